Source: an optimization exercise on an open RTL-to-GDS flow (aim: small area). Production flows keep margins and buffers that such runs may drop. The RTL was checked by simulation tests, not by an equivalence proof against the original design. Order is by start time. A run may have started before the one above it ended, and the first run may already hold edits. The series may have gaps, and a smaller design here may also do less where the tests do not look. Power is estimated from default activity; no workload was simulated.

**flow/run.sh**
```bash
#!/bin/bash
# synth_recipe.tcl (not shown) runs the flow's synth.tcl, then flattens the netlist and writes it again
# the make line also repeats each setting of config.mk as NAME=value (left out here)
make -C /OpenROAD-flow-scripts/flow DESIGN_CONFIG=/design/flow/config.mk WORK_HOME=/design/flow/orfs CLKGATE_MAP_FILE= SYNTH_SCRIPT=/design/flow/synth_recipe.tcl finish
```
**flow/config.mk**
```make
export PLATFORM = sky130hd
export DESIGN_NAME = router
export DESIGN_NICKNAME = router
export VERILOG_FILES = /design/flow/design.v
export SDC_FILE = /design/flow/constraint.sdc
export NUM_CORES = 4
export LEC_CHECK = 0
export CAP_MARGIN = 20
export CORE_MARGIN = 2
export CORE_UTILIZATION = 40
export SLEW_MARGIN = 20
```
**flow/constraint.sdc**
```tcl
create_clock -name core_clock -period 9.0 [get_ports {clk_local}]
set_input_delay 1.8000 -clock core_clock [delete_from_list [all_inputs] [get_ports {clk_local}]]
set_output_delay 1.8000 -clock core_clock [all_outputs]
set_load 0.01 [all_outputs]
```
**flow/design.v**
```verilog
`timescale 1ns/1ps
package noc_pkg;
	localparam int FLIT_WIDTH = 4;
	localparam int PACKET_WIDTH = 32;
	localparam int PACKET_FLITS = PACKET_WIDTH / FLIT_WIDTH;
	localparam int NUM_PORTS = 5;
	localparam int PORT_LOCAL = 0;
	localparam int PORT_NORTH = 1;
	localparam int PORT_SOUTH = 2;
	localparam int PORT_EAST = 3;
	localparam int PORT_WEST = 4;
	localparam logic PS_HEAD = 1'b0;
	localparam logic PS_BODY = 1'b1;
endpackage
`timescale 1ns/1ps
module flit_fifo #(
	parameter int DEPTH = 8
) (
	input logic clk_local,
	input logic reset,
	input logic wr,
	input logic [3:0] wr_flit,
	input logic rd,
	output logic [3:0] rd_flit,
	output logic empty,
	output logic full
);
	localparam int AW = (DEPTH > 1) ? $clog2(DEPTH) : 1;
	localparam int CW = $clog2(DEPTH + 1);
	logic [3:0] mem [DEPTH];
	logic [AW-1:0] wr_ptr;
	logic [AW-1:0] rd_ptr;
	logic [CW-1:0] count;
	logic do_wr;
	logic do_rd;
	assign do_wr = wr && !full;  
	assign do_rd = rd && !empty;
	assign empty = (count == '0);
	assign full = (count == CW'(DEPTH));
	assign rd_flit = mem[rd_ptr];
	always_ff @(posedge clk_local)
	begin
		if (do_wr)
			mem[wr_ptr] <= wr_flit;
	end
	always_ff @(posedge clk_local)
	begin
		if (reset)
		begin
			wr_ptr <= '0;
			rd_ptr <= '0;
			count <= '0;
		end
		else
		begin
			if (do_wr)
				wr_ptr <= (wr_ptr == AW'(DEPTH - 1)) ? '0 : wr_ptr + 1'b1;
			if (do_rd)
				rd_ptr <= (rd_ptr == AW'(DEPTH - 1)) ? '0 : rd_ptr + 1'b1;
			if (do_wr && !do_rd)
				count <= count + 1'b1;
			else if (do_rd && !do_wr)
				count <= count - 1'b1;
		end
	end
endmodule
`timescale 1ns/1ps
module packet_serializer (
	input logic clk_local,
	input logic reset,
	input logic wr,
	input logic [31:0] packet,
	input logic rd,
	output logic [3:0] flit,
	output logic empty,
	output logic full
);
	logic [31:0] shift;
	logic [2:0] idx;
	logic loaded;
	logic accept;
	assign accept = wr && !loaded;  
	assign flit = shift[31:28];
	assign empty = !loaded;
	assign full = loaded;
	always_ff @(posedge clk_local)
	begin
		if (accept)
			shift <= packet;
		else if (rd)
			shift <= {shift[27:0], 4'h0};  
	end
	always_ff @(posedge clk_local)
	begin
		if (reset)
		begin
			loaded <= 1'b0;
			idx <= '0;
		end
		else if (accept)
		begin
			loaded <= 1'b1;
			idx <= '0;
		end
		else if (rd && loaded)
		begin
			idx <= idx + 1'b1;
			if (idx == 3'(noc_pkg::PACKET_FLITS - 1))
				loaded <= 1'b0;
		end
	end
endmodule
`timescale 1ns/1ps
module input_port #(
	parameter logic [1:0] X_COORD = 2'd1,
	parameter logic [1:0] Y_COORD = 2'd1
) (
	input logic clk_local,
	input logic reset,
	input logic empty,
	input logic [3:0] flit_in,
	input logic grant,
	output logic rd,
	output logic [3:0] flit_out,
	output logic send,
	output logic [4:0] request
);
	logic state;
	logic [4:0] dest;
	logic [4:0] route;
	logic [2:0] cnt;
	logic [1:0] dst_x;
	logic [1:0] dst_y;
	assign dst_x = flit_in[3:2];
	assign dst_y = flit_in[1:0];
	always_comb
	begin
		route = '0;
		if (dst_x > X_COORD)
			route[noc_pkg::PORT_EAST] = 1'b1;
		else if (dst_x < X_COORD)
			route[noc_pkg::PORT_WEST] = 1'b1;
		else if (dst_y > Y_COORD)
			route[noc_pkg::PORT_NORTH] = 1'b1;
		else if (dst_y < Y_COORD)
			route[noc_pkg::PORT_SOUTH] = 1'b1;
		else
			route[noc_pkg::PORT_LOCAL] = 1'b1;
	end
	assign request = (state == noc_pkg::PS_BODY) ? dest : '0;
	assign send = (state == noc_pkg::PS_BODY) && grant && !empty;
	assign rd = send;
	assign flit_out = flit_in;
	always_ff @(posedge clk_local)
	begin
		if (state == noc_pkg::PS_HEAD && !empty)
			dest <= route;  
	end
	always_ff @(posedge clk_local)
	begin
		if (reset)
		begin
			state <= noc_pkg::PS_HEAD;
			cnt <= '0;
		end
		else
		begin
			case (state)
				noc_pkg::PS_HEAD:
				begin
					cnt <= '0;
					if (!empty)
						state <= noc_pkg::PS_BODY;
				end
				default:
				begin
					if (send)
					begin
						cnt <= cnt + 1'b1;
						if (cnt == 3'(noc_pkg::PACKET_FLITS - 1))
							state <= noc_pkg::PS_HEAD;  
					end
				end
			endcase
		end
	end
endmodule
`timescale 1ns/1ps
module rr_arbiter (
	input logic clk_local,
	input logic reset,
	input logic [4:0] request,
	input logic dest_full,
	output logic [4:0] grant,
	output logic [2:0] select
);
	logic lock;
	logic [2:0] owner;
	logic [2:0] ptr;
	logic [2:0] base;
	logic [2:0] pick;
	logic pick_valid;
	logic owner_hold;
	function automatic logic [2:0] next_port(input logic [2:0] p);
		if (p == 3'(noc_pkg::NUM_PORTS - 1))
			next_port = 3'd0;
		else
			next_port = p + 3'd1;
	endfunction
	assign owner_hold = lock && request[owner];
	assign base = lock ? next_port(owner) : ptr;
	always_comb
	begin
		logic [2:0] idx;
		idx = base;
		pick = owner;
		pick_valid = 1'b0;
		if (owner_hold)
			pick_valid = 1'b1;
		else
		begin
			for (int i = 0; i < noc_pkg::NUM_PORTS; i++)
			begin
				if (!pick_valid && request[idx])
				begin
					pick = idx;
					pick_valid = 1'b1;
				end
				idx = next_port(idx);
			end
		end
	end
	assign grant = (pick_valid && !dest_full) ? (5'd1 << pick) : 5'd0;
	assign select = pick;
	always_ff @(posedge clk_local)
	begin
		if (reset)
		begin
			lock <= 1'b0;
			owner <= '0;
			ptr <= '0;  
		end
		else if (!dest_full)  
		begin
			if (lock && !request[owner])
				ptr <= next_port(owner);
			if (!owner_hold)
			begin
				lock <= pick_valid;
				if (pick_valid)
					owner <= pick;
			end
		end
	end
endmodule
`timescale 1ns/1ps
module crossbar (
	input logic clk_local,
	input logic reset,
	input logic [19:0] in_flit,    
	input logic [4:0] in_send,
	input logic [14:0] sel,        
	input logic [4:0] sel_valid,
	output logic [24:0] out        
);
	always_ff @(posedge clk_local)
	begin
		for (int o = 0; o < noc_pkg::NUM_PORTS; o++)
		begin
			if (reset)
				out[5*o+4] <= 1'b0;
			else
				out[5*o+4] <= sel_valid[o] && in_send[sel[3*o +: 3]];
			out[5*o +: 4] <= in_flit[4*sel[3*o +: 3] +: 4];  
		end
	end
endmodule
`timescale 1ns/1ps
module router #(
	parameter logic [1:0] X_COORD = 2'd1,
	parameter logic [1:0] Y_COORD = 2'd1,
	parameter int FIFO_DEPTH = 8
) (
	input logic clk_local,
	input logic reset,
	input logic [31:0] local_in,
	input logic write_en_local,
	input logic [4:0] north_in,    
	input logic [4:0] south_in,
	input logic [4:0] east_in,
	input logic [4:0] west_in,
	input logic local_neuron_full,
	input logic north_neighbor_full,
	input logic south_neighbor_full,
	input logic east_neighbor_full,
	input logic west_neighbor_full,
	output logic local_full,
	output logic north_full,
	output logic south_full,
	output logic east_full,
	output logic west_full,
	output logic [4:0] local_out,  
	output logic [4:0] north_out,
	output logic [4:0] south_out,
	output logic [4:0] east_out,
	output logic [4:0] west_out
);
	logic [4:0] src_empty;
	logic [4:0] src_rd;
	logic [19:0] src_flit;         
	logic [19:0] port_flit;
	logic [4:0] port_send;
	logic [4:0] port_grant;
	logic [24:0] port_req;         
	logic [24:0] arb_req;          
	logic [24:0] arb_grant;        
	logic [14:0] arb_sel;
	logic [4:0] arb_valid;
	logic [4:0] dest_full;
	logic [19:0] nb_in;            
	logic [4:1] nb_full;
	logic [24:0] out_link;
	assign nb_in = {west_in, east_in, south_in, north_in};
	assign {west_full, east_full, south_full, north_full} = nb_full;
	assign dest_full = {west_neighbor_full, east_neighbor_full, south_neighbor_full,
		north_neighbor_full, local_neuron_full};
	assign {west_out, east_out, south_out, north_out, local_out} = out_link;
	packet_serializer local_ser_i (
		.clk_local(clk_local),
		.reset(reset),
		.wr(write_en_local),
		.packet(local_in),
		.rd(src_rd[noc_pkg::PORT_LOCAL]),
		.flit(src_flit[3:0]),
		.empty(src_empty[noc_pkg::PORT_LOCAL]),
		.full(local_full)
	);
	for (genvar j = 1; j < noc_pkg::NUM_PORTS; j++)
	begin : g_fifo
		flit_fifo #(.DEPTH(FIFO_DEPTH)) fifo_i (
			.clk_local(clk_local),
			.reset(reset),
			.wr(nb_in[5*j-1]),
			.wr_flit(nb_in[5*j-5 +: 4]),
			.rd(src_rd[j]),
			.rd_flit(src_flit[4*j +: 4]),
			.empty(src_empty[j]),
			.full(nb_full[j])
		);
	end
	for (genvar j = 0; j < noc_pkg::NUM_PORTS; j++)
	begin : g_port
		input_port #(.X_COORD(X_COORD), .Y_COORD(Y_COORD)) port_i (
			.clk_local(clk_local),
			.reset(reset),
			.empty(src_empty[j]),
			.flit_in(src_flit[4*j +: 4]),
			.grant(port_grant[j]),
			.rd(src_rd[j]),
			.flit_out(port_flit[4*j +: 4]),
			.send(port_send[j]),
			.request(port_req[5*j +: 5])
		);
	end
	always_comb
	begin
		for (int j = 0; j < noc_pkg::NUM_PORTS; j++)
		begin
			port_grant[j] = 1'b0;
			for (int k = 0; k < noc_pkg::NUM_PORTS; k++)
			begin
				arb_req[5*k+j] = port_req[5*j+k];
				port_grant[j] = port_grant[j] | arb_grant[5*k+j];
			end
		end
	end
	for (genvar k = 0; k < noc_pkg::NUM_PORTS; k++)
	begin : g_arb
		rr_arbiter arb_i (
			.clk_local(clk_local),
			.reset(reset),
			.request(arb_req[5*k +: 5]),
			.dest_full(dest_full[k]),
			.grant(arb_grant[5*k +: 5]),
			.select(arb_sel[3*k +: 3])
		);
		assign arb_valid[k] = |arb_grant[5*k +: 5];
	end
	crossbar xbar_i (
		.clk_local(clk_local),
		.reset(reset),
		.in_flit(port_flit),
		.in_send(port_send),
		.sel(arb_sel),
		.sel_valid(arb_valid),
		.out(out_link)
	);
endmodule
```
==> impl_summary.log, run 1 <==
INFO  metric top_level_ports = 90
INFO  metric syn_to_final_growth = 13.6%
INFO  metric grt_antenna_before_repair = 0
INFO  metric core = 49800 sq um
INFO  metric global_route.overflow_total = 0
INFO  metric postSynthRegisterBits = 321
INFO  metric fp.dieArea = 51900 sq um
INFO  metric most_common_library_cells_after_synthesis = sky130_fd_sc_hd__nor2_1 (190), sky130_fd_sc_hd__edfxtp_1 (185), sky130_fd_sc_hd__nand2_1 (170)
INFO  metric clock_latency_of_the_later_clocked_register_in_the_worst_skew_pair = 0.53 ns
INFO  metric clkSinkCount = 321
INFO  metric postCtsSetupBuffers = 0
INFO  metric grt_start_max_net_pins = 58
INFO  metric maxSlewViolCount = 0
INFO  metric startpoint_type_of_the_worst_setup_path = register
INFO  metric crit_fanout = 22
INFO  metric synth_cell_area = 20000 sq um
INFO  metric final_net_count = 2212
INFO  metric finalWorstPathRequiredPeriod = 8.22 ns
INFO  metric ys.flop_type = sky130_fd_sc_hd__edfxtp_1
INFO  metric timing.critical_path.from = g_arb[2].arb_i.lock
INFO  metric critical_path_required = 9.45 ns
INFO  metric fp.dieH = 228 um
INFO  metric final_hold_viol_count = 0
INFO  metric drtAntennaViolNets = 0
INFO  metric first_global_vias = 16000
INFO  metric drt-vias-per-instance = 5.89
INFO  metric rsz0062_at_grt = no
INFO  metric core.rowCount = 82
INFO  metric total_negative_slack = 0 ns
INFO  metric gp_congestion = 0.916
INFO  metric syn_avg_cell_area = 9.95 sq um
INFO  metric timing.final.setup_violations = 0
INFO  metric detail_route.first_pass.iterations = 7
INFO  metric ctsRootBufferMaster = sky130_fd_sc_hd__clkbuf_16
INFO  metric synth-warning-count = 6
INFO  metric globalRouteTotalUtil = 0.203
INFO  metric floorplan.die.width = 228 um
INFO  metric routed-via-count = 16300
INFO  metric cell_types_with_the_largest_area_share_after_synthesis = sky130_fd_sc_hd__edfxtp_1 (28%), sky130_fd_sc_hd__dfxtp_1 (14%), sky130_fd_sc_hd__ha_1 (5.1%)
INFO  metric routed_wl = 54000 um
INFO  metric status = finished clean
INFO  metric port_buffers = 89
INFO  metric wl_per_cell = 19.5 um
INFO  metric floorplan.initialDensity = 0.402
INFO  metric reg2reg_from = g_arb[2].arb_i.lock
INFO  metric tightestPinTransition = 1.05 ns
INFO  metric cts.clk_slew.worst_paths = 0.06 ns
INFO  metric hold_path_class = reg -> reg
INFO  metric worst_case_clock_skew = 0.0268 ns
INFO  metric timing.hold.worst.start = g_arb[0].arb_i.ptr[0]
INFO  metric max_cap_viol_count = 0
INFO  metric numCtsBuffers = 36
INFO  metric final_min_period_over_clock_period = 0.913
INFO  metric synth.distinct_cells = 110
INFO  metric slowest_delay = 0.76 ns
INFO  metric worstSetupPathType = reg -> reg
INFO  metric first_pass_grt_wire_length = 86200 um
INFO  metric synth-edff-count = 185
INFO  metric postSynthNetCount = 2154
INFO  metric clock_path_buffers = 3
INFO  metric share_of_the_yosys_chip_area_belonging_to_registers = 0.413
INFO  metric detailedPlacementHpwl = 39700 um
INFO  metric drc = 0
INFO  metric highest_achievable_clock_rate = 122 MHz
INFO  metric cts_hold_fix_bufs = 0
INFO  metric post-synth-top-count-cell = sky130_fd_sc_hd__nor2_1
INFO  metric crit_top_cell = sky130_fd_sc_hd__ha_1
INFO  metric htreeDepth = 2
INFO  metric drt_first_iter_violations = 1375
INFO  metric synth_top_area_frac = 0.277
INFO  metric post_cts.resized_instances = 0
INFO  metric synth_top_cell_by_area = sky130_fd_sc_hd__edfxtp_1
INFO  metric netlist_instances = 2012
INFO  metric critical_path_arrival = 8.66 ns
INFO  metric n_fill_cell = 4668
INFO  metric cts_tree = done
INFO  metric relSlewSlack = 0.292
INFO  metric timing.critical_path.slowest_stage_cell = sky130_fd_sc_hd__dfxtp_1
INFO  metric proportion_of_register_bits_with_asynchronous_set_or_reset_after_synthesis = 0
INFO  metric post_route_cells_drive_above_1_share = 0.126
INFO  metric antennaDiodeCount = 0
INFO  metric critical_path.endpoint_type = register
==> cell usage in the layout (no fill, tap or decap), drive strengths merged, types with 9 or more instances in the layout <==
master / count
or3: 22
clkinv: 9
or2: 15
o22ai: 17
nor3b: 12
o21a: 10
nor2: 191
buf: 23
nand3: 38
o21ai: 78
a31o: 9
nand4: 11
clkbuf: 53
a211oi: 37
mux2i: 101
nand2b: 27
and2: 33
a21o: 10
mux4: 41
or3b: 13
o31ai: 36
a31oi: 29
nor2b: 28
edfxtp: 185
xor2: 12
mux2: 73
o311ai: 11
o211ai: 29
dfxtp: 136
nor3: 72
inv: 83
xnor2: 9
nand2: 171
ha: 81
nor4: 17
a211o: 9
a21oi: 115
and3: 14
clkdlybuf4s50: 88
==> state kept, by name (all words and copies together) (netlist names), named ones only <==
name,cells
g_fifo.fifo_i.mem,128
local_ser_i.shift,32
g_port.port_i.dest,25
xbar_i.out,25
g_fifo.fifo_i.count,16
g_arb.arb_i.owner,15
g_arb.arb_i.ptr,15
g_port.port_i.cnt,15
g_fifo.fifo_i.rd_ptr,12
g_fifo.fifo_i.wr_ptr,12
g_arb.arb_i.lock,5
g_port.port_i.state,5
local_ser_i.idx,3
local_ser_i.loaded,1
==> stage by stage <==
stage           util  worst slack [ns]  cell area, sq um  instances  hold WS [ns]
2_1_floorplan      -              1.98             20000       2012         0.427
3_3_place_gp   0.433              1.12             21500       2704         0.437
3_5_place_dp   0.433             0.852             21500       2704         0.448
4_1_cts        0.457             0.841             22800       2770         0.458
5_1_grt        0.457            0.0177             22800       2770         0.497
6_report       0.457             0.783             22800       2770         0.451
==> worst max-delay path, delay by kind of cell, from the launching register on <==
family / cells / cell delay, ns
AOI/OAI and AO/OA: 15 / 3.81
and+or+nand+nor: 7 / 1.60
adders and majority gates: 5 / 1.44
DFF: 1 / 0.76
buffers and inverters: 3 / 0.27
muxes: 1 / 0.16
xor gates and xnor gates: 1 / 0.10
==> cell type report <==
cell class / count / area [sq um] / area share
Sequential cell: 321 / 8280 / 0.364
Clock buffer: 53 / 1080 / 0.0475
Inverter: 82 / 310 / 0.0136
Multi-Input combinational cell: 1518 / 11100 / 0.486
Timing Repair Buffer: 111 / 1050 / 0.0463
Clock inverter: 13 / 139 / 0.00610
Tap cell: 672 / 841 / 0.0369
==> logic make-up (layout without fill, tap and decap cells) <==
family,after synthesis,in the layout,share of synthesized area
multiplexers,215,215,0.139
buffers and inverters,173,259,0.0347
adder cells (fa/ha/maj),82,82,0.0516
AND/OR/NAND/NOR,692,692,0.171
AO/OA/AOI/OAI,508,508,0.181
flip-flops,321,321,0.413
XOR/XNOR,21,21,0.00918
==> routing by layer <==
metal  global-route usage  vias up  wire length [um]
met4               0.0660        0              1570
met1                0.260     7880             23400
li1                     -     7790                 -
met5                    0        -                 0
met2                0.348      534             25900
met3               0.0338      113              3070
==> final timing paths <==
check,cells after the start,slack (ns),to
max,32,0.78,g_fifo[2].fifo_i.count[3]
min,2,0.45,g_arb[0].arb_i.ptr[0]
max reg2reg,32,0.78,g_fifo[2].fifo_i.count[3]
min reg2reg,2,0.45,g_arb[0].arb_i.ptr[0]
Power of run 1 is not shown: the default activity estimate is doubtful for this run.
==> run 2: changes to the inputs <==
==> flow/design.v (replaced) <==
`timescale 1ns/1ps
package noc_pkg;
	localparam int FLIT_WIDTH = 4;
	localparam int PACKET_WIDTH = 32;
	localparam int PACKET_FLITS = PACKET_WIDTH / FLIT_WIDTH;
	localparam int NUM_PORTS = 5;
	localparam int PORT_LOCAL = 0;
	localparam int PORT_NORTH = 1;
	localparam int PORT_SOUTH = 2;
	localparam int PORT_EAST = 3;
	localparam int PORT_WEST = 4;
	localparam logic PS_HEAD = 1'b0;
	localparam logic PS_BODY = 1'b1;
endpackage
`timescale 1ns/1ps
module flit_fifo (
	input logic clk_local,
	input logic reset,
	input logic wr,
	input logic [3:0] wr_flit,
	input logic rd,
	output logic [3:0] rd_flit,
	output logic empty,
	output logic full
);
	logic [31:0] m;
	logic [3:0] lvl;
	logic do_wr;
	assign empty = lvl[3];
	assign full = (lvl == 4'd7);
	assign do_wr = wr && !full;  
	always_comb
	begin
		case (lvl[2:0])
			3'd0: rd_flit = m[3:0];
			3'd1: rd_flit = m[7:4];
			3'd2: rd_flit = m[11:8];
			3'd3: rd_flit = m[15:12];
			3'd4: rd_flit = m[19:16];
			3'd5: rd_flit = m[23:20];
			3'd6: rd_flit = m[27:24];
			default: rd_flit = m[31:28];
		endcase
	end
	always_ff @(posedge clk_local)
	begin
		if (do_wr)
			m <= {m[27:0], wr_flit};
	end
	always_ff @(posedge clk_local)
	begin
		if (reset)
			lvl <= 4'hf;
		else if (do_wr && !rd)
			lvl <= lvl + 4'd1;
		else if (rd && !do_wr)
			lvl <= lvl - 4'd1;
	end
endmodule
`timescale 1ns/1ps
module packet_serializer (
	input logic clk_local,
	input logic reset,
	input logic wr,
	input logic [31:0] packet,
	input logic rd,
	output logic [3:0] flit,
	output logic last,
	output logic loaded
);
	logic [31:0] pkt;
	logic [2:0] idx;
	always_comb
	begin
		case (idx)
			3'd0: flit = pkt[31:28];
			3'd1: flit = pkt[27:24];
			3'd2: flit = pkt[23:20];
			3'd3: flit = pkt[19:16];
			3'd4: flit = pkt[15:12];
			3'd5: flit = pkt[11:8];
			3'd6: flit = pkt[7:4];
			default: flit = pkt[3:0];
		endcase
	end
	assign last = (idx == 3'd7);
	always_ff @(posedge clk_local)
	begin
		if (!loaded)
			pkt <= packet;
	end
	always_ff @(posedge clk_local)
	begin
		if (!loaded)
			idx <= 3'd0;
		else if (rd)
			idx <= idx + 3'd1;
	end
	always_ff @(posedge clk_local)
	begin
		if (reset)
			loaded <= 1'b0;
		else if (!loaded)
			loaded <= wr;
		else if (rd && last)
			loaded <= 1'b0;
	end
endmodule
`timescale 1ns/1ps
module input_port #(
	parameter logic [1:0] X_COORD = 2'd1,
	parameter logic [1:0] Y_COORD = 2'd1,
	parameter bit HAS_CNT = 1'b1
) (
	input logic clk_local,
	input logic reset,
	input logic empty,
	input logic [3:0] flit_in,
	input logic grant,
	input logic ext_last,
	output logic send,
	output logic [4:0] request
);
	logic [2:0] st;
	logic [2:0] cnt;
	logic [2:0] route;
	logic last;
	logic [1:0] dst_x;
	logic [1:0] dst_y;
	assign dst_x = flit_in[3:2];
	assign dst_y = flit_in[1:0];
	always_comb
	begin
		if (dst_x > X_COORD)
			route = 3'(noc_pkg::PORT_EAST + 1);
		else if (dst_x < X_COORD)
			route = 3'(noc_pkg::PORT_WEST + 1);
		else if (dst_y > Y_COORD)
			route = 3'(noc_pkg::PORT_NORTH + 1);
		else if (dst_y < Y_COORD)
			route = 3'(noc_pkg::PORT_SOUTH + 1);
		else
			route = 3'(noc_pkg::PORT_LOCAL + 1);
	end
	always_comb
	begin
		for (int k = 0; k < noc_pkg::NUM_PORTS; k++)
			request[k] = (st == 3'(k + 1));
	end
	assign send = (st != 3'd0) && grant && !empty;
	assign last = HAS_CNT ? (cnt == 3'd7) : ext_last;
	always_ff @(posedge clk_local)
	begin
		if (reset)
			st <= 3'd0;
		else if (st == 3'd0)
		begin
			if (!empty)
				st <= route;
		end
		else if (send && last)
			st <= 3'd0;  
	end
	always_ff @(posedge clk_local)
	begin
		if (st == 3'd0)
			cnt <= 3'd0;
		else if (send)
			cnt <= cnt + 3'd1;
	end
endmodule
`timescale 1ns/1ps
module rr_arbiter (
	input logic clk_local,
	input logic reset,
	input logic [4:0] request,
	input logic dest_full,
	output logic [4:0] pick,
	output logic [4:0] grant
);
	logic lock;
	logic [4:0] q;
	logic [4:0] b;
	logic any;
	assign any = |request;
	assign b = lock ? q : {q[3:0], q[4]};
	always_comb
	begin
		for (int j = 0; j < 5; j++)
		begin
			pick[j] = request[j] && (b[j] ||
				(!request[(j+4)%5] && (b[(j+4)%5] ||
				(!request[(j+3)%5] && (b[(j+3)%5] ||
				(!request[(j+2)%5] && (b[(j+2)%5] ||
				(!request[(j+1)%5] && b[(j+1)%5]))))))));
		end
	end
	assign grant = dest_full ? 5'd0 : pick;
	always_ff @(posedge clk_local)
	begin
		if (reset)
		begin
			lock <= 1'b0;
			q <= 5'b10000;
		end
		else if (!dest_full)  
		begin
			lock <= any;
			if (any)
				q <= pick;
		end
	end
endmodule
`timescale 1ns/1ps
module crossbar (
	input logic clk_local,
	input logic reset,
	input logic [19:0] in_flit,    
	input logic [4:0] in_send,
	input logic [24:0] sel,        
	input logic [4:0] sel_valid,
	output logic [24:0] out        
);
	logic [3:0] flit [5];
	logic [4:0] send;
	always_comb
	begin
		for (int o = 0; o < noc_pkg::NUM_PORTS; o++)
		begin
			flit[o] = '0;
			send[o] = 1'b0;
			for (int j = 0; j < noc_pkg::NUM_PORTS; j++)
			begin
				flit[o] = flit[o] | ({4{sel[5*o+j]}} & in_flit[4*j +: 4]);
				send[o] = send[o] | (sel[5*o+j] & in_send[j]);
			end
		end
	end
	always_ff @(posedge clk_local)
	begin
		for (int o = 0; o < noc_pkg::NUM_PORTS; o++)
		begin
			if (reset)
				out[5*o+4] <= 1'b0;
			else
				out[5*o+4] <= sel_valid[o] && send[o];
			out[5*o +: 4] <= flit[o];  
		end
	end
endmodule
`timescale 1ns/1ps
module router #(
	parameter logic [1:0] X_COORD = 2'd1,
	parameter logic [1:0] Y_COORD = 2'd1,
	parameter int FIFO_DEPTH = 8
) (
	input logic clk_local,
	input logic reset,
	input logic [31:0] local_in,
	input logic write_en_local,
	input logic [4:0] north_in,    
	input logic [4:0] south_in,
	input logic [4:0] east_in,
	input logic [4:0] west_in,
	input logic local_neuron_full,
	input logic north_neighbor_full,
	input logic south_neighbor_full,
	input logic east_neighbor_full,
	input logic west_neighbor_full,
	output logic local_full,
	output logic north_full,
	output logic south_full,
	output logic east_full,
	output logic west_full,
	output logic [4:0] local_out,  
	output logic [4:0] north_out,
	output logic [4:0] south_out,
	output logic [4:0] east_out,
	output logic [4:0] west_out
);
	logic [4:0] src_empty;
	logic [19:0] src_flit;         
	logic [4:0] port_send;
	logic [4:0] port_grant;
	logic [24:0] port_req;         
	logic [24:0] arb_req;          
	logic [24:0] arb_grant;        
	logic [24:0] arb_sel;
	logic [4:0] arb_valid;
	logic [4:0] dest_full;
	logic [19:0] nb_in;            
	logic [4:1] nb_full;
	logic [24:0] out_link;
	logic local_loaded;
	logic local_last;
	assign nb_in = {west_in, east_in, south_in, north_in};
	assign {west_full, east_full, south_full, north_full} = nb_full;
	assign dest_full = {west_neighbor_full, east_neighbor_full, south_neighbor_full,
		north_neighbor_full, local_neuron_full};
	assign {west_out, east_out, south_out, north_out, local_out} = out_link;
	packet_serializer local_ser_i (
		.clk_local(clk_local),
		.reset(reset),
		.wr(write_en_local),
		.packet(local_in),
		.rd(port_send[noc_pkg::PORT_LOCAL]),
		.flit(src_flit[3:0]),
		.last(local_last),
		.loaded(local_loaded)
	);
	assign local_full = local_loaded;
	assign src_empty[noc_pkg::PORT_LOCAL] = !local_loaded;
	for (genvar j = 1; j < noc_pkg::NUM_PORTS; j++)
	begin : g_fifo
		flit_fifo fifo_i (
			.clk_local(clk_local),
			.reset(reset),
			.wr(nb_in[5*j-1]),
			.wr_flit(nb_in[5*j-5 +: 4]),
			.rd(port_send[j]),
			.rd_flit(src_flit[4*j +: 4]),
			.empty(src_empty[j]),
			.full(nb_full[j])
		);
	end
	for (genvar j = 0; j < noc_pkg::NUM_PORTS; j++)
	begin : g_port
		input_port #(.X_COORD(X_COORD), .Y_COORD(Y_COORD), .HAS_CNT(j != 0)) port_i (
			.clk_local(clk_local),
			.reset(reset),
			.empty(src_empty[j]),
			.flit_in(src_flit[4*j +: 4]),
			.grant(port_grant[j]),
			.ext_last(local_last),
			.send(port_send[j]),
			.request(port_req[5*j +: 5])
		);
	end
	always_comb
	begin
		for (int j = 0; j < noc_pkg::NUM_PORTS; j++)
		begin
			port_grant[j] = 1'b0;
			for (int k = 0; k < noc_pkg::NUM_PORTS; k++)
			begin
				arb_req[5*k+j] = port_req[5*j+k];
				port_grant[j] = port_grant[j] | arb_grant[5*k+j];
			end
		end
	end
	for (genvar k = 0; k < noc_pkg::NUM_PORTS; k++)
	begin : g_arb
		rr_arbiter arb_i (
			.clk_local(clk_local),
			.reset(reset),
			.request(arb_req[5*k +: 5]),
			.dest_full(dest_full[k]),
			.pick(arb_sel[5*k +: 5]),
			.grant(arb_grant[5*k +: 5])
		);
		assign arb_valid[k] = !dest_full[k];
	end
	crossbar xbar_i (
		.clk_local(clk_local),
		.reset(reset),
		.in_flit(src_flit),
		.in_send(port_send),
		.sel(arb_sel),
		.sel_valid(arb_valid),
		.out(out_link)
	);
endmodule
--- a/flow/config.mk
+++ b/flow/config.mk
@@ -5,6 +5,7 @@
 export SDC_FILE = /design/flow/constraint.sdc
 export NUM_CORES = 4
 export LEC_CHECK = 0
+export ABC_AREA = 1
 export CAP_MARGIN = 20
 export CORE_MARGIN = 2
 export CORE_UTILIZATION = 40
==> run 2 against run 1 <==
  * Still clean on timing, DRC and antenna
  * Register-to-register slack improved by 4.7 ns
  * Sequential share of layout area grew 9.8 points
  * Critical path depth shrank 29
  * Via count shrank 38%
  * Design area shrank 35%
  * Wire length is 41% lower
  * First-iteration DRC count fell by 34%
  * Maximum frequency up 95%
  * Synthesized cell count is 29% lower
  * Hold slack worse by 0.0058 ns
==> impl_summary.log, run 2 <==
INFO  metric status = finished clean
INFO  metric drt_first_iter_violations = 912 (-34%)
INFO  metric worst_case_clock_skew = 0.0170 ns (-0.00981 ns)
INFO  metric critical_path.endpoint_type = output pin
INFO  metric clock_path_buffers = 3 (unchanged)
INFO  metric grt_start_max_net_pins = 41 (-29%)
INFO  metric postCtsSetupBuffers = 0 (unchanged)
INFO  metric globalRoute.busiestLayer = met2
INFO  metric met2_track_demand_over_resource = 0.298 (-0.0509)
INFO  metric htreeDepth = 1 (-1)
INFO  metric port_buffers = 89 (unchanged)
INFO  metric globalRouteTotalUtil = 0.191 (-0.0117)
INFO  metric final.hold.worst_slack = 0.446 ns (-0.00580 ns)
INFO  metric post_cts.resized_instances = 0 (unchanged)
INFO  metric floorplan.die.width = 180 um (-21%)
INFO  metric largest_register_ffs = 128 (unchanged)
INFO  metric cell_types_with_the_largest_area_share_after_synthesis = sky130_fd_sc_hd__edfxtp_1 (39%), sky130_fd_sc_hd__dfxtp_1 (16%), sky130_fd_sc_hd__nand2_1 (11%)
INFO  metric startpoint_type_of_the_worst_setup_path = register
INFO  metric clkSinkCount = 262 (-18%)
INFO  metric global_route.overflow_total = 0 (unchanged)
INFO  metric detailedPlacementHpwl = 23400 um (-41%)
INFO  metric syn_to_final_growth = 19.4%
INFO  metric top_regs = g_fifo.fifo_i.m x128, local_ser_i.pkt x32
INFO  metric final_hold_viol_count = 0 (unchanged)
INFO  metric switching_share = 0.360
INFO  metric power.sequential.fraction = 0.395
INFO  metric timing.final.setup_violations = 0 (unchanged)
INFO  metric proportion_of_register_bits_with_asynchronous_set_or_reset_after_synthesis = 0 (unchanged)
INFO  metric gp_congestion = 0.946 (+3.2%)
INFO  metric share_of_the_yosys_chip_area_belonging_to_registers = 0.551 (+0.138)
INFO  metric drt-vias-per-instance = 5.19 (-12%)
INFO  metric critical_path_arrival = 2.42 ns (-6.24 ns)
INFO  metric power.share.combinational = 0.306
INFO  metric post-synth-top-count-cell = sky130_fd_sc_hd__nand2_1
INFO  metric crit_fanout = 9 (-59%)
INFO  metric synth_top_area_frac = 0.387 (+0.109)
INFO  metric first_global_vias = 9496 (-41%)
INFO  metric synth-edff-count = 160 (-14%)
INFO  metric syn_avg_cell_area = 8.74 sq um (-12%)
INFO  metric reg2reg_setup_slack = 5.49 ns (+4.71 ns)
INFO  metric drc = 0 (unchanged)
INFO  metric numCtsBuffers = 29 (-19%)
INFO  metric globalRouteMet3Util = 0.0358 (+0.00202)
INFO  metric max_cap_viol_count = 0 (unchanged)
INFO  metric highest_achievable_clock_rate = 237 MHz (+95%)
INFO  metric final_min_period_over_clock_period = 0.469 (-0.444)
INFO  metric power.share.clock = 0.299
INFO  metric grt_use_met1 = 0.269 (+0.00935)
INFO  metric core.rowCount = 64 (-22%)
INFO  metric critPathBufInv = 2 (-1)
INFO  metric postSynthRegisterBits = 262 (-18%)
INFO  metric power_report.internal_total = 2.63 mW
INFO  metric fp.dieArea = 32500 sq um (-37%)
INFO  metric mostFrequentLayoutCell = sky130_fd_sc_hd__nand2_1
INFO  metric relSlewSlack = 0.215 (-0.0771)
INFO  metric synth_top_cell_by_area = sky130_fd_sc_hd__edfxtp_1
INFO  metric critical_path_required = 7.20 ns (-2.25 ns)
INFO  metric dp_worst_slack = 4.34 ns (+3.49 ns)
INFO  metric cts.clk_slew.worst_paths = 0.06 ns (about the same)
INFO  metric worstSetupPathType = reg -> out
INFO  metric top_level_ports = 90 (unchanged)
INFO  metric power.switching = 1.48 mW
INFO  metric final_net_count = 1625 (-27%)
INFO  metric n_fill_cell = 2911 (-38%)
INFO  metric power_per_standard_cell_area = 277 nW/um^2
INFO  metric timing.critical_path.slowest_stage_cell = sky130_fd_sc_hd__clkdlybuf4s50_1
INFO  metric total_negative_slack = 0 ns (unchanged)
INFO  metric ctsRootBufferMaster = sky130_fd_sc_hd__clkbuf_16
INFO  metric rsz0062_at_grt = no
INFO  metric clock_latency_of_the_later_clocked_register_in_the_worst_skew_pair = 0.56 ns (+0.03 ns)
INFO  metric netlist_instances = 1422 (-29%)
INFO  metric tightestPinTransition = 1.17 ns (+0.113 ns)
INFO  metric fin_util = 0.485 (+0.0276)
INFO  metric synth-warning-count = 8 (+2)
INFO  metric max-vdd-ir-drop = 0.173 mV
INFO  metric post_route_worst_setup_slack = 4.78 ns (+3.99 ns)
INFO  metric most_common_library_cells_after_synthesis = sky130_fd_sc_hd__nand2_1 (349), sky130_fd_sc_hd__inv_1 (219), sky130_fd_sc_hd__edfxtp_1 (160)
INFO  metric postSynthNetCount = 1512 (-30%)
INFO  metric finalWorstPathRequiredPeriod = 4.22 ns (-3.99 ns)
INFO  metric layout_common_cells = sky130_fd_sc_hd__nand2_1 (349), sky130_fd_sc_hd__inv_1 (219), sky130_fd_sc_hd__edfxtp_1 (160)
INFO  metric cts_tree = done
INFO  metric detail_route.first_pass.iterations = 5 (-2)
INFO  metric routed_wl = 31700 um (-41%)
INFO  metric maxSlewViolCount = 0 (unchanged)
INFO  metric largest_reg_by_ff_count = g_fifo.fifo_i.m
INFO  metric fp.dieH = 180 um (-21%)
INFO  metric ys.flop_type = sky130_fd_sc_hd__edfxtp_1
INFO  metric grt_antenna_before_repair = 0 (unchanged)
INFO  metric core = 30600 sq um (-39%)
INFO  metric total_power = 4.11 mW
INFO  metric cp_top_family = buffers and inverters
INFO  metric hold_path_class = reg -> reg
INFO  metric first_pass_grt_wire_length = 50400 um (-42%)
INFO  metric worstPathCellList = inv_1 > nor4_1 > clkdlybuf4s50_1
INFO  metric routed-via-count = 10100 (-38%)
INFO  metric antennaDiodeCount = 0 (unchanged)
INFO  metric synth_cell_area = 12400 sq um (-38%)
INFO  metric drtAntennaViolNets = 0 (unchanged)
INFO  metric p_leak = 6.45 nW
INFO  metric wl_per_cell = 16.2 um (-17%)
INFO  metric post_route_cells_drive_above_1_share = 0.0591 (-0.0673)
INFO  metric slowest_delay = 0.64 ns (-0.12 ns)
INFO  metric cts_hold_fix_bufs = 0 (unchanged)
INFO  metric synth.distinct_cells = 50 (-55%)
INFO  metric floorplan.initialDensity = 0.406 (+0.00372)
-- run 2: cell types whose count changed in the layout (fill, tap and decap cells not counted), sizes merged, moves of 36 or more --
cell	before	now
nor2	191	91
nand2	171	358
inv	83	236
mux4	41	0
nor3	72	20
mux2i	101	0
ha	81	26
nand3	38	126
o31ai	36	0
mux2	73	0
-- run 2: through the flow --
stage | area (sq um) | cells
after floorplan | 12400 | 1422
after global placement | 13800 | 1898
after detailed placement | 13800 | 1899
after CTS | 14800 | 1953
after global routing | 14800 | 1954
final | 14800 | 1954
-- run 2: worst paths after layout --
| kind | startpoint | to | cells after the start |
|---|---|---|---|
| hold reg to reg | g_fifo[4].fifo_i.m[11] | g_fifo[4].fifo_i.m[15] | 0 |
| setup reg to reg | g_port[4].port_i.st[0] | g_fifo[1].fifo_i.lvl[3] | 21 |
| setup / recovery | g_fifo[4].fifo_i.lvl[0] | west_full | 3 |
| hold / removal | g_fifo[4].fifo_i.m[11] | g_fifo[4].fifo_i.m[15] | 0 |
-- run 2: metal layers --
layer / wire (um) / vias up
li1: - / 5046
met1: 14600 / 4658
met2: 14000 / 355
met3: 2090 / 75
met4: 1010 / 0
met5: 0 / -
-- run 2: area by class of cell --
cell class | count | area [sq um] | share of cell area
multi-input combinational | 908 | 4630 | 0.312
inverter | 236 | 888 | 0.0599
timing repair buffer | 98 | 971 | 0.0654
clock buffer | 43 | 828 | 0.0558
sequential | 262 | 6850 | 0.461
tap | 396 | 495 | 0.0334
clock inverter | 11 | 174 | 0.0117
-- run 2: power by group through the flow --
stage / Combinational [mW] / Sequential [mW] / Clock (mW)
after floorplan: 0.836 / 1.61 / 0
after global placement: 1.22 / 1.64 / 0
final: 1.26 / 1.62 / 1.23
after detailed placement: 1.23 / 1.65 / 0
after global routing: 1.39 / 1.65 / 1.31
after CTS: 1.24 / 1.63 / 1.26
-- run 2: cell families (layout without fill, tap and decap cells) --
logic type,count (synthesis),count (layout),synth area share
and+or+nand+nor,616,616,0.211
DFF,262,262,0.551
AOI/OAI and AO/OA,260,260,0.127
buffers and inverters,252,388,0.0770
adders and majority gates,30,30,0.0326
xor gates and xnor gates,2,2,0.00141
-- run 2: worst register-to-register path: stages, from the launching register on --
cell	delay [ns]
sky130_fd_sc_hd__dfxtp_1	0.45
sky130_fd_sc_hd__nand3_1	0.35
sky130_fd_sc_hd__nand2_1	0.24
sky130_fd_sc_hd__nand3_1	0.09
sky130_fd_sc_hd__nand2_1	0.07
sky130_fd_sc_hd__nand2_1	0.06
sky130_fd_sc_hd__nand2_1	0.19
sky130_fd_sc_hd__nor2_1	0.07
sky130_fd_sc_hd__nor2_1	0.16
sky130_fd_sc_hd__nand2_2	0.18
sky130_fd_sc_hd__nand2_2	0.15
sky130_fd_sc_hd__ha_1	0.20
sky130_fd_sc_hd__inv_1	0.09
sky130_fd_sc_hd__ha_1	0.34
sky130_fd_sc_hd__nand2_1	0.08
sky130_fd_sc_hd__nor2_1	0.04
sky130_fd_sc_hd__a211oi_1	0.25
sky130_fd_sc_hd__nand2_1	0.08
sky130_fd_sc_hd__nand2_1	0.07
sky130_fd_sc_hd__nor2_1	0.05
sky130_fd_sc_hd__a21oi_1	0.10
sky130_fd_sc_hd__o21ai_0	0.08
==> run 3: changes to the inputs <==
--- a/flow/config.mk
+++ b/flow/config.mk
@@ -8,5 +8,5 @@
 export ABC_AREA = 1
 export CAP_MARGIN = 20
 export CORE_MARGIN = 2
-export CORE_UTILIZATION = 40
+export CORE_UTILIZATION = 70
 export SLEW_MARGIN = 20
==> run 3 against run 2 <==
  * Still clean on timing, DRC and antenna
  * Global-route usage grew 18 points
  * Clock power down 14%
  * Total power fell by 2.7%
  * Core utilization up 35 points
  * Largest cell class unchanged
  * Largest power group unchanged
==> impl_summary.log, run 3 <==
INFO  metric routed-via-count = 11000 (+8.3%)
INFO  metric post_synth_and_or_nand_nor_area_fraction = 0.211 (unchanged)
INFO  metric htreeDepth = 1 (unchanged)
INFO  metric share_of_the_yosys_chip_area_belonging_to_registers = 0.551 (unchanged)
INFO  metric synth_cell_area = 12400 sq um (unchanged)
INFO  metric power_per_standard_cell_area = 277 nW/um^2 (about the same)
INFO  metric final_hold_viol_count = 0 (unchanged)
INFO  metric cts_hold_fix_bufs = 0 (unchanged)
INFO  metric detail_route.first_pass.iterations = 8 (+3)
INFO  metric critical_path_arrival = 4.76 ns (+2.34 ns)
INFO  metric synth_top_cell_by_area = sky130_fd_sc_hd__edfxtp_1
INFO  metric critical_path_required = 9.42 ns (+2.22 ns)
INFO  metric n_fill_cell = 1038 (-64%)
INFO  metric synth-edff-count = 160 (unchanged)
INFO  metric synth_compound_area_frac = 0.127 (unchanged)
INFO  metric tightestPinTransition = 1.31 ns (+0.148 ns)
INFO  metric floorplan.die.width = 137 um (-24%)
INFO  metric postSynthNetCount = 1512 (unchanged)
INFO  metric synth-warning-count = 8 (unchanged)
INFO  metric clkSinkCount = 262 (unchanged)
INFO  metric routed_wl = 34400 um (+8.5%)
INFO  metric highest_achievable_clock_rate = 231 MHz (-2.7%)
INFO  metric numCtsBuffers = 26 (-10%)
INFO  metric netlist_instances = 1422 (unchanged)
INFO  metric status = finished clean
INFO  metric hold_path_class = reg -> reg
INFO  metric first_global_vias = 10600 (+11%)
INFO  metric post_route_cells_drive_above_1_share = 0.0549 (-0.00418)
INFO  metric fin_util = 0.834 (+0.349)
INFO  metric clock_path_buffers = 3 (unchanged)
INFO  metric postSynthRegisterBits = 262 (unchanged)
INFO  metric p_leak = 6.35 nW (-1.6%)
INFO  metric post_cts.resized_instances = 0 (unchanged)
INFO  metric antennaDiodeCount = 0 (unchanged)
INFO  metric top_level_ports = 90 (unchanged)
INFO  metric post-synth-top-count-cell = sky130_fd_sc_hd__nand2_1
INFO  metric drt_first_iter_violations = 1272 (+39%)
INFO  metric reg2reg_from = g_port[0].port_i.st[2]
INFO  metric timing.final.setup_violations = 0 (unchanged)
INFO  metric ys.flop_type = sky130_fd_sc_hd__edfxtp_1
INFO  metric post_synth_mux_area_share = 0 (unchanged)
INFO  metric startpoint_type_of_the_worst_setup_path = input pin
INFO  metric final_area = 14400 sq um (-2.7%)
INFO  metric drc = 0 (unchanged)
INFO  metric synth_adder_area_share = 0.0326 (unchanged)
INFO  metric core = 17300 sq um (-43%)
INFO  metric synth_top_area_frac = 0.387 (unchanged)
INFO  metric core.rowCount = 48 (-25%)
INFO  metric wl_per_cell = 19.4 um (+20%)
INFO  metric clock_latency_of_the_later_clocked_register_in_the_worst_skew_pair = 0.55 ns (about the same)
INFO  metric cell_types_with_the_largest_area_share_after_synthesis = sky130_fd_sc_hd__edfxtp_1 (39%), sky130_fd_sc_hd__dfxtp_1 (16%), sky130_fd_sc_hd__nand2_1 (11%)
INFO  metric dp_worst_slack = 4.28 ns (-0.0551 ns)
INFO  metric main_combinational_cell_family_by_area_after_synthesis = simple AND/OR/NAND/NOR gates
INFO  metric postCtsSetupBuffers = 0 (unchanged)
INFO  metric worstSetupPathType = in -> reg
INFO  metric synth.distinct_cells = 50 (unchanged)
INFO  metric largest_reg_by_ff_count = g_fifo.fifo_i.m
INFO  metric final_net_count = 1620 (-0.31%)
INFO  metric timing.hold.worst.start = g_fifo[3].fifo_i.m[10]
INFO  metric worst_case_clock_skew = 0.0208 ns (+0.00385 ns)
INFO  metric rsz0062_at_grt = no
INFO  metric final_min_period_over_clock_period = 0.482 (+0.0128)
INFO  metric proportion_of_register_bits_with_asynchronous_set_or_reset_after_synthesis = 0 (unchanged)
INFO  metric non_filler_cells_final = 1774 (-9.2%)
INFO  metric globalRouteTotalUtil = 0.368 (+0.177)
INFO  metric global_route.overflow_total = 0 (unchanged)
INFO  metric fp.dieArea = 18800 sq um (-42%)
INFO  metric gp_congestion = 1.04 (+9.8%)
INFO  metric post_route_worst_setup_slack = 4.66 ns (-0.115 ns)
INFO  metric grt_start_max_net_pins = 41 (unchanged)
INFO  metric cts.clk_slew.worst_paths = 0.06 ns (about the same)
INFO  metric max_cap_viol_count = 0 (unchanged)
INFO  metric total_negative_slack = 0 ns (unchanged)
INFO  metric finalWorstPathRequiredPeriod = 4.34 ns (+0.115 ns)
INFO  metric most_common_library_cells_after_synthesis = sky130_fd_sc_hd__nand2_1 (349), sky130_fd_sc_hd__inv_1 (219), sky130_fd_sc_hd__edfxtp_1 (160)
INFO  metric cts_tree = done
INFO  metric port_buffers = 89 (unchanged)
INFO  metric final.hold.worst_slack = 0.447 ns (+0.00169 ns)
INFO  metric syn_to_final_growth = 16.1%
INFO  metric syn_avg_cell_area = 8.74 sq um (unchanged)
INFO  metric ctsRootBufferMaster = sky130_fd_sc_hd__clkbuf_16
INFO  metric crit_fanout = 5 (-4)
INFO  metric dpl.cell_count = 1726 (-9.1%)
INFO  metric dpl-instance-area = 13600 sq um (-1.6%)
INFO  metric layout_common_cells = sky130_fd_sc_hd__nand2_1 (349), sky130_fd_sc_hd__inv_1 (218), sky130_fd_sc_hd__edfxtp_1 (160)
INFO  metric detailedPlacementHpwl = 23700 um (+1.3%)
INFO  metric grt_antenna_before_repair = 1 (+1)
INFO  metric relSlewSlack = 0.115 (-0.0999)
INFO  metric drtAntennaViolNets = 0 (unchanged)
INFO  metric post_synth_xor_area_fraction = 0.00141 (unchanged)
INFO  metric critical_path.endpoint_type = register
INFO  metric total_power = 4.00 mW (-2.7%)
INFO  metric drt-vias-per-instance = 6.19 (+19%)
INFO  metric floorplan.initialDensity = 0.718 (+0.312)
INFO  metric maxSlewViolCount = 0 (unchanged)
INFO  metric first_pass_grt_wire_length = 53700 um (+6.7%)
INFO  metric mostFrequentLayoutCell = sky130_fd_sc_hd__nand2_1
INFO  metric fp.dieH = 137 um (-24%)
INFO  metric max-vdd-ir-drop = 0.255 mV (+47%)
INFO  metric largest_register_ffs = 128 (unchanged)
INFO  metric top_regs = g_fifo.fifo_i.m x128, local_ser_i.pkt x32
INFO  metric timing.critical_path.from = east_neighbor_full
run 3: cell counts after synthesis:
Identical to the previous run, type by type.
run 3: per-layer routing:
| metal | GRT usage | routed length [um] | vias to the layer above |
|---|---|---|---|
| met5 | 0 | 13 | - |
| met4 | 0.159 | 1560 | 2 |
| met3 | 0.0629 | 3550 | 140 |
| met2 | 0.615 | 16400 | 741 |
| met1 | 0.476 | 12900 | 5074 |
| li1 | - | - | 5021 |
run 3: power by group:
part	total, mW	switching [mW]	leakage (nW)	internal [mW]
Combinational	1.30	0.910	3.55	0.389
Clock	1.06	0.460	0.402	0.599
Sequential	1.64	0.153	2.40	1.49
Total	4.00	1.52	6.35	2.48
run 3: worst max-delay path, stage by stage:
cell                              delay [ns]
sky130_fd_sc_hd__clkdlybuf4s50_1        0.56
sky130_fd_sc_hd__inv_1                  0.14
sky130_fd_sc_hd__nand3_1                0.17
sky130_fd_sc_hd__nand2_1                0.08
sky130_fd_sc_hd__nor2_1                 0.09
sky130_fd_sc_hd__nand3_1                0.13
sky130_fd_sc_hd__nand2_2                0.16
sky130_fd_sc_hd__ha_1                   0.22
sky130_fd_sc_hd__inv_1                  0.11
sky130_fd_sc_hd__ha_1                   0.36
sky130_fd_sc_hd__nand2_1                0.10
sky130_fd_sc_hd__nor2_1                 0.05
sky130_fd_sc_hd__a211oi_1               0.33
sky130_fd_sc_hd__nand2_1                0.11
sky130_fd_sc_hd__nand2_1                0.09
sky130_fd_sc_hd__nor2_1                 0.05
sky130_fd_sc_hd__a21oi_1                0.10
sky130_fd_sc_hd__o21ai_0                0.10
run 3: area by class of cell:
cell class / instances / area [sq um] / share of cell area
sequential: 262 / 6850 / 0.475
clock inverter: 12 / 95.1 / 0.00659
multi-input combinational: 908 / 4630 / 0.321
timing repair buffer: 96 / 951 / 0.0659
tap: 225 / 282 / 0.0195
inverter: 236 / 888 / 0.0616
clock buffer: 35 / 734 / 0.0509
run 3: logic make-up after synthesis:
logic type      after synthesis
xor+xnor                      2
simple gates                616
buf+inv                     252
fa+ha+maj                    30
flops                       262
compound gates              260
run 3: worst paths after layout:
check,end,slack (ns),cells past startpoint
hold reg to reg,g_fifo[3].fifo_i.m[14],0.45,0
setup reg to reg,g_fifo[4].fifo_i.lvl[3],5.24,22
hold / removal,g_fifo[3].fifo_i.m[14],0.45,0
setup / recovery,g_fifo[4].fifo_i.lvl[3],4.66,18
==> run 4: changes to the inputs <==
--- a/flow/config.mk
+++ b/flow/config.mk
@@ -8,5 +8,6 @@
 export ABC_AREA = 1
 export CAP_MARGIN = 20
 export CORE_MARGIN = 2
-export CORE_UTILIZATION = 70
+export CORE_UTILIZATION = 40
+export CTS_BUF_LIST = sky130_fd_sc_hd__clkbuf_4
 export SLEW_MARGIN = 20
==> run 4 against run 3 <==
  * Cell count is 15% higher
  * Core utilization is 35 points lower
  * Wire length is 6.1% lower
  * Critical path type is now reg -> out
  * Critical endpoint is now west_full
==> impl_summary.log, run 4 <==
INFO  metric share_of_the_yosys_chip_area_belonging_to_registers = 0.551 (unchanged)
INFO  metric layout_common_cells = sky130_fd_sc_hd__nand2_1 (349), sky130_fd_sc_hd__inv_1 (219), sky130_fd_sc_hd__edfxtp_1 (160)
INFO  metric postSynthRegisterBits = 262 (unchanged)
INFO  metric globalRouteTotalUtil = 0.197 (-0.171)
INFO  metric post-synth-top-count-cell = sky130_fd_sc_hd__nand2_1
INFO  metric maxSlewViolCount = 0 (unchanged)
INFO  metric clock_path_buffers = 3 (unchanged)
INFO  metric post_cts.resized_instances = 0 (unchanged)
INFO  metric final.hold.worst_slack = 0.414 ns (-0.0335 ns)
INFO  metric worstPathCellList = inv_1 > nor4_1 > clkdlybuf4s50_1
INFO  metric hold_path_class = reg -> reg
INFO  metric total_power = 3.99 mW (-0.19%)
INFO  metric startpoint_type_of_the_worst_setup_path = register
INFO  metric grt_antenna_before_repair = 1 (unchanged)
INFO  metric largest_register_ffs = 128 (unchanged)
INFO  metric post_synth_and_or_nand_nor_area_fraction = 0.211 (unchanged)
INFO  metric detail_route.first_pass.iterations = 6 (-2)
INFO  metric fp.dieH = 180 um (+31%)
INFO  metric tightestPinTransition = 1.25 ns (-0.0608 ns)
INFO  metric core.rowCount = 64 (+33%)
INFO  metric drc = 0 (unchanged)
INFO  metric dpl.cell_count = 1899 (+10%)
INFO  metric detailedPlacementHpwl = 23400 um (-1.3%)
INFO  metric max_cap_viol_count = 0 (unchanged)
INFO  metric routed-via-count = 10400 (-5.1%)
INFO  metric post_synth_xor_area_fraction = 0.00141 (unchanged)
INFO  metric most_common_library_cells_after_synthesis = sky130_fd_sc_hd__nand2_1 (349), sky130_fd_sc_hd__inv_1 (219), sky130_fd_sc_hd__edfxtp_1 (160)
INFO  metric critical_path_arrival = 2.53 ns (-2.23 ns)
INFO  metric max-vdd-ir-drop = 0.117 mV (-54%)
INFO  metric ctsRootBufferMaster = sky130_fd_sc_hd__clkbuf_4
INFO  metric post_route_worst_setup_slack = 4.67 ns (+0.0125 ns)
INFO  metric cts.clk_slew.worst_paths = 0.06 ns (about the same)
INFO  metric clock_latency_of_the_later_clocked_register_in_the_worst_skew_pair = 0.70 ns (+0.15 ns)
INFO  metric htreeDepth = 3 (+2)
INFO  metric final_min_period_over_clock_period = 0.481 (-0.00139)
INFO  metric largest_reg_by_ff_count = g_fifo.fifo_i.m
INFO  metric final_area = 14800 sq um (+2.6%)
INFO  metric core = 30600 sq um (+77%)
INFO  metric postCtsSetupBuffers = 0 (unchanged)
INFO  metric status = finished clean
INFO  metric finalWorstPathRequiredPeriod = 4.33 ns (-0.0125 ns)
INFO  metric p_leak = 6.54 nW (+3.0%)
INFO  metric cts_hold_fix_bufs = 0 (unchanged)
INFO  metric drt-vias-per-instance = 5.13 (-17%)
INFO  metric first_pass_grt_wire_length = 51400 um (-4.4%)
INFO  metric relSlewSlack = 0.156 (+0.0409)
INFO  metric fp.dieArea = 32500 sq um (+73%)
INFO  metric timing.critical_path.slowest_stage_cell = sky130_fd_sc_hd__clkdlybuf4s50_1
INFO  metric reg2reg_setup_slack = 5.49 ns (+0.25 ns)
INFO  metric dpl-instance-area = 13800 sq um (+1.6%)
INFO  metric final_hold_viol_count = 0 (unchanged)
INFO  metric crit_fanout = 9 (+4)
INFO  metric synth_compound_area_frac = 0.127 (unchanged)
INFO  metric timing.final.setup_violations = 0 (unchanged)
INFO  metric fin_util = 0.484 (-0.350)
INFO  metric global_route.overflow_total = 0 (unchanged)
INFO  metric cell_types_with_the_largest_area_share_after_synthesis = sky130_fd_sc_hd__edfxtp_1 (39%), sky130_fd_sc_hd__dfxtp_1 (16%), sky130_fd_sc_hd__nand2_1 (11%)
INFO  metric synth_top_cell_by_area = sky130_fd_sc_hd__edfxtp_1
INFO  metric power_per_standard_cell_area = 270 nW/um^2 (-2.7%)
INFO  metric gp_congestion = 0.946 (-8.9%)
INFO  metric post_route_cells_drive_above_1_share = 0.105 (+0.0497)
INFO  metric final_net_count = 1667 (+2.9%)
INFO  metric syn_avg_cell_area = 8.74 sq um (unchanged)
INFO  metric numCtsBuffers = 71 (+170%)
INFO  metric netlist_instances = 1422 (unchanged)
INFO  metric main_combinational_cell_family_by_area_after_synthesis = simple AND/OR/NAND/NOR gates
INFO  metric synth_adder_area_share = 0.0326 (unchanged)
INFO  metric top_regs = g_fifo.fifo_i.m x128, local_ser_i.pkt x32
INFO  metric synth_top_area_frac = 0.387 (unchanged)
INFO  metric synth.distinct_cells = 50 (unchanged)
INFO  metric critical_path_required = 7.20 ns (-2.22 ns)
INFO  metric critical_path.endpoint_type = output pin
INFO  metric cts_tree = done
INFO  metric clkSinkCount = 262 (unchanged)
INFO  metric rsz0062_at_grt = no
INFO  metric non_filler_cells_final = 2032 (+15%)
INFO  metric dp_worst_slack = 4.34 ns (+0.0551 ns)
INFO  metric proportion_of_register_bits_with_asynchronous_set_or_reset_after_synthesis = 0 (unchanged)
INFO  metric syn_to_final_growth = 19.1%
INFO  metric mostFrequentLayoutCell = sky130_fd_sc_hd__nand2_1
INFO  metric total_negative_slack = 0 ns (unchanged)
INFO  metric routed_wl = 32300 um (-6.1%)
INFO  metric floorplan.initialDensity = 0.406 (-0.312)
INFO  metric post_synth_mux_area_share = 0 (unchanged)
INFO  metric top_level_ports = 90 (unchanged)
INFO  metric floorplan.die.width = 180 um (+31%)
INFO  metric synth-warning-count = 8 (unchanged)
INFO  metric slowest_delay = 0.63 ns (+0.07 ns)
INFO  metric drtAntennaViolNets = 0 (unchanged)
INFO  metric wl_per_cell = 15.9 um (-18%)
INFO  metric ys.flop_type = sky130_fd_sc_hd__edfxtp_1
INFO  metric grt_start_max_net_pins = 41 (unchanged)
INFO  metric postSynthNetCount = 1512 (unchanged)
INFO  metric drt_first_iter_violations = 995 (-22%)
INFO  metric worst_case_clock_skew = 0.0416 ns (+0.0207 ns)
INFO  metric port_buffers = 89 (unchanged)
INFO  metric first_global_vias = 9985 (-5.6%)
INFO  metric synth-edff-count = 160 (unchanged)
INFO  metric highest_achievable_clock_rate = 231 MHz (+0.29%)
INFO  metric cp_top_family = buffers and inverters
INFO  metric synth_cell_area = 12400 sq um (unchanged)
INFO  metric worstSetupPathType = reg -> out
INFO  metric critPathBufInv = 2 (-1)
## run 4: changes by cell type in the layout (fill, tap and decap cells not counted), sizes merged
cell / delta
clkbuf: +81
buf: +3
clkinv: +2
inv: +2
clkdlybuf4s50: -1
clkinvlp: -1
diode: +1
## run 4: worst register-to-register path, stage by stage (launching register included)
cell and delay, ns:
sky130_fd_sc_hd__dfxtp_1 0.35, sky130_fd_sc_hd__inv_1 0.12, sky130_fd_sc_hd__nand3_1 0.24, sky130_fd_sc_hd__nand2_1 0.19, sky130_fd_sc_hd__nor2_1 0.07, sky130_fd_sc_hd__nor2_2 0.17, sky130_fd_sc_hd__o21ai_1 0.09, sky130_fd_sc_hd__nand2_1 0.23
sky130_fd_sc_hd__nor2_1 0.11, sky130_fd_sc_hd__nor2_1 0.11, sky130_fd_sc_hd__nand3_1 0.18, sky130_fd_sc_hd__nand2_2 0.18, sky130_fd_sc_hd__ha_1 0.20, sky130_fd_sc_hd__inv_1 0.10, sky130_fd_sc_hd__ha_1 0.34, sky130_fd_sc_hd__nand2_1 0.07
sky130_fd_sc_hd__nor2_1 0.04, sky130_fd_sc_hd__a211oi_1 0.22, sky130_fd_sc_hd__nand2_1 0.08, sky130_fd_sc_hd__nand2_1 0.06, sky130_fd_sc_hd__nor2_1 0.04, sky130_fd_sc_hd__a21oi_1 0.10, sky130_fd_sc_hd__o21ai_0 0.09
## run 4: kinds of logic (layout without fill, tap and decap cells)
| family | Yosys count | in the layout |
|---|---|---|
| AND/OR/NAND/NOR | 616 | 616 |
| flip-flops | 262 | 262 |
| AO/OA/AOI/OAI | 260 | 260 |
| buffers and inverters | 252 | 465 |
| adder cells (fa/ha/maj) | 30 | 30 |
| XOR/XNOR | 2 | 2 |
| other | 0 | 1 |
## run 4: worst paths after layout
kind                             end                     from  cells past startpoint
max reg2reg  g_fifo[4].fifo_i.lvl[3]   g_port[0].port_i.st[2]                     22
max                        west_full  g_fifo[4].fifo_i.lvl[0]                      3
min reg2reg   g_fifo[3].fifo_i.m[14]   g_fifo[3].fifo_i.m[10]                      0
min           g_fifo[3].fifo_i.m[14]   g_fifo[3].fifo_i.m[10]                      0
## run 4: where the power goes
| group | total [mW] | switching, mW | internal (mW) |
|---|---|---|---|
| registers | 1.62 | 0.136 | 1.49 |
| clock network | 1.11 | 0.495 | 0.612 |
| logic | 1.26 | 0.872 | 0.389 |
## run 4: per-layer routing
metal	track usage	wire length (um)
met1	0.265	14400
met2	0.301	14200
met3	0.0507	2610
met4	0.0861	1130
met5	0	0
## run 4: final cells by class
cell class,instances,area [sq um]
multi-input combinational,908,4630
inverter,236,888
sequential,262,6850
clock inverter,15,92.6
fill,2972,15800
tap,396,495
antenna,1,2.50
clock buffer,116,871
timing repair buffer,98,971
==> run 5: changes to the inputs <==
--- a/flow/design.v
+++ b/flow/design.v
@@ -179,11 +179,17 @@
 	output logic [4:0] grant
 );
 	logic lock;
-	logic [4:0] q;
+	logic [2:0] q;
+	logic [4:0] qo;
 	logic [4:0] b;
 	logic any;
 	assign any = |request;
-	assign b = lock ? q : {q[3:0], q[4]};
+	always_comb
+	begin
+		for (int j = 0; j < 5; j++)
+			qo[j] = (q == 3'(j));
+	end
+	assign b = lock ? qo : {qo[3:0], qo[4]};
 	always_comb
 	begin
 		for (int j = 0; j < 5; j++)
@@ -201,13 +207,13 @@
 		if (reset)
 		begin
 			lock <= 1'b0;
-			q <= 5'b10000;
+			q <= 3'd4;
 		end
 		else if (!dest_full)  
 		begin
 			lock <= any;
 			if (any)
-				q <= pick;
+				q <= {pick[4], pick[3] | pick[2], pick[3] | pick[1]};
 		end
 	end
 endmodule
==> flow/flow/run.sh (new file) <==
#!/bin/bash
# Own layout flow: the standard flow, with three changes.
#  - synthesis: the same script (synth_recipe.tcl), but Yosys's abc call uses
#    flow/abc_min.script (area-oriented mapping, no upsizing or buffering).
#  - port buffers: buf_1 instead of the flow's default choice.
#  - clock tree: settings from flow/cts_args.txt.
set -euo pipefail
W=$PWD
cat > "$W/own_synth.tcl" <<TCL
proc abc {args} {
  set i [lsearch -exact \$args -script]
  if {\$i >= 0} { set args [lreplace \$args \$i [expr {\$i + 1}] -script $W/flow/abc_min.script] }
  yosys abc {*}\$args
}
source $W/synth_recipe.tcl
TCL
CTS="$(cat "$W/flow/cts_args.txt")"
bash "$W/standard.sh" "SYNTH_SCRIPT=$W/own_synth.tcl" \
	"BUFFER_PORTS_ARGS=-buffer_cell sky130_fd_sc_hd__buf_1" \
	"CTS_ARGS=$CTS" finish > "$W/own_flow.log" 2>&1
==> flow/flow/abc_min.script (new file) <==
strash
&get -n
&st
&dch
&nf -R 1000
&put
topo
==> flow/flow/cts_args.txt (new file) <==
-sink_clustering_enable -repair_clock_nets -dont_use_dummy_load -buf_list sky130_fd_sc_hd__clkbuf_4 -sink_clustering_size 10 -sink_clustering_max_diameter 40
==> flow/standard.sh (new file) <==
#!/bin/bash
# synth_recipe.tcl (not shown) runs the flow's synth.tcl, then flattens the netlist and writes it again
# the make line also repeats each setting of config.mk as NAME=value (left out here)
make -C /OpenROAD-flow-scripts/flow DESIGN_CONFIG=/design/flow/config.mk WORK_HOME=/design/flow/orfs CLKGATE_MAP_FILE= SYNTH_SCRIPT=/design/flow/synth_recipe.tcl "${@:-finish}"
--- a/flow/config.mk
+++ b/flow/config.mk
@@ -8,6 +8,5 @@
 export ABC_AREA = 1
 export CAP_MARGIN = 20
 export CORE_MARGIN = 2
-export CORE_UTILIZATION = 40
-export CTS_BUF_LIST = sky130_fd_sc_hd__clkbuf_4
+export CORE_UTILIZATION = 50
 export SLEW_MARGIN = 20
removed: flow/run.sh
==> run 5 against run 4 <==
  * Die area down 27%
  * Via count down 16%
  * Maximum frequency down 8.2%
  * Clock power down about 50%
  * First-iteration DRC count down 15%
  * Synthesized area down 9.1%
  * Clock-buffer cell count down 77
  * Flip-flop and latch count down 10
  * Total power down 19%
==> impl_summary.log, run 5 <==
INFO  metric proportion_of_register_bits_with_asynchronous_set_or_reset_after_synthesis = 0 (unchanged)
INFO  metric gp_congestion = 0.964 (+1.9%)
INFO  metric top_regs = g_fifo.fifo_i.m x128, local_ser_i.pkt x32, xbar_i.out x25
INFO  metric wl_met3 = 2050 um (-21%)
INFO  metric rsz0062_at_grt = no
INFO  metric fp.dieArea = 23800 sq um (-27%)
INFO  metric postSynthRegisterBits = 252 (-3.8%)
INFO  metric highest_layer = met4
INFO  metric grt_start_max_net_pins = 58 (+41%)
INFO  metric final_hold_viol_count = 0 (unchanged)
INFO  metric drc = 0 (unchanged)
INFO  metric clkSinkCount = 252 (-3.8%)
INFO  metric worst_case_clock_skew = 0.0638 ns (+0.0223 ns)
INFO  metric max-vdd-ir-drop = 0.117 mV (+0.69%)
INFO  metric detailedPlacementHpwl = 20100 um (-14%)
INFO  metric total_power = 3.24 mW (-19%)
INFO  metric global_route.overflow_total = 0 (unchanged)
INFO  metric floorplan.die.width = 154 um (-14%)
INFO  metric final_min_period_over_clock_period = 0.523 (+0.0427)
INFO  metric finalWorstPathRequiredPeriod = 4.71 ns (+0.384 ns)
INFO  metric fp.dieH = 154 um (-14%)
INFO  metric synth-edff-count = 160 (unchanged)
INFO  metric routed-via-count = 8782 (-16%)
INFO  metric worstSetupPathType = reg -> reg
INFO  metric synth_top_area_frac = 0.425 (+0.0385)
INFO  metric htreeDepth = 2 (-1)
INFO  metric first_pass_grt_wire_length = 44300 um (-14%)
INFO  metric detail_route.first_pass.iterations = 5 (-1)
INFO  metric cell_types_with_the_largest_area_share_after_synthesis = sky130_fd_sc_hd__edfxtp_1 (43%), sky130_fd_sc_hd__dfxtp_1 (16%), sky130_fd_sc_hd__a21oi_1 (4.5%)
INFO  metric syn_to_final_growth = 9.69%
INFO  metric cts_hold_fix_bufs = 0 (unchanged)
INFO  metric top_level_ports = 90 (unchanged)
INFO  metric dp_worst_slack = 4.19 ns (-0.148 ns)
INFO  metric critical_path.endpoint_type = register
INFO  metric final_area = 12400 sq um (-16%)
INFO  metric worst-r2r-cell-count = 20 (-9.1%)
INFO  metric met1_length = 12800 um (-11%)
INFO  metric power_per_standard_cell_area = 262 nW/um^2 (-3.0%)
INFO  metric floorplan.initialDensity = 0.504 (+0.0975)
INFO  metric post_cts.resized_instances = 0 (unchanged)
INFO  metric synth_top_cell_by_area = sky130_fd_sc_hd__edfxtp_1
INFO  metric post-synth-top-count-cell = sky130_fd_sc_hd__edfxtp_1
INFO  metric routed_wl = 28000 um (-13%)
INFO  metric mostFrequentLayoutCell = sky130_fd_sc_hd__edfxtp_1
INFO  metric relSlewSlack = 0.145 (-0.0102)
INFO  metric crit_fanout = 7 (-2)
INFO  metric p_leak = 4.26 nW (-35%)
INFO  metric grt_antenna_before_repair = 1 (unchanged)
INFO  metric layout_common_cells = sky130_fd_sc_hd__edfxtp_1 (160), sky130_fd_sc_hd__nor2_1 (114), sky130_fd_sc_hd__a21oi_1 (101)
INFO  metric ys.flop_type = sky130_fd_sc_hd__edfxtp_1
INFO  metric min_delay_path_depth = 0 (unchanged)
INFO  metric dpl-instance-area = 12100 sq um (-12%)
INFO  metric numCtsBuffers = 39 (-45%)
INFO  metric timing.final.setup_violations = 0 (unchanged)
INFO  metric postCtsSetupBuffers = 0 (unchanged)
INFO  metric port_buffers = 89 (unchanged)
INFO  metric hold_path_class = reg -> reg
INFO  metric maxSlewViolCount = 0 (unchanged)
INFO  metric netlist_instances = 1036 (-27%)
INFO  metric synth.distinct_cells = 46 (-8.0%)
INFO  metric syn_avg_cell_area = 10.9 sq um (+25%)
INFO  metric critical_path_arrival = 5.21 ns (+2.68 ns)
INFO  metric most_common_library_cells_after_synthesis = sky130_fd_sc_hd__edfxtp_1 (160), sky130_fd_sc_hd__nor2_1 (114), sky130_fd_sc_hd__a21oi_1 (101)
INFO  metric critical_path_required = 9.50 ns (+2.30 ns)
INFO  metric core.rowCount = 55 (-14%)
INFO  metric drt-vias-per-instance = 6.01 (+17%)
INFO  metric synth-warning-count = 8 (unchanged)
INFO  metric clock_latency_of_the_later_clocked_register_in_the_worst_skew_pair = 0.65 ns (-0.05 ns)
INFO  metric wl_met2 = 12400 um (-13%)
INFO  metric startpoint_type_of_the_worst_setup_path = register
INFO  metric clock_path_buffers = 3 (unchanged)
INFO  metric drt_first_iter_violations = 849 (-15%)
INFO  metric post_route_worst_setup_slack = 4.29 ns (-0.384 ns)
INFO  metric cts_tree = done
INFO  metric post_route_cells_drive_above_1_share = 0.0476 (-0.0570)
INFO  metric tightestPinTransition = 1.27 ns (+0.0152 ns)
INFO  metric first_global_vias = 8279 (-17%)
INFO  metric core = 22400 sq um (-27%)
INFO  metric share_of_the_yosys_chip_area_belonging_to_registers = 0.588 (+0.0372)
INFO  metric drtAntennaViolNets = 0 (unchanged)
INFO  metric max_cap_viol_count = 0 (unchanged)
INFO  metric ctsRootBufferMaster = sky130_fd_sc_hd__clkbuf_4
INFO  metric status = finished clean
INFO  metric largest_register_ffs = 128 (unchanged)
INFO  metric highest_achievable_clock_rate = 212 MHz (-8.2%)
INFO  metric cts.clk_slew.worst_paths = 0.10 ns (+0.04 ns)
INFO  metric largest_reg_by_ff_count = g_fifo.fifo_i.m
INFO  metric wl_per_cell = 19.1 um (+20%)
INFO  metric final_net_count = 1268 (-24%)
INFO  metric final.hold.worst_slack = 0.425 ns (+0.0108 ns)
INFO  metric synth_cell_area = 11300 sq um (-9.1%)
INFO  metric total_negative_slack = 0 ns (unchanged)
INFO  metric postSynthNetCount = 1126 (-26%)
INFO  metric globalRouteTotalUtil = 0.235 (+0.0382)
-- run 5: worst max-delay path, cell delays in order (launching register included) --
cell and delay, ns:
sky130_fd_sc_hd__dfxtp_1 0.39, sky130_fd_sc_hd__clkinv_1 0.17, sky130_fd_sc_hd__or3_1 0.43, sky130_fd_sc_hd__a21oi_1 0.23, sky130_fd_sc_hd__a21oi_1 0.11, sky130_fd_sc_hd__a21boi_0 0.15
sky130_fd_sc_hd__o21ai_0 0.16, sky130_fd_sc_hd__a21oi_1 0.08, sky130_fd_sc_hd__or2_0 0.38, sky130_fd_sc_hd__nor2_1 0.28, sky130_fd_sc_hd__nor4_1 0.13, sky130_fd_sc_hd__nor2_1 0.45
sky130_fd_sc_hd__clkinv_1 0.30, sky130_fd_sc_hd__ha_1 0.30, sky130_fd_sc_hd__clkinv_1 0.10, sky130_fd_sc_hd__ha_1 0.23, sky130_fd_sc_hd__a21o_1 0.17, sky130_fd_sc_hd__a21oi_1 0.17
sky130_fd_sc_hd__o21ai_0 0.11, sky130_fd_sc_hd__a21oi_1 0.14, sky130_fd_sc_hd__o21ai_0 0.10
-- run 5: power breakdown --
part	switching, mW	leakage (nW)	internal, mW
combinational	0.695	1.76	0.375
clock	0.356	0.179	0.199
sequential	0.182	2.32	1.44
-- run 5: layer usage --
metal,vias up,global-route usage
met5,-,0
met4,0,0.0807
met2,319,0.357
met3,56,0.0434
met1,4102,0.342
li1,4305,-
-- run 5: final cells by class --
class	count	area [sq um]
inverters	36	135
diodes	1	2.50
flip-flops and latches	252	6650
repair buffers	101	433
fillers	1991	10000
well taps	285	357
multi-input cells	748	4530
clock buffers	39	293
-- run 5: final timing paths --
| check | startpoint | to | slack (ns) |
|---|---|---|---|
| max | g_arb[2].arb_i.q[2] | g_fifo[1].fifo_i.lvl[3] | 4.29 |
| min | g_fifo[3].fifo_i.m[15] | g_fifo[3].fifo_i.m[19] | 0.42 |
| max reg2reg | g_arb[2].arb_i.q[2] | g_fifo[1].fifo_i.lvl[3] | 4.29 |
| min reg2reg | g_fifo[3].fifo_i.m[15] | g_fifo[3].fifo_i.m[19] | 0.42 |
-- run 5: cell families (layout without fill, tap and decap cells) --
group,after synthesis,after routing,synth area share
AO/OA/AOI/OAI,349,349,0.201
XOR/XNOR,4,4,0.00310
adder cells (fa/ha/maj),30,30,0.0359
buffers and inverters,36,176,0.0120
flip-flops,252,252,0.588
multiplexers,3,3,0.00277
other,0,1,0
AND/OR/NAND/NOR,362,362,0.157
-- run 5: stage by stage --
stage,utilization,instances
2_1_floorplan,-,1036
6_report,0.552,1462
5_1_grt,0.552,1462
3_5_place_dp,0.539,1422
3_3_place_gp,0.539,1421
4_1_cts,0.552,1461
==> run 6: changes to the inputs <==
--- a/flow/flow/run.sh
+++ b/flow/flow/run.sh
@@ -1,6 +1,7 @@
 #!/bin/bash
 # Own layout flow: the standard flow, with three changes.
-#  - synthesis: the same script (synth_recipe.tcl), but Yosys's abc call uses
+#  - synthesis: the same script (synth_recipe.tcl), without the adder
+#    extraction step (ADDER_MAP_FILE empty), and Yosys's abc call uses
 #    flow/abc_min.script (area-oriented mapping, no upsizing or buffering).
 #  - port buffers: buf_1 instead of the flow's default choice.
 #  - clock tree: settings from flow/cts_args.txt.
@@ -17,4 +18,4 @@
 CTS="$(cat "$W/flow/cts_args.txt")"
 bash "$W/standard.sh" "SYNTH_SCRIPT=$W/own_synth.tcl" \
 	"BUFFER_PORTS_ARGS=-buffer_cell sky130_fd_sc_hd__buf_1" \
-	"CTS_ARGS=$CTS" finish > "$W/own_flow.log" 2>&1
+	"CTS_ARGS=$CTS" ADDER_MAP_FILE= finish > "$W/own_flow.log" 2>&1
==> flow/flow/abc_min.script (replaced) <==
strash
&get -n
&st
&dc2
&dch -f
&nf -R 2000
&put
topo
==> run 6 against run 5 <==
  * First-iteration DRC count rose by 12%
  * Cell count fell by 5.2%
  * Wire length fell by 4.2%
  * Design area fell by 3.9%
  * Global-route usage fell by 0.34 points
  * Clock power fell by 1%
  * Die area fell by 3.5%
  * Critical path type unchanged
  * Largest cell class unchanged
==> impl_summary.log, run 6 <==
INFO  metric layout_common_cells = sky130_fd_sc_hd__edfxtp_1 (160), sky130_fd_sc_hd__nor2_1 (103), sky130_fd_sc_hd__dfxtp_1 (92)
INFO  metric cts.clk_slew.worst_paths = 0.11 ns (about the same)
INFO  metric crit_fanout = 13 (+6)
INFO  metric proportion_of_register_bits_with_asynchronous_set_or_reset_after_synthesis = 0 (unchanged)
INFO  metric status = finished clean
INFO  metric largest_reg_by_ff_count = g_fifo.fifo_i.m
INFO  metric clock_path_buffers = 3 (unchanged)
INFO  metric hold_path_class = reg -> reg
INFO  metric ys.flop_type = sky130_fd_sc_hd__edfxtp_1
INFO  metric hold_crit_endpoint = g_fifo[2].fifo_i.m[26]
INFO  metric timing.critical_path.slowest_stage_cell = sky130_fd_sc_hd__a21oi_1
INFO  metric gp_congestion = 0.959 (-0.52%)
INFO  metric drt_first_iter_violations = 949 (+12%)
INFO  metric largest_register_ffs = 128 (unchanged)
INFO  metric top_level_ports = 90 (unchanged)
INFO  metric top_regs = g_fifo.fifo_i.m x128, local_ser_i.pkt x32, xbar_i.out x25
INFO  metric syn_avg_cell_area = 11.2 sq um (+2.7%)
INFO  metric globalRouteTotalUtil = 0.232 (-0.00341)
INFO  metric synth_compound_area_frac = 0.200 (-0.000895)
INFO  metric maxSlewViolCount = 0 (unchanged)
INFO  metric relSlewSlack = 0.206 (+0.0602)
INFO  metric grt_antenna_before_repair = 1 (unchanged)
INFO  metric cp_top_family = compound AO/OA/AOI/OAI gates
INFO  metric postSynthNetCount = 1032 (-8.3%)
INFO  metric first_global_vias = 7818 (-5.6%)
INFO  metric final_net_count = 1167 (-8.0%)
INFO  metric total_power = 2.83 mW (-13%)
INFO  metric drtAntennaViolNets = 0 (unchanged)
INFO  metric synth_cell_area = 10900 sq um (-3.6%)
INFO  metric cts_tree = done
INFO  metric grt_start_max_net_pins = 58 (unchanged)
INFO  metric postSynthRegisterBits = 252 (unchanged)
INFO  metric share_of_the_yosys_chip_area_belonging_to_registers = 0.610 (+0.0220)
INFO  metric post_cts.resized_instances = 0 (unchanged)
INFO  metric power_per_standard_cell_area = 238 nW/um^2 (-9.1%)
INFO  metric synth_adder_area_share = 0 (-0.0359)
INFO  metric worstPathCellList = nor3b_1 > mux2i_1 > o21ai_0 > a21oi_1 > nor2_1 > o21ai_0 > a21oi_1 > a222oi_1 > a21oi_1 > and3_1 > a21oi_1 > nor2_1 > nor2_1 > a211oi_1
INFO  metric worst_case_clock_skew = 0.0682 ns (+0.00435 ns)
INFO  metric routed_wl = 26800 um (-4.2%)
INFO  metric total_negative_slack = 0 ns (unchanged)
INFO  metric timing.hold.worst.start = g_fifo[2].fifo_i.m[22]
INFO  metric floorplan.die.width = 152 um (-1.8%)
INFO  metric postCtsSetupBuffers = 0 (unchanged)
INFO  metric core = 21600 sq um (-3.6%)
INFO  metric main_combinational_cell_family_by_area_after_synthesis = compound AO/OA/AOI/OAI gates
INFO  metric clock_latency_of_the_later_clocked_register_in_the_worst_skew_pair = 0.65 ns (about the same)
INFO  metric detailedPlacementHpwl = 18600 um (-7.5%)
INFO  metric critical_path_required = 9.51 ns (about the same)
INFO  metric p_leak = 4.01 nW (-5.8%)
INFO  metric routed-via-count = 8618 (-1.9%)
INFO  metric core.rowCount = 54 (-1.8%)
INFO  metric tightestPinTransition = 1.19 ns (-0.0770 ns)
INFO  metric r2r-end = g_port[1].port_i.st[0]
INFO  metric dp_worst_slack = 4.74 ns (+0.551 ns)
INFO  metric dpl-instance-area = 11600 sq um (-3.9%)
INFO  metric post_route_worst_setup_slack = 4.80 ns (+0.507 ns)
INFO  metric netlist_instances = 972 (-6.2%)
INFO  metric mostFrequentLayoutCell = sky130_fd_sc_hd__edfxtp_1
INFO  metric dpl.cell_count = 1347 (-5.3%)
INFO  metric worstSetupPathType = reg -> reg
INFO  metric highest_achievable_clock_rate = 238 MHz (+12%)
INFO  metric critPathBufInv = 0 (-3)
INFO  metric fp.dieH = 152 um (-1.8%)
INFO  metric port_buffers = 89 (unchanged)
INFO  metric cell_types_with_the_largest_area_share_after_synthesis = sky130_fd_sc_hd__edfxtp_1 (44%), sky130_fd_sc_hd__dfxtp_1 (17%), sky130_fd_sc_hd__a21oi_1 (3.9%)
INFO  metric global_route.overflow_total = 0 (unchanged)
INFO  metric final_area = 11900 sq um (-3.9%)
INFO  metric reg2reg_setup_slack = 4.80 ns (+0.51 ns)
INFO  metric max_cap_viol_count = 0 (unchanged)
INFO  metric worst-r2r-cell-count = 14 (-30%)
INFO  metric finalWorstPathRequiredPeriod = 4.20 ns (-0.507 ns)
INFO  metric slowest_delay = 0.97 ns (+0.52 ns)
INFO  metric synth_top_cell_by_area = sky130_fd_sc_hd__edfxtp_1
INFO  metric timing.final.setup_violations = 0 (unchanged)
INFO  metric wl_per_cell = 19.3 um (+1.0%)
INFO  metric drc = 0 (unchanged)
INFO  metric post_route_cells_drive_above_1_share = 0.0434 (-0.00418)
INFO  metric final_hold_viol_count = 0 (unchanged)
INFO  metric synth-warning-count = 8 (unchanged)
INFO  metric post_synth_and_or_nand_nor_area_fraction = 0.165 (+0.00737)
INFO  metric post_synth_mux_area_share = 0.00379 (+0.00102)
INFO  metric detail_route.first_pass.iterations = 8 (+3)
INFO  metric cts_hold_fix_bufs = 0 (unchanged)
INFO  metric ctsRootBufferMaster = sky130_fd_sc_hd__clkbuf_4
INFO  metric numCtsBuffers = 38 (-2.6%)
INFO  metric rsz0062_at_grt = no
INFO  metric critical_path_arrival = 4.71 ns (-0.50 ns)
INFO  metric min_delay_path_depth = 0 (unchanged)
INFO  metric max-vdd-ir-drop = 0.114 mV (-3.0%)
INFO  metric htreeDepth = 2 (unchanged)
INFO  metric startpoint_type_of_the_worst_setup_path = register
INFO  metric floorplan.initialDensity = 0.504 (about the same)
INFO  metric final_min_period_over_clock_period = 0.467 (-0.0564)
INFO  metric reg2reg_from = g_arb[1].arb_i.q[1]
INFO  metric most_common_library_cells_after_synthesis = sky130_fd_sc_hd__edfxtp_1 (160), sky130_fd_sc_hd__nor2_1 (103), sky130_fd_sc_hd__dfxtp_1 (92)
INFO  metric post_synth_xor_area_fraction = 0.0105 (+0.00735)
INFO  metric non_filler_cells_final = 1386 (-5.2%)
INFO  metric synth.distinct_cells = 50 (+8.7%)
INFO  metric synth-edff-count = 160 (unchanged)
INFO  metric synth_top_area_frac = 0.441 (+0.0159)
INFO  metric clkSinkCount = 252 (unchanged)
INFO  metric post-synth-top-count-cell = sky130_fd_sc_hd__edfxtp_1
INFO  metric crit_top_cell = sky130_fd_sc_hd__a21oi_1
INFO  metric critical_path.endpoint_type = register
INFO  metric drt-vias-per-instance = 6.22 (+3.5%)
INFO  metric fp.dieArea = 23000 sq um (-3.5%)
INFO  metric first_pass_grt_wire_length = 41600 um (-6.1%)
INFO  metric syn_to_final_growth = 9.35%
[run 6: where the power goes]
part	total, mW	internal (mW)	switching (mW)
logic	0.757	0.252	0.505
registers	1.53	1.40	0.130
clock network	0.548	0.195	0.353
total	2.83	1.84	0.989
[run 6: how the worst max path moves through the flow]
| stage | start | depth (start not counted) | slack, ns | to |
|---|---|---|---|---|
| after detailed placement | east_neighbor_full | 9 | 4.74 | g_fifo[4].fifo_i.lvl[3] |
| after global routing | g_arb[1].arb_i.q[1] | 14 | 4.45 | g_port[1].port_i.st[1] |
| final | g_arb[1].arb_i.q[1] | 14 | 4.80 | g_port[1].port_i.st[0] |
| after CTS | g_arb[4].arb_i.lock | 14 | 4.93 | g_port[1].port_i.st[0] |
| after floorplan | local_neuron_full | 7 | 5.43 | g_port[0].port_i.st[1] |
| after global placement | east_neighbor_full | 9 | 4.76 | g_fifo[4].fifo_i.lvl[3] |
[run 6: per-stage QoR]
step                      utilization  hold slack (ns)
after floorplan                     -            0.425
after global placement          0.538            0.428
after detailed placement        0.538            0.435
after CTS                       0.551            0.416
after global routing            0.551            0.432
final                           0.551            0.413
[run 6: logic make-up (layout without fill, tap and decap cells)]
logic type | Yosys count | after routing
flip-flops | 252 | 252
multiplexers | 4 | 4
XOR/XNOR | 13 | 13
buffers and inverters | 32 | 165
AND/OR/NAND/NOR | 358 | 358
other | 0 | 1
AO/OA/AOI/OAI | 313 | 313
[run 6: worst register-to-register path, delay by kind of cell (launching register included)]
family | cells | cell delay (ns)
AOI/OAI and AO/OA | 8 | 2.44
and+or+nand+nor | 5 | 1.13
DFF | 1 | 0.41
muxes | 1 | 0.14
[run 6: area by class of cell]
type | instances | area (sq um)
Fill cell | 1922 | 9710
Inverter | 32 | 120
Tap cell | 280 | 350
Sequential cell | 252 | 6650
Antenna cell | 1 | 2.50
Clock buffer | 38 | 285
Timing Repair Buffer | 95 | 380
Multi-Input combinational cell | 688 | 4130
[run 6: routing by layer]
metal  share of wire  vias up  global-route usage
met4           0.035        0              0.0898
met1            0.45     4055               0.337
met2            0.43      336               0.339
met3           0.079       83              0.0515
met5               0        -                   0
li1                -     4144                   -
==> run 7: changes to the inputs <==
--- a/flow/design.v
+++ b/flow/design.v
@@ -147,7 +147,7 @@
 		for (int k = 0; k < noc_pkg::NUM_PORTS; k++)
 			request[k] = (st == 3'(k + 1));
 	end
-	assign send = (st != 3'd0) && grant && !empty;
+	assign send = grant && (HAS_CNT ? !empty : 1'b1);
 	assign last = HAS_CNT ? (cnt == 3'd7) : ext_last;
 	always_ff @(posedge clk_local)
 	begin
@@ -163,7 +163,7 @@
 	end
 	always_ff @(posedge clk_local)
 	begin
-		if (st == 3'd0)
+		if (reset)
 			cnt <= 3'd0;
 		else if (send)
 			cnt <= cnt + 3'd1;
@@ -222,7 +222,7 @@
 	input logic clk_local,
 	input logic reset,
 	input logic [19:0] in_flit,    
-	input logic [4:0] in_send,
+	input logic [4:0] in_ready,    
 	input logic [24:0] sel,        
 	input logic [4:0] sel_valid,
 	output logic [24:0] out        
@@ -238,7 +238,7 @@
 			for (int j = 0; j < noc_pkg::NUM_PORTS; j++)
 			begin
 				flit[o] = flit[o] | ({4{sel[5*o+j]}} & in_flit[4*j +: 4]);
-				send[o] = send[o] | (sel[5*o+j] & in_send[j]);
+				send[o] = send[o] | (sel[5*o+j] & in_ready[j]);
 			end
 		end
 	end
@@ -370,7 +370,7 @@
 		.clk_local(clk_local),
 		.reset(reset),
 		.in_flit(src_flit),
-		.in_send(port_send),
+		.in_ready({~src_empty[4:1], 1'b1}),
 		.sel(arb_sel),
 		.sel_valid(arb_valid),
 		.out(out_link)
==> run 7 against run 6 <==
  * Still clean
  * Non-clock buffer count decreased by 3
  * Synthesized area fell by 0.26%
  * Sequential share of layout area is 0.14 points higher
  * Design area is 0.25% lower
  * Hold slack improved by 0.0033 ns
  * Critical path type unchanged
  * Largest cell class unchanged
  * Largest power group unchanged
  * Highest routed layer unchanged
==> impl_summary.log, run 7 <==
INFO  metric rsz0062_at_grt = no
INFO  metric netlist_instances = 966 (-0.62%)
INFO  metric ys.flop_type = sky130_fd_sc_hd__edfxtp_1
INFO  metric synth_compound_area_frac = 0.197 (-0.00235)
INFO  metric post_route_cells_drive_above_1_share = 0.0428 (-0.000595)
INFO  metric grt_start_max_net_pins = 54 (-6.9%)
INFO  metric cts_tree = done
INFO  metric top_regs = g_fifo.fifo_i.m x128, local_ser_i.pkt x32, xbar_i.out x25
INFO  metric post_synth_mux_area_share = 0.00184 (-0.00195)
INFO  metric routed-via-count = 8487 (-1.5%)
INFO  metric synth_top_area_frac = 0.442 (+0.00117)
INFO  metric cp_top_family = simple AND/OR/NAND/NOR gates
INFO  metric clock_latency_of_the_later_clocked_register_in_the_worst_skew_pair = 0.64 ns (about the same)
INFO  metric timing.final.setup_violations = 0 (unchanged)
INFO  metric main_combinational_cell_family_by_area_after_synthesis = compound AO/OA/AOI/OAI gates
INFO  metric n_fill_cell = 1895 (-1.4%)
INFO  metric ctsRootBufferMaster = sky130_fd_sc_hd__clkbuf_4
INFO  metric cell_types_with_the_largest_area_share_after_synthesis = sky130_fd_sc_hd__edfxtp_1 (44%), sky130_fd_sc_hd__dfxtp_1 (17%), sky130_fd_sc_hd__a21oi_1 (4.0%)
INFO  metric total_negative_slack = 0 ns (unchanged)
INFO  metric synth_adder_area_share = 0 (unchanged)
INFO  metric share_of_the_yosys_chip_area_belonging_to_registers = 0.612 (+0.00162)
INFO  metric crit_fanout = 8 (-5)
INFO  metric synth-warning-count = 8 (unchanged)
INFO  metric worst_case_clock_skew = 0.0706 ns (+0.00239 ns)
INFO  metric multi_input_comb_area = 4120 sq um (-0.15%)
INFO  metric wl_per_cell = 19.4 um (+0.18%)
INFO  metric tightestPinTransition = 0.971 ns (-0.221 ns)
INFO  metric critPathBufInv = 0 (unchanged)
INFO  metric critical_path_required = 9.55 ns (+0.04 ns)
INFO  metric max_cap_viol_count = 0 (unchanged)
INFO  metric highest_achievable_clock_rate = 262 MHz (+10%)
INFO  metric layout_common_cells = sky130_fd_sc_hd__edfxtp_1 (160), sky130_fd_sc_hd__nor2_1 (98), sky130_fd_sc_hd__dfxtp_1 (92)
INFO  metric synth_cell_area = 10900 sq um (-0.26%)
INFO  metric largest_register_ffs = 128 (unchanged)
INFO  metric timing.critical_path.slowest_stage_cell = sky130_fd_sc_hd__nor3b_1
INFO  metric post_cts.resized_instances = 0 (unchanged)
INFO  metric drt_first_iter_violations = 884 (-6.8%)
INFO  metric total_power = 3.00 mW (+5.9%)
INFO  metric numCtsBuffers = 39 (+2.6%)
INFO  metric synth-edff-count = 160 (unchanged)
INFO  metric globalRouteTotalUtil = 0.231 (-0.000976)
INFO  metric post_synth_xor_area_fraction = 0.0129 (+0.00245)
INFO  metric core.rowCount = 53 (-1.9%)
INFO  metric final_net_count = 1159 (-0.69%)
INFO  metric final_min_period_over_clock_period = 0.424 (-0.0426)
INFO  metric largest_reg_by_ff_count = g_fifo.fifo_i.m
INFO  metric final_hold_viol_count = 0 (unchanged)
INFO  metric first_global_vias = 7580 (-3.0%)
INFO  metric postCtsSetupBuffers = 0 (unchanged)
INFO  metric worstSetupPathType = reg -> reg
INFO  metric proportion_of_register_bits_with_asynchronous_set_or_reset_after_synthesis = 0 (unchanged)
INFO  metric grt_antenna_before_repair = 1 (unchanged)
INFO  metric first_pass_grt_wire_length = 41100 um (-1.3%)
INFO  metric drc = 0 (unchanged)
INFO  metric clkSinkCount = 252 (unchanged)
INFO  metric reg2reg_setup_slack = 5.18 ns (+0.38 ns)
INFO  metric post-synth-top-count-cell = sky130_fd_sc_hd__edfxtp_1
INFO  metric slowest_delay = 0.68 ns (-0.29 ns)
INFO  metric crit_top_cell = sky130_fd_sc_hd__nor2_1
INFO  metric register_area = 6650 sq um (unchanged)
INFO  metric synth_top_cell_by_area = sky130_fd_sc_hd__edfxtp_1
INFO  metric syn_avg_cell_area = 11.2 sq um (+0.36%)
INFO  metric fp.dieArea = 22900 sq um (-0.26%)
INFO  metric cts.clk_slew.worst_paths = 0.10 ns (about the same)
INFO  metric drtAntennaViolNets = 0 (unchanged)
INFO  metric fp.dieH = 151 um (-0.13%)
INFO  metric startpoint_type_of_the_worst_setup_path = register
INFO  metric final.hold.worst_slack = 0.416 ns (+0.00332 ns)
INFO  metric port_buffers = 89 (unchanged)
INFO  metric cts_hold_fix_bufs = 0 (unchanged)
INFO  metric floorplan.initialDensity = 0.514 (+0.00975)
INFO  metric gp_congestion = 0.898 (-6.4%)
INFO  metric detail_route.first_pass.iterations = 12 (+4)
INFO  metric floorplan.die.width = 151 um (-0.13%)
INFO  metric mostFrequentLayoutCell = sky130_fd_sc_hd__edfxtp_1
INFO  metric htreeDepth = 2 (unchanged)
INFO  metric maxSlewViolCount = 0 (unchanged)
INFO  metric clock_path_buffers = 3 (unchanged)
INFO  metric synth.distinct_cells = 47 (-6.0%)
INFO  metric worstPathCellList = nor3b_1 > nor2_1 > a21oi_1 > nor2_1 > nor2_1 > o21ai_0 > and2_0 > a222oi_1 > a31oi_1 > and3_1 > and2_0 > nor2_1 > o21ai_0 > a21oi_1
INFO  metric postSynthNetCount = 1026 (-0.58%)
INFO  metric drt-vias-per-instance = 6.18 (-0.59%)
INFO  metric detailedPlacementHpwl = 18800 um (+0.99%)
INFO  metric critical_path_arrival = 4.37 ns (-0.34 ns)
INFO  metric routed_wl = 26600 um (-0.76%)
INFO  metric global_route.overflow_total = 0 (unchanged)
INFO  metric post_synth_and_or_nand_nor_area_fraction = 0.167 (+0.00228)
INFO  metric p_leak = 4.00 nW (-0.11%)
INFO  metric critical_path.endpoint_type = register
INFO  metric relSlewSlack = 0.346 (+0.140)
INFO  metric hold_path_class = reg -> reg
INFO  metric status = finished clean
INFO  metric finalWorstPathRequiredPeriod = 3.82 ns (-0.383 ns)
INFO  metric power_per_standard_cell_area = 252 nW/um^2 (+6.2%)
INFO  metric postSynthRegisterBits = 252 (unchanged)
INFO  metric core = 21200 sq um (-2.2%)
INFO  metric most_common_library_cells_after_synthesis = sky130_fd_sc_hd__edfxtp_1 (160), sky130_fd_sc_hd__nor2_1 (98), sky130_fd_sc_hd__dfxtp_1 (92)
INFO  metric syn_to_final_growth = 9.36% (about the same)
INFO  metric top_level_ports = 90 (unchanged)
INFO  metric max-vdd-ir-drop = 0.134 mV (+18%)
## run 7: cell types whose count changed after synthesis, moves of 5 or more
cell,previous run,this run
sky130_fd_sc_hd__a211oi_1,15,1
sky130_fd_sc_hd__nor3_1,40,33
sky130_fd_sc_hd__o21ai_0,48,55
sky130_fd_sc_hd__clkinv_1,32,26
sky130_fd_sc_hd__and2_0,10,15
sky130_fd_sc_hd__nand2_1,82,87
sky130_fd_sc_hd__nor2_1,103,98
sky130_fd_sc_hd__o221a_1,0,5
## run 7: layout make-up
cell class	count	share of cell area
diodes	1	0.000211
flip-flops and latches	252	0.559
repair buffers	92	0.0318
inverters	26	0.00821
clock buffers	39	0.0246
well taps	275	0.0290
multi-input cells	688	0.347
## run 7: path summary, 6_finish.rpt
check / from / end / cells past startpoint
worst min register to register: g_fifo[4].fifo_i.m[0] / g_fifo[4].fifo_i.m[4] / 0
worst max register to register: g_port[2].port_i.st[0] / g_port[1].port_i.st[1] / 14
worst max-delay path: g_port[2].port_i.st[0] / g_port[1].port_i.st[1] / 14
worst min-delay path: g_fifo[4].fifo_i.m[0] / g_fifo[4].fifo_i.m[4] / 0
## run 7: cell families after synthesis
group / Yosys count
xor gates and xnor gates: 16
DFF: 252
AOI/OAI and AO/OA: 308
and+or+nand+nor: 362
muxes: 2
buffers and inverters: 26
## run 7: worst register-to-register path: stages (launching register included)
cell and delay (ns):
sky130_fd_sc_hd__dfxtp_1 0.47, sky130_fd_sc_hd__nor3b_1 0.68, sky130_fd_sc_hd__nor2_1 0.18, sky130_fd_sc_hd__a21oi_1 0.19, sky130_fd_sc_hd__nor2_1 0.05, sky130_fd_sc_hd__nor2_1 0.11
sky130_fd_sc_hd__o21ai_0 0.07, sky130_fd_sc_hd__and2_0 0.34, sky130_fd_sc_hd__a222oi_1 0.43, sky130_fd_sc_hd__a31oi_1 0.27, sky130_fd_sc_hd__and3_1 0.29, sky130_fd_sc_hd__and2_0 0.17
sky130_fd_sc_hd__nor2_1 0.22, sky130_fd_sc_hd__o21ai_0 0.15, sky130_fd_sc_hd__a21oi_1 0.15
## run 7: stage by stage
step	utilization	setup slack, ns	instance area [sq um]	instances
finish	0.562	5.18	11900	1373
detailed placement	0.546	4.91	11600	1332
floorplan	-	5.60	10900	966
CTS	0.560	5.27	11900	1371
global route	0.562	4.89	11900	1373
global placement	0.546	4.92	11600	1332
## run 7: layer usage
layer / part of all wire / global-route usage
met5: 0 / 0
met4: 0.026 / 0.0692
met3: 0.078 / 0.0434
met2: 0.43 / 0.344
met1: 0.46 / 0.343
## run 7: power by group
part	switching [mW]	internal, mW	leakage [nW]
Sequential	0.159	1.42	2.32
Clock	0.357	0.200	0.179
Combinational	0.564	0.298	1.50
Total	1.08	1.92	4.00
==> run 8: changes to the inputs <==
--- a/flow/design.v
+++ b/flow/design.v
@@ -190,16 +190,17 @@
 			qo[j] = (q == 3'(j));
 	end
 	assign b = lock ? qo : {qo[3:0], qo[4]};
+	logic [4:0] t1;
+	logic [4:0] t2;
 	always_comb
 	begin
-		for (int j = 0; j < 5; j++)
-		begin
-			pick[j] = request[j] && (b[j] ||
-				(!request[(j+4)%5] && (b[(j+4)%5] ||
-				(!request[(j+3)%5] && (b[(j+3)%5] ||
-				(!request[(j+2)%5] && (b[(j+2)%5] ||
-				(!request[(j+1)%5] && b[(j+1)%5]))))))));
-		end
+		t1[0] = b[0];
+		for (int j = 1; j < 5; j++)
+			t1[j] = b[j] || (!request[j-1] && t1[j-1]);
+		t2[0] = b[0] || (!request[4] && t1[4]);
+		for (int j = 1; j < 5; j++)
+			t2[j] = b[j] || (!request[j-1] && t2[j-1]);
+		pick = request & t2;
 	end
 	assign grant = dest_full ? 5'd0 : pick;
 	always_ff @(posedge clk_local)
--- a/flow/config.mk
+++ b/flow/config.mk
@@ -6,7 +6,7 @@
 export NUM_CORES = 4
 export LEC_CHECK = 0
 export ABC_AREA = 1
-export CAP_MARGIN = 20
+export CAP_MARGIN = 10
 export CORE_MARGIN = 2
 export CORE_UTILIZATION = 50
-export SLEW_MARGIN = 20
+export SLEW_MARGIN = 10
==> run 8 against run 7 <==
  * Still clean
  * Cell count down 0.22%
  * Largest power group unchanged
  * Largest cell class unchanged
  * First-iteration DRC count down 5.5%
  * Design area down 0.53%
  * Combinational power down 0.5%
==> impl_summary.log, run 8 <==
INFO  metric status = finished clean
INFO  metric floorplan.die.width = 151 um (about the same)
INFO  metric maxSlewViolCount = 0 (unchanged)
INFO  metric routed-via-count = 8407 (-0.94%)
INFO  metric drt_first_iter_violations = 835 (-5.5%)
INFO  metric relSlewSlack = 0.263 (-0.0823)
INFO  metric core = 21200 sq um (unchanged)
INFO  metric hold_crit_endpoint = g_fifo[4].fifo_i.m[20]
INFO  metric grt_antenna_before_repair = 1 (unchanged)
INFO  metric synth_top_cell_by_area = sky130_fd_sc_hd__edfxtp_1
INFO  metric fp.dieH = 151 um (about the same)
INFO  metric top_regs = g_fifo.fifo_i.m x128, local_ser_i.pkt x32, xbar_i.out x25
INFO  metric min_delay_path_depth = 0 (unchanged)
INFO  metric final_min_period_over_clock_period = 0.499 (+0.0745)
INFO  metric most_common_library_cells_after_synthesis = sky130_fd_sc_hd__edfxtp_1 (160), sky130_fd_sc_hd__nor2_1 (106), sky130_fd_sc_hd__dfxtp_1 (92)
INFO  metric power.switching = 1.09 mW (+0.74%)
INFO  metric numCtsBuffers = 37 (-5.1%)
INFO  metric worst-r2r-cell-count = 17 (+3)
INFO  metric finalWorstPathRequiredPeriod = 4.49 ns (+0.670 ns)
INFO  metric cts_hold_fix_bufs = 0 (unchanged)
INFO  metric power_per_standard_cell_area = 254 nW/um^2 (+0.74%)
INFO  metric worstSetupPathType = reg -> reg
INFO  metric synth-warning-count = 8 (unchanged)
INFO  metric drc = 0 (unchanged)
INFO  metric gp_congestion = 0.933 (+3.9%)
INFO  metric max-vdd-ir-drop = 0.122 mV (-9.0%)
INFO  metric timing.hold.worst.start = g_fifo[4].fifo_i.m[16]
INFO  metric proportion_of_register_bits_with_asynchronous_set_or_reset_after_synthesis = 0 (unchanged)
INFO  metric cts.clk_slew.worst_paths = 0.09 ns (about the same)
INFO  metric power.share.combinational = 0.285 (-0.002)
INFO  metric p_leak = 3.88 nW (-3.1%)
INFO  metric dp_worst_slack = 4.56 ns (-0.348 ns)
INFO  metric critical_path.endpoint_type = register
INFO  metric clock_path_buffers = 3 (unchanged)
INFO  metric post_route_worst_setup_slack = 4.51 ns (-0.670 ns)
INFO  metric post_cts.resized_instances = 0 (unchanged)
INFO  metric synth.distinct_cells = 54 (+15%)
INFO  metric top_level_ports = 90 (unchanged)
INFO  metric ys.flop_type = sky130_fd_sc_hd__edfxtp_1
INFO  metric reg2reg_setup_slack = 4.51 ns (-0.67 ns)
INFO  metric post_route_cells_drive_above_1_share = 0.0366 (-0.00628)
INFO  metric synth-edff-count = 160 (unchanged)
INFO  metric detailedPlacementHpwl = 18700 um (-0.52%)
INFO  metric cell_types_with_the_largest_area_share_after_synthesis = sky130_fd_sc_hd__edfxtp_1 (44%), sky130_fd_sc_hd__dfxtp_1 (17%), sky130_fd_sc_hd__nor2_1 (3.7%)
INFO  metric global_route.overflow_total = 0 (unchanged)
INFO  metric largest_register_ffs = 128 (unchanged)
INFO  metric clkSinkCount = 252 (unchanged)
INFO  metric power_report.internal_total = 1.92 mW (about the same)
INFO  metric rsz0062_at_grt = no
INFO  metric max_cap_viol_count = 0 (unchanged)
INFO  metric grt_start_max_net_pins = 62 (+15%)
INFO  metric clock_latency_of_the_later_clocked_register_in_the_worst_skew_pair = 0.65 ns (about the same)
INFO  metric syn_avg_cell_area = 11.2 sq um (-0.18%)
INFO  metric layout_common_cells = sky130_fd_sc_hd__edfxtp_1 (160), sky130_fd_sc_hd__nor2_1 (106), sky130_fd_sc_hd__dfxtp_1 (92)
INFO  metric power.share.clock = 0.180 (-0.005)
INFO  metric postSynthRegisterBits = 252 (unchanged)
INFO  metric floorplan.initialDensity = 0.513 (-0.000946)
INFO  metric crit_fanout = 9 (+1)
INFO  metric power.sequential.fraction = 0.535 (+0.008)
INFO  metric timing.final.setup_violations = 0 (unchanged)
INFO  metric final_hold_viol_count = 0 (unchanged)
INFO  metric startpoint_type_of_the_worst_setup_path = register
INFO  metric hold_path_class = reg -> reg
INFO  metric total_negative_slack = 0 ns (unchanged)
INFO  metric cts_tree = done
INFO  metric post-synth-top-count-cell = sky130_fd_sc_hd__edfxtp_1
INFO  metric largest_reg_by_ff_count = g_fifo.fifo_i.m
INFO  metric mostFrequentLayoutCell = sky130_fd_sc_hd__edfxtp_1
INFO  metric core.rowCount = 53 (unchanged)
INFO  metric routed_wl = 26600 um (+0.17%)
INFO  metric fp.dieArea = 22900 sq um (-0.18%)
INFO  metric final_net_count = 1156 (-0.26%)
INFO  metric critical_path_required = 9.48 ns (-0.07 ns)
INFO  metric switching_share = 0.362 (+0.00190)
INFO  metric syn_to_final_growth = 8.99%
INFO  metric detail_route.first_pass.iterations = 9 (-3)
INFO  metric globalRouteTotalUtil = 0.235 (+0.00442)
INFO  metric first_pass_grt_wire_length = 41700 um (+1.7%)
INFO  metric ctsRootBufferMaster = sky130_fd_sc_hd__clkbuf_4
INFO  metric total_power = 3.01 mW (+0.21%)
INFO  metric wl_per_cell = 19.5 um (+0.39%)
INFO  metric drt-vias-per-instance = 6.14 (-0.73%)
INFO  metric first_global_vias = 7825 (+3.2%)
INFO  metric synth_top_area_frac = 0.443 (+0.000816)
INFO  metric tightestPinTransition = 1.10 ns (+0.127 ns)
INFO  metric r2r-end = g_port[4].port_i.st[1]
INFO  metric highest_achievable_clock_rate = 223 MHz (-15%)
INFO  metric port_buffers = 89 (unchanged)
INFO  metric htreeDepth = 2 (unchanged)
INFO  metric drtAntennaViolNets = 0 (unchanged)
INFO  metric critical_path_arrival = 4.97 ns (+0.60 ns)
INFO  metric synth_cell_area = 10800 sq um (-0.18%)
INFO  metric postSynthNetCount = 1026 (unchanged)
INFO  metric worst_case_clock_skew = 0.0578 ns (-0.0128 ns)
INFO  metric share_of_the_yosys_chip_area_belonging_to_registers = 0.613 (+0.00113)
INFO  metric reg2reg_from = g_port[2].port_i.st[2]
INFO  metric netlist_instances = 966 (unchanged)
INFO  metric postCtsSetupBuffers = 0 (unchanged)
-- run 8: power by group through the flow --
stage	Combinational (mW)	Clock [mW]	Sequential, mW
2_1_floorplan	0.582	0	1.58
3_3_place_gp	0.842	0	1.62
3_5_place_dp	0.846	0	1.63
4_1_cts	0.848	0.568	1.60
5_1_grt	0.946	0.613	1.63
6_report	0.858	0.541	1.61
-- run 8: routing by layer --
layer  track usage  share of wire  vias up
met5             0              0        -
met4        0.0804          0.028        0
met3        0.0488          0.079       67
met2         0.346           0.43      332
met1         0.346           0.46     3932
li1              -              -     4076
-- run 8: per-stage QoR --
step / hold WS [ns] / cells / instance area [sq um] / util
after floorplan: 0.423 / 966 / 10800 / -
after CTS: 0.418 / 1369 / 11800 / 0.559
after global placement: 0.429 / 1332 / 11500 / 0.545
final: 0.418 / 1370 / 11800 / 0.559
after global routing: 0.434 / 1370 / 11800 / 0.559
after detailed placement: 0.436 / 1332 / 11500 / 0.545
-- run 8: final cells by class --
type / instances / area [sq um]
tap: 275 / 344
clock buffer: 37 / 278
antenna: 1 / 2.50
sequential: 252 / 6650
fill: 1914 / 9340
multi-input combinational: 674 / 4050
inverter: 40 / 150
timing repair buffer: 91 / 350
-- run 8: cells by family (layout without fill, tap and decap cells) --
group | after synthesis | after routing | synth area share
AND/OR/NAND/NOR | 349 | 349 | 0.161
AO/OA/AOI/OAI | 309 | 309 | 0.199
flip-flops | 252 | 252 | 0.613
buffers and inverters | 40 | 168 | 0.0138
XOR/XNOR | 11 | 11 | 0.00888
adder cells (fa/ha/maj) | 3 | 3 | 0.00277
multiplexers | 2 | 2 | 0.00185
other | 0 | 1 | 0
-- run 8: worst max-delay path by stage --
| stage | startpoint | to |
|---|---|---|
| after floorplan | west_in[4] | g_fifo[4].fifo_i.lvl[3] |
| after global placement | g_port[2].port_i.st[2] | g_port[4].port_i.st[1] |
| after detailed placement | g_port[2].port_i.st[2] | g_fifo[4].fifo_i.lvl[3] |
| after CTS | g_port[2].port_i.st[2] | g_fifo[4].fifo_i.lvl[3] |
| after global routing | g_port[2].port_i.st[0] | g_fifo[4].fifo_i.lvl[3] |
| final | g_port[2].port_i.st[2] | g_port[4].port_i.st[1] |
-- run 8: critical path: stages (launching register included) --
cell                       delay (ns)
sky130_fd_sc_hd__dfxtp_1         0.46
sky130_fd_sc_hd__nor3b_1         0.44
sky130_fd_sc_hd__nand2b_1        0.16
sky130_fd_sc_hd__o311ai_0        0.12
sky130_fd_sc_hd__a21oi_1         0.28
sky130_fd_sc_hd__o21ai_0         0.14
sky130_fd_sc_hd__a21oi_1         0.19
sky130_fd_sc_hd__o21ai_0         0.12
sky130_fd_sc_hd__nor2b_1         0.16
sky130_fd_sc_hd__o21ai_0         0.63
sky130_fd_sc_hd__o221ai_1        0.29
sky130_fd_sc_hd__nor3_1          0.33
sky130_fd_sc_hd__nor2_1          0.13
sky130_fd_sc_hd__and3_1          0.23
sky130_fd_sc_hd__and2_0          0.18
sky130_fd_sc_hd__nor2_1          0.24
sky130_fd_sc_hd__mux2i_1         0.22
sky130_fd_sc_hd__nor2_1          0.05

==> re-timing with driven ports <==
No port has a modelled driver above. Below, the same layouts with a new extraction and two added sets of constraints.
Step 1, drivers: a clkbuf_16 drives clk_local and a buf_2 each remaining input, both assumed.
Step 2 also shifts input and output timing later by t, the mid clock arrival at the registers, as if the neighbouring blocks saw the same clock.
Three values: ideal ports, drivers, drivers and shift; two values: the first two.
run | shift t [ns] | slack for setup (ns) | slew at the worst register clock pin (ns) | worst slew at a driven data input, ns
run 1 | 0.569 | 0.783 / 0.783 / 0.783 | 0.07 / 0.07 | 0.06
run 2 | 0.599 | 4.777 / 4.726 / 4.286 | 0.06 / 0.06 | 0.06
run 3 | 0.583 | 4.662 / 4.633 / 4.096 | 0.07 / 0.07 | 0.05
run 4 | 0.721 | 4.674 / 4.628 / 4.292 | 0.07 / 0.07 | 0.06
run 5 | 0.656 | 4.290 / 4.290 / 4.190 | 0.10 / 0.10 | 0.06
run 6 | 0.655 | 4.797 / 4.797 / 4.602 | 0.11 / 0.11 | 0.06
run 7 | 0.653 | 5.181 / 5.181 / 4.882 | 0.11 / 0.11 | 0.05
run 8 | 0.656 | 4.511 / 4.511 / 4.511 | 0.11 / 0.11 | 0.04
After both steps every run listed still meets setup and hold. For run 3, which loses most, drivers alone change the setup slack by -0.029 ns; drivers and shift together by -0.566 ns.
